This design comes from an exercise in tuning for small area on the open sky130 flow, not from production work. RTL that was checked went through simulation tests only; none was proved equivalent to the original. Runs are listed by start time; runs that overlapped did not see each other's results, and the first one shown may already differ from the original design. Some runs may be left out. An edit can pass the tests and still lose a function that they never use. Function not checked in run 8: the RTL went through the layout flow alone. The clock port is modelled as an ideal driver; clocking choices that lean on that would not hold on a real chip. Power figures rest on the tool's default switching activity, not on a simulated workload.

`flow/config.mk`:
```
export PLATFORM = sky130hd
export DESIGN_NAME = pe_array_drain
export DESIGN_NICKNAME = pe_array_drain
export VERILOG_FILES = /design/flow/design.v
export SDC_FILE = /design/flow/constraint.sdc
export NUM_CORES = 4
export LEC_CHECK = 0
export CAP_MARGIN = 20
export CORE_MARGIN = 2
export CORE_UTILIZATION = 40
export SLEW_MARGIN = 20
```
`flow/constraint.sdc`:
```
create_clock -name core_clock -period 10.0 [get_ports {clk}]
set_input_delay 2.0000 -clock core_clock [delete_from_list [all_inputs] [get_ports {clk}]]
set_output_delay 2.0000 -clock core_clock [all_outputs]
set_load 0.01 [all_outputs]
```
`flow/design.v`:
```
package pe_array_pkg;
  localparam int DEF_ACTIVATION_WIDTH  = 16;
  localparam int DEF_ACCUMULATOR_WIDTH = 40;
  localparam int DEF_ARRAY_X           = 4;
  localparam int DEF_ARRAY_Y           = 4;
  localparam int DEF_ADDR_WIDTH        = 16;
  typedef enum logic [1:0] {
    IDLE  = 2'd0,
    DRAIN = 2'd1,
    DONE  = 2'd2
  } drain_state_t;
  localparam int ACT_MAX = (2 ** (DEF_ACTIVATION_WIDTH - 1)) - 1;
  localparam int ACT_MIN = -(2 ** (DEF_ACTIVATION_WIDTH - 1));
endpackage
module pe_requant_sat
#(
  parameter int activation_width  = pe_array_pkg::DEF_ACTIVATION_WIDTH,
  parameter int accumulator_width = pe_array_pkg::DEF_ACCUMULATOR_WIDTH
) (
  input  logic signed [accumulator_width-1:0]       acc,
  input  logic        [$clog2(accumulator_width)-1:0] shift,
  output logic signed [activation_width-1:0]        q
);
  localparam logic signed [accumulator_width-1:0] SAT_MAX =
    {{(accumulator_width-activation_width+1){1'b0}}, {(activation_width-1){1'b1}}};
  localparam logic signed [accumulator_width-1:0] SAT_MIN =
    {{(accumulator_width-activation_width+1){1'b1}}, {(activation_width-1){1'b0}}};
  logic signed [accumulator_width-1:0] shifted;
  logic signed [accumulator_width-1:0] clipped;
  assign shifted = acc >>> shift;
  always_comb begin
    clipped = shifted;
    if (clipped > SAT_MAX)      q = SAT_MAX[activation_width-1:0];
    else if (clipped < SAT_MIN) q = SAT_MIN[activation_width-1:0];
    else                        q = clipped[activation_width-1:0];
  end
endmodule
module pe_array_drain
#(
  parameter int activation_width  = pe_array_pkg::DEF_ACTIVATION_WIDTH,
  parameter int accumulator_width = pe_array_pkg::DEF_ACCUMULATOR_WIDTH,
  parameter int array_x           = pe_array_pkg::DEF_ARRAY_X,
  parameter int array_y           = pe_array_pkg::DEF_ARRAY_Y,
  parameter int addr_width        = pe_array_pkg::DEF_ADDR_WIDTH
) (
  input  logic                                   clk,
  input  logic                                   rstn,
  input  logic                                   start,
  input  logic        [addr_width-1:0]           base_addr,
  input  logic        [$clog2(accumulator_width)-1:0] shift,
  input  logic        [array_x*array_y*accumulator_width-1:0] acc_in,
  output logic                                   pe_clear,
  output logic                                   wr_valid,
  input  logic                                   wr_ready,
  output logic        [addr_width-1:0]           wr_addr,
  output logic signed [activation_width-1:0]     wr_data,
  output logic                                   busy,
  output logic                                   done
);
  localparam int N     = array_x * array_y;
  localparam int IDX_W = $clog2(N);
  localparam int SH_W  = $clog2(accumulator_width);
  localparam logic [IDX_W-1:0] LAST = IDX_W'(N - 1);
  localparam logic [1:0] S_IDLE  = pe_array_pkg::IDLE;
  localparam logic [1:0] S_DRAIN = pe_array_pkg::DRAIN;
  localparam logic [1:0] S_DONE  = pe_array_pkg::DONE;
  logic [1:0]                          state;
  logic [IDX_W-1:0]                    idx;
  logic [addr_width-1:0]               base_q;
  logic [SH_W-1:0]                     shift_q;
  logic signed [accumulator_width-1:0] snap [N];
  logic signed [activation_width-1:0]  q_w;
  for (genvar gx = 0; gx < array_x; gx++) begin : g_x
    for (genvar gy = 0; gy < array_y; gy++) begin : g_y
      always_ff @(posedge clk or negedge rstn) begin
        if (!rstn)                           snap[gx*array_y+gy] <= '0;
        else if (state == S_IDLE && start)   snap[gx*array_y+gy] <= acc_in[(gx*array_y+gy)*accumulator_width +: accumulator_width];
      end
    end
  end
  always_ff @(posedge clk or negedge rstn) begin
    if (!rstn) begin
      state       <= S_IDLE;
      idx         <= '0;
      base_q      <= '0;
      shift_q     <= '0;
      pe_clear    <= 1'b0;
      wr_valid <= 1'b0;
      busy        <= 1'b0;
      done        <= 1'b0;
    end else begin
      pe_clear <= 1'b0;
      done     <= 1'b0;
      case (state)
        S_IDLE: begin
          if (start) begin
            state       <= S_DRAIN;
            idx         <= '0;
            base_q      <= base_addr;
            shift_q     <= shift;
            pe_clear    <= 1'b1;
            wr_valid <= 1'b1;
            busy        <= 1'b1;
          end
        end
        S_DRAIN: begin
          if (wr_ready) begin
            if (idx == LAST) begin
              state       <= S_DONE;
              wr_valid <= 1'b0;
              busy        <= 1'b0;
              done        <= 1'b1;
            end else begin
              idx <= idx + IDX_W'(1);
            end
          end
        end
        S_DONE: begin
          state <= S_IDLE;
          idx   <= '0;
        end
        default: state <= S_IDLE;
      endcase
    end
  end
  pe_requant_sat #(
    .activation_width (activation_width),
    .accumulator_width(accumulator_width)
  ) u_requant (
    .acc  (snap[idx]),
    .shift(shift_q),
    .q    (q_w)
  );
  assign wr_data = q_w;
  assign wr_addr = base_q + {{(addr_width-IDX_W){1'b0}}, idx};
endmodule
```
`flow/run.sh`:
```
#!/bin/bash
# synth_recipe.tcl (not shown) runs the flow's synth.tcl, then flattens the netlist and writes it again
# the make line also repeats each setting of config.mk as NAME=value (left out here)
make -C /OpenROAD-flow-scripts/flow DESIGN_CONFIG=/design/flow/config.mk WORK_HOME=/design/flow/orfs CLKGATE_MAP_FILE= SYNTH_SCRIPT=/design/flow/synth_recipe.tcl finish
```
==> flow_results.xml, run 1 <==
<?xml version="1.0" encoding="UTF-8"?>
<metrics>
  <group name="floorplanning">
    <metric name="rows" unit="">106</metric>
    <metric name="fp.dieH" unit="um">295</metric>
    <metric name="chipWidth" unit="um">295</metric>
    <metric name="design.die.area" unit="mm^2">0.0870</metric>
    <metric name="core_region_area" unit="mm^2">0.0837</metric>
    <metric name="initial_core_util" unit="%">40.5</metric>
    <metric name="ios" unit="">702</metric>
  </group>
  <group name="detailed_routing">
    <metric name="detail_route.vias_per_cell" unit="">6.01</metric>
    <metric name="num_vias" unit="">27200</metric>
    <metric name="final_antenna_net_count" unit="">0</metric>
    <metric name="routed_wire_length_per_instance" unit="um">31.8</metric>
    <metric name="initialDrtViolationCount" unit="">2336</metric>
    <metric name="drtPass1Iterations" unit="">7</metric>
    <metric name="drt_wl_total" unit="um">144000</metric>
    <metric name="drcViolationCount" unit="">0</metric>
  </group>
  <group name="placement">
    <metric name="gp_congestion" unit="">0.937</metric>
    <metric name="numPlacedInstances" unit="">4360</metric>
    <metric name="place_hpwl" unit="um">108000</metric>
    <metric name="number_of_i_o_port_buffers" unit="">701</metric>
  </group>
  <group name="finish">
    <metric name="finish.net_count" unit="">3981</metric>
    <metric name="syn_to_final_growth" unit="%">31.4</metric>
    <metric name="final_util" unit="%">53.2</metric>
    <metric name="share_of_layout_cells_above_drive_strength_1" unit="%">27.9</metric>
    <metric name="final_cell_count_no_fill" unit="">4532</metric>
  </group>
  <group name="synth">
    <metric name="ys_ff_latch" unit="">671</metric>
    <metric name="synth_top_cells_by_area" unit="">sky130_fd_sc_hd__dfrtp_1 50%, sky130_fd_sc_hd__mux2_2 23%, sky130_fd_sc_hd__mux2i_1 2.2%</metric>
    <metric name="mappedNetlistNets" unit="">3372</metric>
    <metric name="async_reset_ff_share" unit="%">100</metric>
    <metric name="cell_type_contributing_the_most_total_cell_area_after_synthesis" unit="">sky130_fd_sc_hd__dfrtp_1</metric>
    <metric name="synth-warning-count" unit="">4</metric>
    <metric name="synth_cell_type_count" unit="">106</metric>
    <metric name="netlist_area" unit="mm^2">0.0339</metric>
    <metric name="synthesis.instances" unit="">2697</metric>
    <metric name="synth-main-ff-cell" unit="">sky130_fd_sc_hd__dfrtp_1</metric>
    <metric name="synth_enable_flop_cells" unit="">0</metric>
    <metric name="synth_largest_type_area_fraction" unit="%">49.6</metric>
    <metric name="ys_seq_area_share" unit="%">49.6</metric>
    <metric name="postSynthAreaPerCell" unit="um^2">12.6</metric>
  </group>
  <group name="clocking">
    <metric name="cts.repair_timing.setup_buffer_count" unit="">0</metric>
    <metric name="cts.htree.levels" unit="">3</metric>
    <metric name="cts.sinks" unit="">671</metric>
    <metric name="clk_root_buffer_cell" unit="">sky130_fd_sc_hd__clkbuf_16</metric>
    <metric name="worstSkewPairLatency" unit="ns">0.65</metric>
    <metric name="cts_tree" unit="">built</metric>
    <metric name="cts_repair_resize_count" unit="">0</metric>
    <metric name="cts_hold_buf" unit="">0</metric>
    <metric name="number_of_buffers_on_the_longest_clock_path" unit="">3</metric>
    <metric name="tritoncts.num_buffers" unit="">78</metric>
    <metric name="clk_transition_reported_paths" unit="ns">0.05</metric>
  </group>
  <group name="pwr">
    <metric name="irDropWorstVdd" unit="mV">0.218</metric>
    <metric name="cellPowerDensity" unit="mW/mm^2">383</metric>
    <metric name="totalPowerFinal" unit="mW">17.0</metric>
    <metric name="leakage" unit="nW">18.1</metric>
  </group>
  <group name="sta">
    <metric name="drv_slew" unit="">0</metric>
    <metric name="tns" unit="ns">0</metric>
    <metric name="final-setup-viol-count" unit="">0</metric>
    <metric name="final-hold-violation-count" unit="">0</metric>
    <metric name="min_period_over_period" unit="%">89.0</metric>
    <metric name="setup_repair_after_global_routing_missed_its_margin" unit="">no</metric>
    <metric name="clock.fmax" unit="MHz">112</metric>
    <metric name="period_minus_slack" unit="ns">8.90</metric>
    <metric name="worst_margin_pin_slew" unit="ns">1.27</metric>
    <metric name="final.setup_skew" unit="ns">0.0303</metric>
    <metric name="fin_hold_ws" unit="ns">0.504</metric>
    <metric name="slew-limit-headroom" unit="%">15.6</metric>
  </group>
  <group name="global_routing">
    <metric name="top_usage_layer" unit="">met2</metric>
    <metric name="met1_usage" unit="%">43.3</metric>
    <metric name="first_global_vias" unit="">28300</metric>
    <metric name="grt_start_max_net_pins" unit="">179</metric>
    <metric name="grt_first_pass_wirelength" unit="um">204000</metric>
    <metric name="use_met2" unit="%">52.7</metric>
    <metric name="groute.usage.overall" unit="%">32.5</metric>
    <metric name="globalRouteOverflowTotal" unit="">0</metric>
    <metric name="grt_antenna_before_repair" unit="">45</metric>
    <metric name="met3_global_route_usage" unit="%">6.28</metric>
  </group>
  <group name="setup_path">
    <metric name="crit_path_max_fanout" unit="">37</metric>
    <metric name="critPathKind" unit="">reg2out</metric>
    <metric name="cp_cell_sequence" unit="">inv_1, ha_4, and3_2, buf_4, o2bb2ai_1, a2111oi_1, a21oi_1, a31oi_1, o211ai_1, mux2i_1, a32oi_1, nor4b_1, a41oi_2, a41o_1, clkdlybuf4s50_1</metric>
    <metric name="crit_path_max_incr_delay" unit="ns">0.95</metric>
    <metric name="timing.critical_path.to_type" unit="">primary output</metric>
    <metric name="slowest_stage" unit="">sky130_fd_sc_hd__a2111oi_1</metric>
    <metric name="timing.critical_path.required" unit="ns">8.00</metric>
    <metric name="worst_ep_arrival_time" unit="ns">6.90</metric>
    <metric name="timing.critical_path.from_type" unit="">register</metric>
  </group>
  <group name="worst_hold_path">
    <metric name="min-delay-path-class" unit="">reg2reg</metric>
  </group>
  <group name="status">
    <metric name="status" unit="">timing/DRC/antenna clean</metric>
  </group>
  <group name="flow_run">
    <metric name="max-cap-violations" unit="">0</metric>
  </group>
</metrics>
[cells in the mapped netlist (13+ instances only)]
master	n
sky130_fd_sc_hd__and3b_1	19
sky130_fd_sc_hd__o22ai_1	21
sky130_fd_sc_hd__inv_1	19
sky130_fd_sc_hd__mux4_2	15
sky130_fd_sc_hd__a21o_1	22
sky130_fd_sc_hd__nor2_1	93
sky130_fd_sc_hd__nand4_1	13
sky130_fd_sc_hd__clkbuf_1	131
sky130_fd_sc_hd__mux2i_1	76
sky130_fd_sc_hd__mux2_2	684
sky130_fd_sc_hd__a222oi_1	23
sky130_fd_sc_hd__a21oi_1	51
sky130_fd_sc_hd__nor3_1	22
sky130_fd_sc_hd__nand3_1	27
sky130_fd_sc_hd__a221oi_1	51
sky130_fd_sc_hd__a211oi_1	45
sky130_fd_sc_hd__o21ai_0	74
sky130_fd_sc_hd__buf_2	40
sky130_fd_sc_hd__a22oi_1	87
sky130_fd_sc_hd__buf_6	26
sky130_fd_sc_hd__dfrtp_1	671
sky130_fd_sc_hd__a22o_1	48
sky130_fd_sc_hd__nand2_1	95
sky130_fd_sc_hd__a31oi_1	13
sky130_fd_sc_hd__o2bb2ai_1	17
sky130_fd_sc_hd__buf_4	19
sky130_fd_sc_hd__o211ai_1	18
[worst paths after layout]
check | startpoint | to | slack [ns] | cells after the start
setup / recovery | idx[1] | wr_data[8] | 1.10 | 15
hold / removal | snap[5][16] | snap[5][16] | 0.50 | 1
setup reg to reg | state[0] | snap[0][7] | 6.46 | 5
hold reg to reg | snap[5][16] | snap[5][16] | 0.50 | 1
max in group asynchronous | rstn | snap[14][38] | 6.47 | 3
min in group asynchronous | rstn | snap[15][24] | 1.35 | 1
[layout by cell type, fill, tap and decap left out, types with 18 or more instances in the layout]
master / netlist / layout
sky130_fd_sc_hd__dfrtp_1: 671 / 669
sky130_fd_sc_hd__clkbuf_8: 0 / 19
sky130_fd_sc_hd__nor2_1: 93 / 93
sky130_fd_sc_hd__buf_4: 19 / 46
sky130_fd_sc_hd__a21oi_1: 51 / 51
sky130_fd_sc_hd__a221oi_1: 51 / 51
sky130_fd_sc_hd__clkdlybuf4s50_1: 0 / 700
sky130_fd_sc_hd__and3b_1: 19 / 19
sky130_fd_sc_hd__a222oi_1: 23 / 23
sky130_fd_sc_hd__o21ai_0: 74 / 74
sky130_fd_sc_hd__nand2_1: 95 / 94
sky130_fd_sc_hd__nor3_1: 22 / 22
sky130_fd_sc_hd__mux2_2: 684 / 684
sky130_fd_sc_hd__clkbuf_16: 0 / 78
sky130_fd_sc_hd__inv_1: 19 / 18
sky130_fd_sc_hd__nand3_1: 27 / 27
sky130_fd_sc_hd__o22ai_1: 21 / 21
sky130_fd_sc_hd__diode_2: 0 / 35
sky130_fd_sc_hd__mux2i_1: 76 / 76
sky130_fd_sc_hd__a21o_1: 22 / 22
sky130_fd_sc_hd__a22o_1: 48 / 48
sky130_fd_sc_hd__a211oi_1: 45 / 45
sky130_fd_sc_hd__a22oi_1: 87 / 87
sky130_fd_sc_hd__o211ai_1: 18 / 18
[metal layers]
| layer | up-vias | routed length [um] |
|---|---|---|
| met1 | 14200 | 59600 |
| met4 | 24 | 4590 |
| li1 | 11600 | - |
| met2 | 1218 | 69100 |
| met3 | 233 | 10600 |
| met5 | - | 144 |
[layout make-up]
| type | count | area (um^2) |
|---|---|---|
| Clock buffer | 107 | 2250 |
| Timing Repair Buffer | 755 | 7520 |
| Sequential cell | 671 | 16800 |
| Tap cell | 1134 | 1420 |
| Fill cell | 7254 | 39200 |
| Inverter | 23 | 86.3 |
| Clock inverter | 30 | 443 |
| Antenna cell | 35 | 87.6 |
| Multi-Input combinational cell | 1777 | 15900 |
[report_power, final]
part	leakage, nW	internal (mW)	switching, mW
clock network	1.32	1.77	1.22
registers	8.17	4.07	1.00
logic	8.64	3.86	5.11
total	18.1	9.69	7.34
[sequential cells by signal, indices dropped and copies added (netlist names)]
signal    count
snap        640
base_q       16
shift_q       6
idx           4
state         2
done          1
pe_clear      1
wr_valid      1
[kinds of logic after synthesis]
kind of cell / Yosys count / synth area share (%)
buffers and inverters: 249 / 3.69
muxes: 777 / 26.1
DFF: 671 / 49.6
xor gates and xnor gates: 14 / 0.362
and+or+nand+nor: 347 / 5.34
adders and majority gates: 9 / 0.355
AOI/OAI and AO/OA: 630 / 14.6
[critical path, delay by kind of cell (launching register included)]
family | cells | cell delay, ns
compound gates | 8 | 3.19
buf+inv | 3 | 0.97
simple gates | 2 | 0.84
flops | 1 | 0.47
fa+ha+maj | 1 | 0.36
mux | 1 | 0.36
[through the flow]
stage | worst slack (ns) | cell area (um^2)
3_5_place_dp | 1.86 | 41700
5_1_grt | 0.863 | 44500
3_3_place_gp | 1.99 | 41700
6_report | 1.10 | 44500
4_1_cts | 1.15 | 44400
2_1_floorplan | 4.31 | 33900
==> run 2: changes to the inputs <==
==> flow/design.v (replaced) <==
package pe_array_pkg;
  localparam int DEF_ACTIVATION_WIDTH  = 16;
  localparam int DEF_ACCUMULATOR_WIDTH = 40;
  localparam int DEF_ARRAY_X           = 4;
  localparam int DEF_ARRAY_Y           = 4;
  localparam int DEF_ADDR_WIDTH        = 16;
  typedef enum logic [1:0] {
    IDLE  = 2'd0,
    DRAIN = 2'd1,
    DONE  = 2'd2
  } drain_state_t;
  localparam int ACT_MAX = (2 ** (DEF_ACTIVATION_WIDTH - 1)) - 1;
  localparam int ACT_MIN = -(2 ** (DEF_ACTIVATION_WIDTH - 1));
endpackage
module pe_requant_sat
#(
  parameter int activation_width  = pe_array_pkg::DEF_ACTIVATION_WIDTH,
  parameter int accumulator_width = pe_array_pkg::DEF_ACCUMULATOR_WIDTH
) (
  input  logic signed [accumulator_width-1:0]       acc,
  input  logic        [$clog2(accumulator_width)-1:0] shift,
  output logic signed [activation_width-1:0]        q
);
  localparam int AW = accumulator_width;
  localparam int QW = activation_width;
  localparam int SW = $clog2(accumulator_width);
  localparam int NC = AW - QW;
  logic              sgn;
  logic [QW-1:0]     win;
  logic              ovf;
  logic [NC-1:0]     dif;
  logic [NC-1:0]     reach;
  assign sgn = acc[AW-1];
  always_comb begin
    logic [AW+(1<<SW)-1:0] st;
    st = {{(1<<SW){sgn}}, acc};
    for (int b = SW - 1; b >= 0; b--) begin
      if (shift[b]) st = st >> (1 << b);
      st[AW+(1<<SW)-1 -: (1<<SW)] = {(1<<SW){sgn}};
    end
    win = st[QW-1:0];
  end
  always_comb begin
    for (int k = 0; k < NC; k++) begin
      dif[k]   = acc[QW-1+k] ^ sgn;
      reach[k] = ({1'b0, shift} <= (SW+1)'(k));
    end
    ovf = |(dif & reach);
  end
  assign q = ovf ? {sgn, {(QW-1){~sgn}}} : win;
endmodule
module pe_array_drain
#(
  parameter int activation_width  = pe_array_pkg::DEF_ACTIVATION_WIDTH,
  parameter int accumulator_width = pe_array_pkg::DEF_ACCUMULATOR_WIDTH,
  parameter int array_x           = pe_array_pkg::DEF_ARRAY_X,
  parameter int array_y           = pe_array_pkg::DEF_ARRAY_Y,
  parameter int addr_width        = pe_array_pkg::DEF_ADDR_WIDTH
) (
  input  logic                                   clk,
  input  logic                                   rstn,
  input  logic                                   start,
  input  logic        [addr_width-1:0]           base_addr,
  input  logic        [$clog2(accumulator_width)-1:0] shift,
  input  logic        [array_x*array_y*accumulator_width-1:0] acc_in,
  output logic                                   pe_clear,
  output logic                                   wr_valid,
  input  logic                                   wr_ready,
  output logic        [addr_width-1:0]           wr_addr,
  output logic signed [activation_width-1:0]     wr_data,
  output logic                                   busy,
  output logic                                   done
);
  localparam int N     = array_x * array_y;
  localparam int IDX_W = $clog2(N);
  localparam int SH_W  = $clog2(accumulator_width);
  localparam logic [IDX_W-1:0] LAST = IDX_W'(N - 1);
  logic                                drain_q;
  logic [IDX_W-1:0]                    idx;
  logic [addr_width-1:0]               base_q;
  logic [SH_W-1:0]                     shift_q;
  logic signed [accumulator_width-1:0] snap [N];
  logic signed [activation_width-1:0]  q_w;
  logic                                hs;
  assign hs = drain_q & wr_ready;
  for (genvar gi = 0; gi < N; gi++) begin : g_snap
    always_ff @(posedge clk) begin
      if (!drain_q) snap[gi] <= acc_in[gi*accumulator_width +: accumulator_width];
    end
  end
  always_ff @(posedge clk) begin
    if (!drain_q) begin
      base_q  <= base_addr;
      shift_q <= shift;
    end
  end
  always_ff @(posedge clk or negedge rstn) begin
    if (!rstn)   idx <= '0;
    else if (hs) idx <= idx + IDX_W'(1);
  end
  always_ff @(posedge clk or negedge rstn) begin
    if (!rstn) begin
      drain_q  <= 1'b0;
      pe_clear <= 1'b0;
      done     <= 1'b0;
    end else begin
      pe_clear <= start & ~drain_q & ~done;
      done     <= hs & (idx == LAST);
      drain_q  <= drain_q ? ~(wr_ready & (idx == LAST)) : (start & ~done);
    end
  end
  assign wr_valid = drain_q;
  assign busy     = drain_q;
  pe_requant_sat #(
    .activation_width (activation_width),
    .accumulator_width(accumulator_width)
  ) u_requant (
    .acc  (snap[idx]),
    .shift(shift_q),
    .q    (q_w)
  );
  assign wr_data = q_w;
  assign wr_addr = base_q + {{(addr_width-IDX_W){1'b0}}, idx};
endmodule
==> run 2 against run 1 <==
Synthesized cell count shrank 31%. Sequential power shrank 19%. Utilization grew 1.7 points. Routed wire length shrank 15%. Flip-flop and latch count shrank 2. Cell count shrank 22%. Non-clock buffer count shrank 18. Count of clock-buffer cells in the layout shrank 18. Highest routed layer unchanged.
==> flow_results.xml, run 2 <==
<?xml version="1.0" encoding="UTF-8"?>
<metrics>
  <group name="status">
    <metric name="status" unit="">timing/DRC/antenna clean</metric>
  </group>
  <group name="clocking">
    <metric name="cts_hold_buf" unit="">0</metric>
    <metric name="cts.htree.levels" unit="">3</metric>
    <metric name="clk_transition_reported_paths" unit="ns">0.06</metric>
    <metric name="cts.sinks" unit="">669</metric>
    <metric name="cts.repair_timing.setup_buffer_count" unit="">0</metric>
    <metric name="cts_repair_resize_count" unit="">0</metric>
    <metric name="tritoncts.num_buffers" unit="">72</metric>
    <metric name="number_of_buffers_on_the_longest_clock_path" unit="">3</metric>
    <metric name="clk_root_buffer_cell" unit="">sky130_fd_sc_hd__clkbuf_16</metric>
    <metric name="cts_tree" unit="">built</metric>
    <metric name="worstSkewPairLatency" unit="ns">0.64</metric>
  </group>
  <group name="floorplanning">
    <metric name="ios" unit="">702</metric>
    <metric name="rows" unit="">97</metric>
    <metric name="chipWidth" unit="um">270</metric>
    <metric name="design.die.area" unit="mm^2">0.0728</metric>
    <metric name="fp.dieH" unit="um">270</metric>
    <metric name="core_region_area" unit="mm^2">0.0700</metric>
    <metric name="initial_core_util" unit="%">40.4</metric>
  </group>
  <group name="finish">
    <metric name="final_util" unit="%">54.8</metric>
    <metric name="share_of_layout_cells_above_drive_strength_1" unit="%">8.00</metric>
    <metric name="finish.net_count" unit="">3211</metric>
    <metric name="layout_top_registers" unit="">snap: 640 flops, base_q: 16 flops, shift_q: 6 flops</metric>
    <metric name="largest_register_ffs" unit="">640</metric>
    <metric name="final_instance_area" unit="mm^2">0.0384</metric>
    <metric name="syn_to_final_growth" unit="%">35.9</metric>
    <metric name="final_cell_count_no_fill" unit="">3554</metric>
    <metric name="layout.cells.most_common" unit="">sky130_fd_sc_hd__clkdlybuf4s50_1</metric>
    <metric name="max_flop_register" unit="">snap</metric>
    <metric name="mostFrequentLayoutCells" unit="">701 x sky130_fd_sc_hd__clkdlybuf4s50_1, 662 x sky130_fd_sc_hd__edfxtp_1, 104 x sky130_fd_sc_hd__nand2_1, 99 x sky130_fd_sc_hd__a22oi_1, 84 x sky130_fd_sc_hd__nor2_1</metric>
  </group>
  <group name="sta">
    <metric name="tns" unit="ns">0</metric>
    <metric name="drv_slew" unit="">0</metric>
    <metric name="worst_setup_margin" unit="ns">1.16</metric>
    <metric name="period_minus_slack" unit="ns">8.84</metric>
    <metric name="final.setup_skew" unit="ns">0.0236</metric>
    <metric name="final-setup-viol-count" unit="">0</metric>
    <metric name="min_period_over_period" unit="%">88.4</metric>
    <metric name="setup_repair_after_global_routing_missed_its_margin" unit="">no</metric>
    <metric name="fin_hold_ws" unit="ns">0.571</metric>
    <metric name="slew-limit-headroom" unit="%">21.3</metric>
    <metric name="clock.fmax" unit="MHz">113</metric>
    <metric name="worst_margin_pin_slew" unit="ns">1.18</metric>
    <metric name="final-hold-violation-count" unit="">0</metric>
  </group>
  <group name="setup_path">
    <metric name="timing.critical_path.required" unit="ns">8.00</metric>
    <metric name="crit_path_max_fanout" unit="">47</metric>
    <metric name="crit_path_max_incr_delay" unit="ns">0.67</metric>
    <metric name="cp_cell_sequence" unit="">inv_1, ha_4, o21a_1, or2_2, buf_4, o21ai_0, a31oi_1, a211oi_1, o211ai_1, o221ai_1, o22ai_1, nor3_1, o21ai_0, clkdlybuf4s50_1</metric>
    <metric name="cpLargestDelayFamily" unit="">compound AO/OA/AOI/OAI gates</metric>
    <metric name="timing.critical_path.buf_inv" unit="">3</metric>
    <metric name="worst_ep_arrival_time" unit="ns">6.84</metric>
    <metric name="critPathKind" unit="">reg2out</metric>
    <metric name="timing.critical_path.from_type" unit="">register</metric>
    <metric name="timing.critical_path.to_type" unit="">primary output</metric>
    <metric name="slowest_stage" unit="">sky130_fd_sc_hd__a31oi_1</metric>
    <metric name="critical_path.most_common_cell" unit="">sky130_fd_sc_hd__o21ai_0</metric>
  </group>
  <group name="placement">
    <metric name="number_of_i_o_port_buffers" unit="">701</metric>
    <metric name="numPlacedInstances" unit="">3402</metric>
    <metric name="gp_congestion" unit="">0.986</metric>
    <metric name="place_hpwl" unit="um">91300</metric>
    <metric name="postPlaceCellArea" unit="mm^2">0.0361</metric>
    <metric name="pre_cts_ws" unit="ns">1.91</metric>
  </group>
  <group name="global_routing">
    <metric name="grt_antenna_before_repair" unit="">27</metric>
    <metric name="grt_start_max_net_pins" unit="">167</metric>
    <metric name="groute.usage.overall" unit="%">32.8</metric>
    <metric name="grt_first_pass_wirelength" unit="um">167000</metric>
    <metric name="globalRouteOverflowTotal" unit="">0</metric>
    <metric name="first_global_vias" unit="">21400</metric>
  </group>
  <group name="detailed_routing">
    <metric name="detail_route.vias_per_cell" unit="">6.00</metric>
    <metric name="final_antenna_net_count" unit="">0</metric>
    <metric name="drtPass1Iterations" unit="">9</metric>
    <metric name="initialDrtViolationCount" unit="">2719</metric>
    <metric name="routed_wire_length_per_instance" unit="um">34.3</metric>
    <metric name="drt_wl_total" unit="um">122000</metric>
    <metric name="num_vias" unit="">21300</metric>
    <metric name="drcViolationCount" unit="">0</metric>
  </group>
  <group name="synth">
    <metric name="ys_ff_latch" unit="">669</metric>
    <metric name="mappedNetlistNets" unit="">2533</metric>
    <metric name="async_reset_ff_share" unit="%">1.05</metric>
    <metric name="ys_seq_area_share" unit="%">71.0</metric>
    <metric name="synth_cell_type_count" unit="">99</metric>
    <metric name="netlist_area" unit="mm^2">0.0283</metric>
    <metric name="cell_type_contributing_the_most_total_cell_area_after_synthesis" unit="">sky130_fd_sc_hd__edfxtp_1</metric>
    <metric name="synth_top_cells_by_area" unit="">sky130_fd_sc_hd__edfxtp_1 70%, sky130_fd_sc_hd__a22oi_1 2.6%, sky130_fd_sc_hd__mux2i_1 2.2%</metric>
    <metric name="synth-main-ff-cell" unit="">sky130_fd_sc_hd__edfxtp_1</metric>
    <metric name="synth_enable_flop_cells" unit="">662</metric>
    <metric name="synth-warning-count" unit="">4</metric>
    <metric name="synth_largest_type_area_fraction" unit="%">70.3</metric>
    <metric name="most_frequently_used_cell_type_in_the_post_synthesis_netlist" unit="">sky130_fd_sc_hd__edfxtp_1</metric>
    <metric name="synth_common_cells" unit="">662 x sky130_fd_sc_hd__edfxtp_1, 105 x sky130_fd_sc_hd__nand2_1, 99 x sky130_fd_sc_hd__a22oi_1, 84 x sky130_fd_sc_hd__nor2_1, 74 x sky130_fd_sc_hd__a21oi_1</metric>
    <metric name="postSynthAreaPerCell" unit="um^2">15.2</metric>
    <metric name="synthesis.instances" unit="">1858</metric>
  </group>
  <group name="pwr">
    <metric name="totalPowerFinal" unit="mW">12.0</metric>
    <metric name="cellPowerDensity" unit="mW/mm^2">313</metric>
    <metric name="irDropWorstVdd" unit="mV">0.254</metric>
    <metric name="leakage" unit="nW">12.5</metric>
  </group>
  <group name="flow_run">
    <metric name="max-cap-violations" unit="">0</metric>
  </group>
  <group name="worst_hold_path">
    <metric name="min-delay-path-class" unit="">reg2reg</metric>
  </group>
</metrics>
run 2: cell count changes in the layout (fill, tap and decap cells not counted), sizes merged, moves of 21 or more:
cell / change
mux2: -660
edfxtp: +662
dfrtp: -664
o22ai: +21
a21oi: +21
o21ai: -30
run 2: where the power goes:
| group | total, mW | switching [mW] | internal, mW | leakage (nW) |
|---|---|---|---|---|
| Sequential | 4.09 | 0.318 | 3.77 | 6.10 |
| Combinational | 5.35 | 3.56 | 1.80 | 5.38 |
| Clock | 2.58 | 1.14 | 1.44 | 1.06 |
run 2: cell type report:
cell class | count | area (um^2)
Clock buffer | 89 | 1870
Fill cell | 5813 | 31600
Timing Repair Buffer | 737 | 7310
Inverter | 22 | 91.3
Antenna cell | 27 | 67.6
Tap cell | 940 | 1180
Multi-Input combinational cell | 1034 | 7470
Clock inverter | 36 | 357
Sequential cell | 669 | 20100
run 2: final timing paths:
check / startpoint / to / slack [ns] / depth (start not counted)
max: idx[1] / wr_data[4] / 1.16 / 14
min: done / pe_clear / 0.57 / 2
max reg2reg: drain_q / snap[5][38] / 6.24 / 4
min reg2reg: done / pe_clear / 0.57 / 2
max in group asynchronous: rstn / idx[3] / 7.66 / 1
min in group asynchronous: rstn / idx[2] / 1.81 / 1
run 2: worst min-delay path, delay by kind of cell, from the launching register on:
family	cells	cell delay [ns]
DFF	1	0.35
and+or+nand+nor	2	0.18
run 2: cell families after synthesis:
family	count (synthesis)	synth area share (%)
DFF	669	71.0
AOI/OAI and AO/OA	567	15.1
and+or+nand+nor	344	6.17
buffers and inverters	155	2.92
muxes	94	3.77
xor gates and xnor gates	19	0.589
adders and majority gates	10	0.461
run 2: layer usage:
| metal | share of wire [%] | GRT usage [%] |
|---|---|---|
| met5 | 0.026 | 0 |
| met3 | 7.2 | 5.21 |
| met4 | 3.5 | 12.7 |
| met2 | 49 | 54.2 |
| met1 | 40 | 43.7 |
==> run 3: changes to the inputs <==
--- a/flow/design.v
+++ b/flow/design.v
@@ -12,6 +12,146 @@
   localparam int ACT_MAX = (2 ** (DEF_ACTIVATION_WIDTH - 1)) - 1;
   localparam int ACT_MIN = -(2 ** (DEF_ACTIVATION_WIDTH - 1));
 endpackage
+module pe_aoi222 (
+  input  logic a0, b0, a1, b1, a2, b2,
+  output logic y
+);
+  assign y = ~((a0 & b0) | (a1 & b1) | (a2 & b2));
+endmodule
+module pe_nand2 (
+  input  logic a, b,
+  output logic y
+);
+  assign y = ~(a & b);
+endmodule
+module pe_nor2 (
+  input  logic a, b,
+  output logic y
+);
+  assign y = ~(a | b);
+endmodule
+module pe_nandn #(parameter int N = 2) (
+  input  logic [N-1:0] a,
+  output logic         y
+);
+  assign y = ~&a;
+endmodule
+module pe_sel #(parameter int N = 3) (
+  input  logic [N-1:0] s,
+  input  logic [N-1:0] d,
+  output logic         y
+);
+  localparam int G3 = N / 3;
+  localparam int R  = N % 3;
+  localparam int NG = G3 + R;
+  logic [NG-1:0] g;
+  for (genvar i = 0; i < G3; i++) begin : g_aoi
+    pe_aoi222 u (.a0(s[3*i]), .b0(d[3*i]), .a1(s[3*i+1]), .b1(d[3*i+1]),
+                 .a2(s[3*i+2]), .b2(d[3*i+2]), .y(g[i]));
+  end
+  for (genvar i = 0; i < R; i++) begin : g_nand
+    pe_nand2 u (.a(s[3*G3+i]), .b(d[3*G3+i]), .y(g[G3+i]));
+  end
+  if (NG == 1) begin : g_one
+    assign y = ~g[0];
+  end else begin : g_many
+    pe_nandn #(.N(NG)) u_or (.a(g), .y(y));
+  end
+endmodule
+module pe_rd16 (
+  input  logic [15:0] s,
+  input  logic [15:0] d,
+  output logic        y
+);
+  pe_sel #(.N(16)) u (.s(s), .d(d), .y(y));
+endmodule
+module pe_dec24n (
+  input  logic [1:0] a,
+  output logic [3:0] yn
+);
+  always_comb for (int i = 0; i < 4; i++) yn[i] = ~(a == 2'(i));
+endmodule
+module pe_idxdec (
+  input  logic [3:0]  idx,
+  output logic [15:0] sel
+);
+  logic [3:0] lo_n, hi_n;
+  pe_dec24n u_lo (.a(idx[1:0]), .yn(lo_n));
+  pe_dec24n u_hi (.a(idx[3:2]), .yn(hi_n));
+  for (genvar e = 0; e < 16; e++) begin : g_sel
+    pe_nor2 u (.a(lo_n[e % 4]), .b(hi_n[e / 4]), .y(sel[e]));
+  end
+endmodule
+module pe_cdec (
+  input  logic [2:0] s,
+  output logic [3:0] c,
+  output logic       c4,
+  output logic       c5p,
+  output logic       c4p,
+  output logic       c3p
+);
+  always_comb begin
+    for (int i = 0; i < 4; i++) c[i] = (s == 3'(i));
+    c4  = (s == 3'd4);
+    c5p = (s >= 3'd5);
+    c4p = (s >= 3'd4);
+    c3p = (s >= 3'd3);
+  end
+endmodule
+module pe_ovflo (
+  input  logic [7:0] x,
+  input  logic [2:0] f,
+  input  logic       sgn,
+  output logic       y
+);
+  always_comb begin
+    y = 1'b0;
+    for (int i = 0; i < 8; i++) y = y | ((3'(i) >= f) & (x[i] ^ sgn));
+  end
+endmodule
+module pe_ovfhi (
+  input  logic [15:0] r,      
+  input  logic        sgn,
+  input  logic        c0,
+  input  logic        c1,
+  output logic        y
+);
+  logic a_hi, o_hi, a_lo, o_lo, d31, d23;
+  assign a_hi = &r[15:8];
+  assign o_hi = |r[15:8];
+  assign a_lo = &r[7:0];
+  assign o_lo = |r[7:0];
+  assign d31  = sgn ? ~a_hi : o_hi;
+  assign d23  = sgn ? ~(a_hi & a_lo) : (o_hi | o_lo);
+  assign y    = (c0 & d23) | (c1 & d31);
+endmodule
+module pe_satctl (
+  input  logic       ovf_lo,
+  input  logic       ovf_hi,
+  input  logic       sgn,
+  input  logic [2:0] f,
+  output logic [7:0] fg,
+  output logic       sat_hi,   
+  output logic       sat_lo    
+);
+  logic ovf;
+  assign ovf    = ovf_lo | ovf_hi;
+  always_comb for (int i = 0; i < 8; i++) fg[i] = (f == 3'(i)) & ~ovf;
+  assign sat_hi = ovf & ~sgn;
+  assign sat_lo = ovf & sgn;
+endmodule
+module pe_fine (
+  input  logic [7:0] fg,
+  input  logic [7:0] x,
+  input  logic       sat,
+  output logic       y
+);
+  logic [2:0] g;
+  pe_aoi222 u0 (.a0(fg[0]), .b0(x[0]), .a1(fg[1]), .b1(x[1]), .a2(fg[2]), .b2(x[2]), .y(g[0]));
+  pe_aoi222 u1 (.a0(fg[3]), .b0(x[3]), .a1(fg[4]), .b1(x[4]), .a2(fg[5]), .b2(x[5]), .y(g[1]));
+  pe_aoi222 u2 (.a0(fg[6]), .b0(x[6]), .a1(fg[7]), .b1(x[7]), .a2(sat), .b2(sat), .y(g[2]));
+  pe_nandn #(.N(3)) u_or (.a(g), .y(y));
+endmodule
 module pe_requant_sat
 #(
   parameter int activation_width  = pe_array_pkg::DEF_ACTIVATION_WIDTH,
@@ -21,33 +161,38 @@
   input  logic        [$clog2(accumulator_width)-1:0] shift,
   output logic signed [activation_width-1:0]        q
 );
-  localparam int AW = accumulator_width;
-  localparam int QW = activation_width;
-  localparam int SW = $clog2(accumulator_width);
-  localparam int NC = AW - QW;
-  logic              sgn;
-  logic [QW-1:0]     win;
-  logic              ovf;
-  logic [NC-1:0]     dif;
-  logic [NC-1:0]     reach;
-  assign sgn = acc[AW-1];
-  always_comb begin
-    logic [AW+(1<<SW)-1:0] st;
-    st = {{(1<<SW){sgn}}, acc};
-    for (int b = SW - 1; b >= 0; b--) begin
-      if (shift[b]) st = st >> (1 << b);
-      st[AW+(1<<SW)-1 -: (1<<SW)] = {(1<<SW){sgn}};
-    end
-    win = st[QW-1:0];
-  end
-  always_comb begin
-    for (int k = 0; k < NC; k++) begin
-      dif[k]   = acc[QW-1+k] ^ sgn;
-      reach[k] = ({1'b0, shift} <= (SW+1)'(k));
-    end
-    ovf = |(dif & reach);
-  end
-  assign q = ovf ? {sgn, {(QW-1){~sgn}}} : win;
+  logic        sgn;
+  logic [7:0]  fg;
+  logic [3:0]  c;
+  logic        c4, c5p, c4p, c3p;
+  logic [22:0] x1;
+  logic        ovf_lo, ovf_hi, sat_hi, sat_lo;
+  logic [15:0] satv;
+  assign sgn = acc[39];
+  pe_cdec u_cdec (.s(shift[5:3]), .c(c), .c4(c4), .c5p(c5p), .c4p(c4p), .c3p(c3p));
+  for (genvar k = 0; k < 23; k++) begin : g_coarse
+    if (k < 7) begin : g6
+      pe_sel #(.N(6)) u (.s({c5p, c4, c[3], c[2], c[1], c[0]}),
+                         .d({sgn, acc[k+32], acc[k+24], acc[k+16], acc[k+8], acc[k]}),
+                         .y(x1[k]));
+    end else if (k < 15) begin : g5
+      pe_sel #(.N(5)) u (.s({c4p, c[3], c[2], c[1], c[0]}),
+                         .d({sgn, acc[k+24], acc[k+16], acc[k+8], acc[k]}),
+                         .y(x1[k]));
+    end else begin : g4
+      pe_sel #(.N(4)) u (.s({c3p, c[2], c[1], c[0]}),
+                         .d({sgn, acc[k+16], acc[k+8], acc[k]}),
+                         .y(x1[k]));
+    end
+  end
+  pe_ovflo u_ovflo (.x(x1[22:15]), .f(shift[2:0]), .sgn(sgn), .y(ovf_lo));
+  pe_ovfhi u_ovfhi (.r(acc[38:23]), .sgn(sgn), .c0(c[0]), .c1(c[1]), .y(ovf_hi));
+  pe_satctl u_sat (.ovf_lo(ovf_lo), .ovf_hi(ovf_hi), .sgn(sgn), .f(shift[2:0]),
+                   .fg(fg), .sat_hi(sat_hi), .sat_lo(sat_lo));
+  assign satv = {sat_lo, {15{sat_hi}}};
+  for (genvar gj = 0; gj < 16; gj++) begin : g_fine
+    pe_fine u (.fg(fg), .x(x1[gj+7:gj]), .sat(satv[gj]), .y(q[gj]));
+  end
 endmodule
 module pe_array_drain
 #(
@@ -111,11 +256,21 @@
   end
   assign wr_valid = drain_q;
   assign busy     = drain_q;
+  logic [N-1:0]                 sel;
+  logic [accumulator_width-1:0] rd;
+  pe_idxdec u_idxdec (.idx(idx), .sel(sel));
+  for (genvar b = 0; b < accumulator_width; b++) begin : g_rd
+    logic [N-1:0] col;
+    for (genvar e = 0; e < N; e++) begin : g_col
+      assign col[e] = snap[e][b];
+    end
+    pe_rd16 u_rd (.s(sel), .d(col), .y(rd[b]));
+  end
   pe_requant_sat #(
     .activation_width (activation_width),
     .accumulator_width(accumulator_width)
   ) u_requant (
-    .acc  (snap[idx]),
+    .acc  (rd),
     .shift(shift_q),
     .q    (q_w)
   );
==> flow/flow/run.sh (new file) <==
#!/bin/bash
# Standard ORFS layout (standard.sh, unchanged synthesis) with
# single-drive port buffers and a clock tree of fewer, larger clusters.
# Each tool's log is under orfs/logs; the make output is in standard.log.
export BUFFER_PORTS_ARGS="-buffer_cell sky130_fd_sc_hd__buf_1"
export CTS_ARGS="-sink_clustering_enable -repair_clock_nets -dont_use_dummy_load -buf_list sky130_fd_sc_hd__clkbuf_8 -sink_clustering_size 30 -sink_clustering_max_diameter 100"
bash standard.sh > standard.log 2>&1
==> flow/standard.sh (new file) <==
#!/bin/bash
# synth_recipe.tcl (not shown) runs the flow's synth.tcl, then flattens the netlist and writes it again
# the make line also repeats each setting of config.mk as NAME=value (left out here)
make -C /OpenROAD-flow-scripts/flow DESIGN_CONFIG=/design/flow/config.mk WORK_HOME=/design/flow/orfs CLKGATE_MAP_FILE= SYNTH_SCRIPT=/design/flow/synth_recipe.tcl "${@:-finish}"
--- a/flow/config.mk
+++ b/flow/config.mk
@@ -7,5 +7,8 @@
 export LEC_CHECK = 0
 export CAP_MARGIN = 20
 export CORE_MARGIN = 2
-export CORE_UTILIZATION = 40
+export CORE_UTILIZATION = 70
+export PLACE_DENSITY = 0.85
 export SLEW_MARGIN = 20
+export SYNTH_HIERARCHICAL = 1
+export SYNTH_MINIMUM_KEEP_SIZE = 0
removed: flow/run.sh
==> run 3 against run 2 <==
The flow now stops in I/O pin placement. Synthesized cell count fell by 31%. Synthesized area is 12% lower.
==> flow_results.xml, run 3 <==
<?xml version="1.0" encoding="UTF-8"?>
<metrics>
  <group name="status">
    <metric name="tool.error" unit="">[ERROR PPL-0024] Number of IO pins (702) exceeds maximum number of available positions (688). Increase the die perimeter from 768.54um to 954.72um.</metric>
    <metric name="flow.stopped_at" unit="">I/O pin placement</metric>
    <metric name="status" unit="">did not finish</metric>
  </group>
  <group name="synth">
    <metric name="synth_top_cells_by_area" unit="">sky130_fd_sc_hd__edfxtp_1 80%, sky130_fd_sc_hd__a222oi_1 11%, sky130_fd_sc_hd__and4_1 1.4%</metric>
    <metric name="mappedNetlistNets" unit="">1949</metric>
    <metric name="synthesis.instances" unit="">1277</metric>
    <metric name="postSynthAreaPerCell" unit="um^2">19.4</metric>
    <metric name="async_reset_ff_share" unit="%">1.05</metric>
    <metric name="synth-warning-count" unit="">12</metric>
    <metric name="ys_ff_latch" unit="">669</metric>
    <metric name="synth-main-ff-cell" unit="">sky130_fd_sc_hd__edfxtp_1</metric>
    <metric name="cell_type_contributing_the_most_total_cell_area_after_synthesis" unit="">sky130_fd_sc_hd__edfxtp_1</metric>
    <metric name="most_frequently_used_cell_type_in_the_post_synthesis_netlist" unit="">sky130_fd_sc_hd__edfxtp_1</metric>
    <metric name="synth_cell_type_count" unit="">47</metric>
    <metric name="netlist_area" unit="mm^2">0.0248</metric>
    <metric name="ys_seq_area_share" unit="%">80.9</metric>
    <metric name="synth_enable_flop_cells" unit="">662</metric>
    <metric name="synth_common_cells" unit="">662 x sky130_fd_sc_hd__edfxtp_1, 278 x sky130_fd_sc_hd__a222oi_1, 90 x sky130_fd_sc_hd__nand2_1, 69 x sky130_fd_sc_hd__nand3_1, 40 x sky130_fd_sc_hd__and4_1</metric>
    <metric name="synth_largest_type_area_fraction" unit="%">80.2</metric>
  </group>
  <group name="floorplanning">
    <metric name="chipWidth" unit="um">192</metric>
    <metric name="fp.dieH" unit="um">192</metric>
    <metric name="rows" unit="">68</metric>
    <metric name="initial_core_util" unit="%">71.4</metric>
  </group>
</metrics>
==> run 3: cell types whose count changed after synthesis, moves of 44 or more <==
cell	delta
sky130_fd_sc_hd__a222oi_1	+261
sky130_fd_sc_hd__clkbuf_1	-45
sky130_fd_sc_hd__a21oi_1	-67
sky130_fd_sc_hd__mux2i_1	-61
sky130_fd_sc_hd__buf_2	-48
sky130_fd_sc_hd__nor2_1	-53
sky130_fd_sc_hd__o21ai_0	-44
sky130_fd_sc_hd__o22ai_1	-44
sky130_fd_sc_hd__a22oi_1	-99
==> run 3: logic make-up after synthesis <==
family | after synthesis | share of synthesized area [%]
AO/OA/AOI/OAI | 300 | 11.9
XOR/XNOR | 20 | 0.707
adder cells (fa/ha/maj) | 6 | 0.333
buffers and inverters | 4 | 0.0808
flip-flops | 669 | 80.9
multiplexers | 1 | 0.0454
AND/OR/NAND/NOR | 277 | 6.02
==> run 3: modules after synthesis, one instance, submodules excluded, excerpt <==
| module | cells | flip-flops and latches |
|---|---|---|
| pe_nand2 | 1 | 0 |
| pe_nor2 | 1 | 0 |
| pe_array_drain | 728 | 669 |
| pe_cdec | 8 | 0 |
| pe_ovflo | 23 | 0 |
| pe_dec24n | 4 | 0 |
| pe_ovfhi | 17 | 0 |
| pe_aoi222 | 1 | 0 |
| pe_satctl | 16 | 0 |
==> run 4: changes to the inputs <==
==> flow/flow/run.sh (replaced) <==
#!/bin/bash
# Layout: standard.sh (unchanged synthesis and flow scripts) with
#  - single-drive (buf_1) port buffers,
set -u
HERE=$(pwd)
export BUFFER_PORTS_ARGS="-buffer_cell sky130_fd_sc_hd__buf_1"
bash standard.sh place > standard_place.log 2>&1 || exit 1

RES=$HERE/orfs/results/sky130hd/pe_array_drain/base
export PLATFORM_LIB=$FLOW_HOME/platforms/sky130hd/lib/sky130_fd_sc_hd__tt_025C_1v80.lib
export PLACE_ODB=$RES/3_place.odb
export PLACE_SDC=$RES/3_place.sdc
export DONT_USE_LIST="sky130_fd_sc_hd__probe_p_8 sky130_fd_sc_hd__probec_p_8 sky130_fd_sc_hd__lpflow_*"
BASE="-sink_clustering_enable -repair_clock_nets -dont_use_dummy_load"
CFGS=(
  "-buf_list sky130_fd_sc_hd__clkbuf_8 -sink_clustering_size 30 -sink_clustering_max_diameter 100"
  "-buf_list sky130_fd_sc_hd__clkbuf_8 -sink_clustering_size 25 -sink_clustering_max_diameter 80"
  "-buf_list sky130_fd_sc_hd__clkbuf_8 -sink_clustering_size 20 -sink_clustering_max_diameter 60"
  "-buf_list sky130_fd_sc_hd__clkbuf_4 -sink_clustering_size 12 -sink_clustering_max_diameter 40"
  "-buf_list sky130_fd_sc_hd__clkbuf_8 -sink_clustering_size 15 -sink_clustering_max_diameter 50"
  "-buf_list sky130_fd_sc_hd__clkbuf_16 -sink_clustering_size 30 -sink_clustering_max_diameter 60"
)
for i in "${!CFGS[@]}"; do
  CTS_TRY_ARGS="$BASE ${CFGS[$i]}" openroad -no_init -no_splash -exit \
    $HERE/flow/cts_try.tcl > $HERE/cts_trial_$i.log 2>&1 &
  if (( (i + 1) % 4 == 0 )); then wait; fi
done
wait
best=""; best_area=1e9
for i in "${!CFGS[@]}"; do
  read -r _ area slew < <(grep '^CTS_TRIAL' $HERE/cts_trial_$i.log) || continue
  echo "trial $i: area $area slew $slew :: ${CFGS[$i]}" >> $HERE/cts_choice.log
  if awk -v s="$slew" -v a="$area" -v b="$best_area" 'BEGIN{exit !(s > 0 && s <= 0.105 && a < b)}'; then
    best=$i; best_area=$area
  fi
done
if [[ -n "$best" ]]; then
  export CTS_ARGS="$BASE ${CFGS[$best]}"
else
  export CTS_ARGS="$BASE -buf_list {sky130_fd_sc_hd__clkbuf_4 sky130_fd_sc_hd__clkbuf_8}"
fi
echo "chosen: $CTS_ARGS" >> $HERE/cts_choice.log
bash standard.sh > standard_finish.log 2>&1
==> flow/flow/cts_try.tcl (new file) <==
# Trial clock tree on the placed design: prints the clock-buffer area and the
# largest flip-flop clock-pin slew (placement parasitics) for CTS_TRY_ARGS.
read_liberty $::env(PLATFORM_LIB)
read_db $::env(PLACE_ODB)
read_sdc $::env(PLACE_SDC)
source $::env(FLOW_HOME)/platforms/sky130hd/setRC.tcl
set_dont_use $::env(DONT_USE_LIST)
clock_tree_synthesis {*}$::env(CTS_TRY_ARGS)
estimate_parasitics -placement
set area 0
foreach inst [[ord::get_db_block] getInsts] {
  set m [$inst getMaster]
  if {[string match "*clkbuf*" [$m getName]]} {
    set area [expr {$area + [$m getWidth] * [$m getHeight] / 1e6}]
  }
}
set mx 0
foreach pin [get_pins -hierarchical */CLK] {
  set s [get_property $pin slew_max]
  if {$s > $mx} { set mx $s }
}
puts "CTS_TRIAL $area $mx"
--- a/flow/config.mk
+++ b/flow/config.mk
@@ -7,8 +7,8 @@
 export LEC_CHECK = 0
 export CAP_MARGIN = 20
 export CORE_MARGIN = 2
-export CORE_UTILIZATION = 70
-export PLACE_DENSITY = 0.85
+export CORE_UTILIZATION = 55
+export PLACE_DENSITY = 0.7
 export SLEW_MARGIN = 20
 export SYNTH_HIERARCHICAL = 1
 export SYNTH_MINIMUM_KEEP_SIZE = 0
==> run 4 against run 3 <==
Now clean on timing, DRC and antenna. Synthesized cell count stayed put. Synthesized area stayed put.
==> flow_results.xml, run 4 <==
<?xml version="1.0" encoding="UTF-8"?>
<metrics>
  <group name="pwr">
    <metric name="leakage" unit="nW">8.70</metric>
    <metric name="irDropWorstVdd" unit="mV">0.155</metric>
    <metric name="totalPowerFinal" unit="mW">8.13</metric>
    <metric name="cellPowerDensity" unit="mW/mm^2">277</metric>
  </group>
  <group name="synth">
    <metric name="cell_type_contributing_the_most_total_cell_area_after_synthesis" unit="">sky130_fd_sc_hd__edfxtp_1</metric>
    <metric name="ys_seq_area_share" unit="%">80.9</metric>
    <metric name="synthesis.instances" unit="">1277</metric>
    <metric name="synth_largest_type_area_fraction" unit="%">80.2</metric>
    <metric name="postSynthAreaPerCell" unit="um^2">19.4</metric>
    <metric name="mappedNetlistNets" unit="">1949</metric>
    <metric name="synth_common_cells" unit="">662 x sky130_fd_sc_hd__edfxtp_1, 278 x sky130_fd_sc_hd__a222oi_1, 90 x sky130_fd_sc_hd__nand2_1, 69 x sky130_fd_sc_hd__nand3_1, 40 x sky130_fd_sc_hd__and4_1</metric>
    <metric name="synth-warning-count" unit="">12</metric>
    <metric name="synth-main-ff-cell" unit="">sky130_fd_sc_hd__edfxtp_1</metric>
    <metric name="netlist_area" unit="mm^2">0.0248</metric>
    <metric name="async_reset_ff_share" unit="%">1.05</metric>
    <metric name="ys_ff_latch" unit="">669</metric>
    <metric name="synth_top_cells_by_area" unit="">sky130_fd_sc_hd__edfxtp_1 80%, sky130_fd_sc_hd__a222oi_1 11%, sky130_fd_sc_hd__and4_1 1.4%</metric>
    <metric name="most_frequently_used_cell_type_in_the_post_synthesis_netlist" unit="">sky130_fd_sc_hd__edfxtp_1</metric>
    <metric name="synth_cell_type_count" unit="">47</metric>
    <metric name="synth_enable_flop_cells" unit="">662</metric>
  </group>
  <group name="sta">
    <metric name="setup_repair_after_global_routing_missed_its_margin" unit="">no</metric>
    <metric name="final.setup_skew" unit="ns">0.0495</metric>
    <metric name="worst_setup_margin" unit="ns">1.42</metric>
    <metric name="slew-limit-headroom" unit="%">21.7</metric>
    <metric name="final-hold-violation-count" unit="">0</metric>
    <metric name="final-setup-viol-count" unit="">0</metric>
    <metric name="drv_slew" unit="">0</metric>
    <metric name="worst_margin_pin_slew" unit="ns">1.17</metric>
    <metric name="min_period_over_period" unit="%">85.8</metric>
    <metric name="fin_hold_ws" unit="ns">0.530</metric>
    <metric name="clock.fmax" unit="MHz">117</metric>
    <metric name="period_minus_slack" unit="ns">8.58</metric>
    <metric name="tns" unit="ns">0</metric>
  </group>
  <group name="finish">
    <metric name="n_fill_cell" unit="">3219</metric>
    <metric name="syn_to_final_growth" unit="%">18.4</metric>
    <metric name="final_cell_count_no_fill" unit="">2676</metric>
    <metric name="share_of_layout_cells_above_drive_strength_1" unit="%">5.88</metric>
    <metric name="finish.net_count" unit="">2733</metric>
    <metric name="multiInputGateArea" unit="mm^2">0.00484</metric>
    <metric name="max_flop_register" unit="">snap</metric>
    <metric name="layout_top_registers" unit="">snap: 640 flops, base_q: 16 flops, shift_q: 6 flops</metric>
    <metric name="layout.cells.most_common" unit="">sky130_fd_sc_hd__buf_1</metric>
    <metric name="largest_register_ffs" unit="">640</metric>
    <metric name="seqCellArea" unit="mm^2">0.0201</metric>
    <metric name="mostFrequentLayoutCells" unit="">701 x sky130_fd_sc_hd__buf_1, 662 x sky130_fd_sc_hd__edfxtp_1, 278 x sky130_fd_sc_hd__a222oi_1, 90 x sky130_fd_sc_hd__nand2_1, 69 x sky130_fd_sc_hd__nand3_1</metric>
  </group>
  <group name="detailed_routing">
    <metric name="detail_route.vias_per_cell" unit="">6.69</metric>
    <metric name="routed_wire_length_per_instance" unit="um">31.6</metric>
    <metric name="initialDrtViolationCount" unit="">3593</metric>
    <metric name="drtPass1Iterations" unit="">14</metric>
    <metric name="drcViolationCount" unit="">0</metric>
    <metric name="num_vias" unit="">17900</metric>
    <metric name="drt_wl_total" unit="um">84600</metric>
    <metric name="final_antenna_net_count" unit="">0</metric>
  </group>
  <group name="status">
    <metric name="status" unit="">timing/DRC/antenna clean</metric>
  </group>
  <group name="global_routing">
    <metric name="groute.usage.overall" unit="%">35.2</metric>
    <metric name="grt_start_max_net_pins" unit="">189</metric>
    <metric name="grt_antenna_before_repair" unit="">24</metric>
    <metric name="first_global_vias" unit="">17400</metric>
    <metric name="grt_first_pass_wirelength" unit="um">117000</metric>
    <metric name="globalRouteOverflowTotal" unit="">0</metric>
  </group>
  <group name="placement">
    <metric name="number_of_i_o_port_buffers" unit="">701</metric>
    <metric name="pre_cts_ws" unit="ns">2.15</metric>
    <metric name="numPlacedInstances" unit="">2596</metric>
    <metric name="gp_congestion" unit="">0.991</metric>
    <metric name="place_hpwl" unit="um">61900</metric>
  </group>
  <group name="worst_hold_path">
    <metric name="min-delay-start" unit="">drain_q</metric>
    <metric name="min_delay_path_depth" unit="">1</metric>
    <metric name="min-delay-path-class" unit="">reg2reg</metric>
  </group>
  <group name="setup_path">
    <metric name="timing.critical_path.required" unit="ns">8.00</metric>
    <metric name="critPathKind" unit="">reg2out</metric>
    <metric name="timing.critical_path.to_type" unit="">primary output</metric>
    <metric name="rr_startpoint" unit="">drain_q</metric>
    <metric name="worstRegToRegCells" unit="">3</metric>
    <metric name="timing.critical_path.from_type" unit="">register</metric>
    <metric name="crit_path_max_fanout" unit="">36</metric>
    <metric name="crit_path_start" unit="">idx[1]</metric>
    <metric name="worst_ep_arrival_time" unit="ns">6.58</metric>
  </group>
  <group name="clocking">
    <metric name="cts.repair_timing.setup_buffer_count" unit="">0</metric>
    <metric name="clk_transition_reported_paths" unit="ns">0.09</metric>
    <metric name="cts.sinks" unit="">669</metric>
    <metric name="worstSkewPairLatency" unit="ns">0.68</metric>
    <metric name="tritoncts.num_buffers" unit="">55</metric>
    <metric name="cts_tree" unit="">built</metric>
    <metric name="cts_hold_buf" unit="">0</metric>
    <metric name="cts_repair_resize_count" unit="">0</metric>
  </group>
  <group name="floorplanning">
    <metric name="rows" unit="">77</metric>
    <metric name="initial_core_util" unit="%">55.9</metric>
    <metric name="chipWidth" unit="um">216</metric>
    <metric name="fp.dieH" unit="um">216</metric>
    <metric name="design.die.area" unit="mm^2">0.0468</metric>
    <metric name="ios" unit="">702</metric>
    <metric name="core_region_area" unit="mm^2">0.0443</metric>
  </group>
  <group name="flow_run">
    <metric name="max-cap-violations" unit="">0</metric>
  </group>
</metrics>
==> run 4: critical path, cell delays in order (launching register included) <==
cell and delay [ns]:
sky130_fd_sc_hd__dfrtp_1 0.48, sky130_fd_sc_hd__or2_1 0.41, sky130_fd_sc_hd__nor2_4 0.61, sky130_fd_sc_hd__buf_4 0.47
sky130_fd_sc_hd__a222oi_1 0.19, sky130_fd_sc_hd__and4_1 0.21, sky130_fd_sc_hd__nand3_1 0.15, sky130_fd_sc_hd__buf_4 0.38
sky130_fd_sc_hd__nand2_1 0.08, sky130_fd_sc_hd__nand2_1 0.32, sky130_fd_sc_hd__and3_1 0.22, sky130_fd_sc_hd__nor2_1 0.04
sky130_fd_sc_hd__o21ai_0 0.09, sky130_fd_sc_hd__nand4_1 0.20, sky130_fd_sc_hd__or3b_4 0.45, sky130_fd_sc_hd__nor2_1 0.89
sky130_fd_sc_hd__a222oi_1 0.23, sky130_fd_sc_hd__nand3_1 0.28, sky130_fd_sc_hd__buf_1 0.21
==> run 4: cell type report <==
cell class,instances,area share (%)
diodes,25,0.213
clock buffers,55,2.58
inverters,1,0.0256
multi-input cells,604,16.5
flip-flops and latches,669,68.4
well taps,592,2.53
repair buffers,730,9.77
==> run 4: metal layers <==
layer  vias to the layer above  track usage [%]  wire length, um
met5                         -                0               34
met4                         6             16.3             3750
met3                       213             7.12            10200
met1                      8694             45.7            29300
li1                       7448                -                -
met2                      1549             57.8            41300
==> run 4: path summary, 6_finish.rpt <==
check,to,slack (ns)
worst max-delay path,wr_data[1],1.42
worst min-delay path,pe_clear,0.53
worst max register to register,snap[5][18],6.73
worst min register to register,pe_clear,0.53
max in group asynchronous,idx[2],8.35
min in group asynchronous,done,1.28
==> run 4: per-module statistics from Yosys (local to each module, per instance), excerpt <==
module | cells inside | copies in the design | flip-flops and latches | cell area [um^2]
pe_array_drain | 728 | 1 | 669 | 20500
pe_ovflo | 23 | 1 | 0 | 144
pe_ovfhi | 17 | 1 | 0 | 100
pe_satctl | 16 | 1 | 0 | 95.1
pe_cdec | 8 | 1 | 0 | 57.6
pe_dec24n | 4 | 2 | 0 | 22.5
pe_aoi222 | 1 | 278 | 0 | 10.0
pe_nand2 | 1 | 64 | 0 | 3.75
pe_nor2 | 1 | 16 | 0 | 3.75
==> run 4: per-stage QoR <==
step | area [um^2] | utilization, %
final | 29300 | 66.2
after global routing | 29300 | 66.2
after CTS | 29300 | 66.0
after detailed placement | 28500 | 64.3
after global placement | 28500 | 64.3
after floorplan | 24800 | -
==> run 4: power breakdown <==
group / internal, mW / switching (mW)
clock: 0.490 / 0.824
combinational: 0.907 / 2.16
sequential: 3.59 / 0.165
total: 4.98 / 3.15
==> run 4: logic make-up (layout without fill, tap and decap cells) <==
family	count (synthesis)	after routing	share of synthesized area, %
compound gates	300	300	11.9
xor+xnor	20	20	0.707
fa+ha+maj	6	6	0.333
buf+inv	4	786	0.0808
flops	669	669	80.9
mux	1	1	0.0454
other cells	0	25	0
simple gates	277	277	6.02
==> run 5: changes to the inputs <==
==> flow/flow/run.sh (replaced) <==
#!/bin/bash
# Standard ORFS layout (standard.sh, unchanged synthesis) with
# single-drive port buffers and a clock tree of fewer, larger clusters.
# Each tool's log is under orfs/logs; the make output is in standard.log.
export BUFFER_PORTS_ARGS="-buffer_cell sky130_fd_sc_hd__buf_1"
export CTS_ARGS="-sink_clustering_enable -repair_clock_nets -dont_use_dummy_load -buf_list sky130_fd_sc_hd__clkbuf_8 -sink_clustering_size 20 -sink_clustering_max_diameter 60"
bash standard.sh > standard.log 2>&1
--- a/flow/config.mk
+++ b/flow/config.mk
@@ -7,8 +7,8 @@
 export LEC_CHECK = 0
 export CAP_MARGIN = 20
 export CORE_MARGIN = 2
-export CORE_UTILIZATION = 55
-export PLACE_DENSITY = 0.7
+export CORE_UTILIZATION = 60
+export PLACE_DENSITY = 0.75
 export SLEW_MARGIN = 20
 export SYNTH_HIERARCHICAL = 1
 export SYNTH_MINIMUM_KEEP_SIZE = 0
removed: flow/flow/cts_try.tcl
==> run 5 against run 4 <==
Still clean. Global-route usage is 1.9 points higher. Critical path depth decreased by 1. Setup slack got worse by 0.17 ns. Critical path type unchanged. Largest power group unchanged.
==> flow_results.xml, run 5 <==
<?xml version="1.0" encoding="UTF-8"?>
<metrics>
  <group name="clocking">
    <metric name="cts.sinks" unit="">669</metric>
    <metric name="clk_root_buffer_cell" unit="">sky130_fd_sc_hd__clkbuf_8</metric>
    <metric name="tritoncts.num_buffers" unit="">43</metric>
    <metric name="cts_tree" unit="">built</metric>
    <metric name="number_of_buffers_on_the_longest_clock_path" unit="">3</metric>
    <metric name="cts_repair_resize_count" unit="">0</metric>
    <metric name="worstSkewPairLatency" unit="ns">0.67</metric>
    <metric name="cts.htree.levels" unit="">2</metric>
    <metric name="cts.repair_timing.setup_buffer_count" unit="">0</metric>
    <metric name="cts_hold_buf" unit="">0</metric>
    <metric name="clk_transition_reported_paths" unit="ns">0.11</metric>
  </group>
  <group name="sta">
    <metric name="final-hold-violation-count" unit="">0</metric>
    <metric name="min_period_over_period" unit="%">87.5</metric>
    <metric name="fin_hold_ws" unit="ns">0.544</metric>
    <metric name="final.setup_skew" unit="ns">0.0551</metric>
    <metric name="worst_margin_pin_slew" unit="ns">1.16</metric>
    <metric name="clock.fmax" unit="MHz">114</metric>
    <metric name="setup_repair_after_global_routing_missed_its_margin" unit="">no</metric>
    <metric name="final-setup-viol-count" unit="">0</metric>
    <metric name="worst_setup_margin" unit="ns">1.25</metric>
    <metric name="period_minus_slack" unit="ns">8.75</metric>
    <metric name="drv_slew" unit="">0</metric>
    <metric name="slew-limit-headroom" unit="%">22.4</metric>
  </group>
  <group name="synth">
    <metric name="synth-main-ff-cell" unit="">sky130_fd_sc_hd__edfxtp_1</metric>
    <metric name="synth_common_cells" unit="">662 x sky130_fd_sc_hd__edfxtp_1, 278 x sky130_fd_sc_hd__a222oi_1, 90 x sky130_fd_sc_hd__nand2_1, 69 x sky130_fd_sc_hd__nand3_1, 40 x sky130_fd_sc_hd__and4_1</metric>
    <metric name="synth_largest_type_area_fraction" unit="%">80.2</metric>
    <metric name="synth-warning-count" unit="">12</metric>
    <metric name="cell_type_contributing_the_most_total_cell_area_after_synthesis" unit="">sky130_fd_sc_hd__edfxtp_1</metric>
    <metric name="ys_ff_latch" unit="">669</metric>
    <metric name="synth_cell_type_count" unit="">47</metric>
    <metric name="ys_seq_area_share" unit="%">80.9</metric>
    <metric name="most_frequently_used_cell_type_in_the_post_synthesis_netlist" unit="">sky130_fd_sc_hd__edfxtp_1</metric>
    <metric name="async_reset_ff_share" unit="%">1.05</metric>
    <metric name="synth_top_cells_by_area" unit="">sky130_fd_sc_hd__edfxtp_1 80%, sky130_fd_sc_hd__a222oi_1 11%, sky130_fd_sc_hd__and4_1 1.4%</metric>
    <metric name="netlist_area" unit="mm^2">0.0248</metric>
    <metric name="synthesis.instances" unit="">1277</metric>
    <metric name="synth_enable_flop_cells" unit="">662</metric>
    <metric name="postSynthAreaPerCell" unit="um^2">19.4</metric>
    <metric name="mappedNetlistNets" unit="">1949</metric>
  </group>
  <group name="detailed_routing">
    <metric name="routed_wire_length_per_instance" unit="um">31.3</metric>
    <metric name="initialDrtViolationCount" unit="">4211</metric>
    <metric name="drtPass1Iterations" unit="">13</metric>
    <metric name="detail_route.vias_per_cell" unit="">6.81</metric>
    <metric name="num_vias" unit="">17800</metric>
    <metric name="final_antenna_net_count" unit="">0</metric>
    <metric name="drt_wl_total" unit="um">81900</metric>
    <metric name="drcViolationCount" unit="">0</metric>
  </group>
  <group name="worst_hold_path">
    <metric name="min-delay-path-class" unit="">reg2reg</metric>
  </group>
  <group name="finish">
    <metric name="layout.cells.most_common" unit="">sky130_fd_sc_hd__buf_1</metric>
    <metric name="finish.net_count" unit="">2718</metric>
    <metric name="largest_register_ffs" unit="">640</metric>
    <metric name="final_util" unit="%">71.3</metric>
    <metric name="n_fill_cell" unit="">2651</metric>
    <metric name="syn_to_final_growth" unit="%">17.6</metric>
    <metric name="multiInputGateArea" unit="mm^2">0.00485</metric>
    <metric name="layout_top_registers" unit="">snap: 640 flops, base_q: 16 flops, shift_q: 6 flops</metric>
    <metric name="mostFrequentLayoutCells" unit="">701 x sky130_fd_sc_hd__buf_1, 662 x sky130_fd_sc_hd__edfxtp_1, 278 x sky130_fd_sc_hd__a222oi_1, 90 x sky130_fd_sc_hd__nand2_1, 69 x sky130_fd_sc_hd__nand3_1</metric>
    <metric name="share_of_layout_cells_above_drive_strength_1" unit="%">5.28</metric>
    <metric name="max_flop_register" unit="">snap</metric>
    <metric name="seqCellArea" unit="mm^2">0.0201</metric>
  </group>
  <group name="floorplanning">
    <metric name="design.die.area" unit="mm^2">0.0429</metric>
    <metric name="ios" unit="">702</metric>
    <metric name="chipWidth" unit="um">207</metric>
    <metric name="rows" unit="">74</metric>
    <metric name="fp.dieH" unit="um">207</metric>
    <metric name="core_region_area" unit="mm^2">0.0408</metric>
    <metric name="initial_core_util" unit="%">60.7</metric>
  </group>
  <group name="placement">
    <metric name="gp_congestion" unit="">0.924</metric>
    <metric name="pre_cts_ws" unit="ns">1.93</metric>
    <metric name="place_hpwl" unit="um">58400</metric>
    <metric name="number_of_i_o_port_buffers" unit="">701</metric>
  </group>
  <group name="setup_path">
    <metric name="slowest_stage" unit="">sky130_fd_sc_hd__nor2_1</metric>
    <metric name="worst_ep_arrival_time" unit="ns">6.75</metric>
    <metric name="timing.critical_path.to_type" unit="">primary output</metric>
    <metric name="critPathKind" unit="">reg2out</metric>
    <metric name="cpLargestDelayFamily" unit="">simple AND/OR/NAND/NOR gates</metric>
    <metric name="crit_path_max_incr_delay" unit="ns">0.89</metric>
    <metric name="timing.critical_path.buf_inv" unit="">3</metric>
    <metric name="timing.critical_path.from_type" unit="">register</metric>
    <metric name="cp_cell_sequence" unit="">or2_1, nor2_4, buf_4, a222oi_1, and4_1, nand3_1, buf_4, nand2_1, nand2_1, xor2_1, o211ai_1, nand4_1, or3b_4, nor2_1, a222oi_1, nand3_1, buf_1</metric>
    <metric name="crit_path_max_fanout" unit="">25</metric>
    <metric name="timing.critical_path.required" unit="ns">8.00</metric>
  </group>
  <group name="global_routing">
    <metric name="globalRouteOverflowTotal" unit="">0</metric>
    <metric name="grt_antenna_before_repair" unit="">38</metric>
    <metric name="grt_first_pass_wirelength" unit="um">115000</metric>
    <metric name="grt_start_max_net_pins" unit="">204</metric>
    <metric name="groute.usage.overall" unit="%">37.1</metric>
    <metric name="first_global_vias" unit="">17200</metric>
  </group>
  <group name="pwr">
    <metric name="irDropWorstVdd" unit="mV">0.157</metric>
    <metric name="leakage" unit="nW">8.60</metric>
    <metric name="cellPowerDensity" unit="mW/mm^2">273</metric>
  </group>
  <group name="flow_run">
    <metric name="max-cap-violations" unit="">0</metric>
  </group>
  <group name="status">
    <metric name="status" unit="">timing/DRC/antenna clean</metric>
  </group>
</metrics>
[run 5: cell counts after synthesis]
No cell type changed its count.
[run 5: stage by stage]
stage	std cells	TNS, ns	power (mW)	cell area, um^2
floorplan	1277	-504.06	5.67	24800
global placement	2532	0	6.73	28400
global route	2610	0	8.25	29100
finish	2615	0	7.97	29100
CTS	2575	0	7.91	29000
detailed placement	2532	0	6.78	28400
[run 5: power by group]
part	switching (mW)	internal [mW]
sequential	0.146	3.58
combinational	2.16	0.910
clock	0.782	0.389
[run 5: kinds of logic (layout without fill, tap and decap cells)]
logic type | count (synthesis) | after routing | share of synthesized area, %
fa+ha+maj | 6 | 6 | 0.333
flops | 669 | 669 | 80.9
compound gates | 300 | 300 | 11.9
buf+inv | 4 | 771 | 0.0808
simple gates | 277 | 277 | 6.02
other cells | 0 | 39 | 0
xor+xnor | 20 | 20 | 0.707
mux | 1 | 1 | 0.0454
[run 5: final timing paths]
path,from,endpoint,slack (ns),cells past startpoint
max in group asynchronous,rstn,drain_q,8.34,1
worst max-delay path,idx[1],wr_data[0],1.25,17
worst min register to register,drain_q,pe_clear,0.54,1
min in group asynchronous,rstn,pe_clear,1.30,1
worst min-delay path,drain_q,pe_clear,0.54,1
worst max register to register,drain_q,snap[12][36],6.76,3
[run 5: layout make-up]
class | instances | area share, %
Clock buffer | 43 | 2.03
Tap cell | 532 | 2.29
Sequential cell | 669 | 68.9
Multi-Input combinational cell | 604 | 16.6
Antenna cell | 39 | 0.335
Timing Repair Buffer | 727 | 9.83
Inverter | 1 | 0.0258
[run 5: per-layer routing]
metal | up-vias | GRT usage, % | share of wire (%)
li1 | 7419 | - | -
met1 | 8619 | 48.1 | 33
met2 | 1544 | 59.3 | 49
met3 | 233 | 8.70 | 13
met4 | 6 | 19.6 | 4.9
met5 | - | 0 | 0.050
[run 5: modules after synthesis, one instance, submodules excluded, a selection]
module	cells	copies in the design	flops+latches
pe_aoi222	1	278	0
pe_array_drain	728	1	669
pe_cdec	8	1	0
pe_dec24n	4	2	0
pe_nand2	1	64	0
pe_nor2	1	16	0
pe_ovfhi	17	1	0
pe_ovflo	23	1	0
pe_satctl	16	1	0
==> run 6: changes to the inputs <==
==> flow/flow/run.sh (replaced) <==
#!/bin/bash
# Layout: standard.sh (unchanged synthesis and flow scripts) with
#  - single-drive (buf_1) port buffers,
set -u
HERE=$(pwd)
export BUFFER_PORTS_ARGS="-buffer_cell sky130_fd_sc_hd__buf_1"
bash standard.sh place > standard_place.log 2>&1 || exit 1

RES=$HERE/orfs/results/sky130hd/pe_array_drain/base
export PLATFORM_LIB=$FLOW_HOME/platforms/sky130hd/lib/sky130_fd_sc_hd__tt_025C_1v80.lib
export PLACE_ODB=$RES/3_place.odb
export PLACE_SDC=$RES/3_place.sdc
export DONT_USE_LIST="sky130_fd_sc_hd__probe_p_8 sky130_fd_sc_hd__probec_p_8 sky130_fd_sc_hd__lpflow_*"
BASE="-sink_clustering_enable -repair_clock_nets -dont_use_dummy_load"
CFGS=(
  "-buf_list sky130_fd_sc_hd__clkbuf_8 -sink_clustering_size 30 -sink_clustering_max_diameter 100"
  "-buf_list sky130_fd_sc_hd__clkbuf_8 -sink_clustering_size 25 -sink_clustering_max_diameter 80"
  "-buf_list sky130_fd_sc_hd__clkbuf_8 -sink_clustering_size 20 -sink_clustering_max_diameter 60"
  "-buf_list sky130_fd_sc_hd__clkbuf_4 -sink_clustering_size 12 -sink_clustering_max_diameter 40"
  "-buf_list sky130_fd_sc_hd__clkbuf_8 -sink_clustering_size 15 -sink_clustering_max_diameter 50"
  "-buf_list sky130_fd_sc_hd__clkbuf_16 -sink_clustering_size 30 -sink_clustering_max_diameter 100"
  "-buf_list sky130_fd_sc_hd__clkbuf_16 -sink_clustering_size 30 -sink_clustering_max_diameter 60"
  "-buf_list sky130_fd_sc_hd__clkbuf_16 -sink_clustering_size 25 -sink_clustering_max_diameter 80"
)
for i in "${!CFGS[@]}"; do
  CTS_TRY_ARGS="$BASE ${CFGS[$i]}" openroad -no_init -no_splash -exit \
    $HERE/flow/cts_try.tcl > $HERE/cts_trial_$i.log 2>&1 &
  if (( (i + 1) % 4 == 0 )); then wait; fi
done
wait
best=""; best_area=1e9
for i in "${!CFGS[@]}"; do
  read -r _ area slew < <(grep '^CTS_TRIAL' $HERE/cts_trial_$i.log) || continue
  echo "trial $i: area $area slew $slew :: ${CFGS[$i]}" >> $HERE/cts_choice.log
  if awk -v s="$slew" -v a="$area" -v b="$best_area" 'BEGIN{exit !(s > 0 && s <= 0.115 && a < b)}'; then
    best=$i; best_area=$area
  fi
done
if [[ -n "$best" ]]; then
  export CTS_ARGS="$BASE ${CFGS[$best]}"
else
  export CTS_ARGS="$BASE -buf_list {sky130_fd_sc_hd__clkbuf_4 sky130_fd_sc_hd__clkbuf_8}"
fi
echo "chosen: $CTS_ARGS" >> $HERE/cts_choice.log
bash standard.sh > standard_finish.log 2>&1
==> flow/flow/cts_try.tcl (new file) <==
# Trial clock tree on the placed design: prints the clock-buffer area and the
# largest flip-flop clock-pin slew (placement parasitics) for CTS_TRY_ARGS.
read_liberty $::env(PLATFORM_LIB)
read_db $::env(PLACE_ODB)
read_sdc $::env(PLACE_SDC)
source $::env(FLOW_HOME)/platforms/sky130hd/setRC.tcl
set_dont_use $::env(DONT_USE_LIST)
clock_tree_synthesis {*}$::env(CTS_TRY_ARGS)
estimate_parasitics -placement
set area 0
foreach inst [[ord::get_db_block] getInsts] {
  set m [$inst getMaster]
  if {[string match "*clkbuf*" [$m getName]]} {
    set area [expr {$area + [$m getWidth] * [$m getHeight] / 1e6}]
  }
}
set mx 0
foreach pin [get_pins -hierarchical */CLK] {
  set s [get_property $pin slew_max]
  if {$s > $mx} { set mx $s }
}
puts "CTS_TRIAL $area $mx"
==> flow/config.mk (replaced) <==
export PLATFORM = sky130hd
export DESIGN_NAME = pe_array_drain
export DESIGN_NICKNAME = pe_array_drain
export VERILOG_FILES = /design/flow/design.v
export SDC_FILE = /design/flow/constraint.sdc
export NUM_CORES = 4
export LEC_CHECK = 0
export CAP_MARGIN = 5
export CORE_MARGIN = 2
export CORE_UTILIZATION = 45
export SLEW_MARGIN = 5
export SYNTH_HIERARCHICAL = 1
export SYNTH_MINIMUM_KEEP_SIZE = 0
==> run 6 against run 5 <==
Flip-flop and latch count unchanged. Global-route usage down 7.4 points. Highest routed layer unchanged. Sequential power barely moved. Critical path type unchanged.
==> flow_results.xml, run 6 <==
<?xml version="1.0" encoding="UTF-8"?>
<metrics>
  <group name="finish">
    <metric name="layout_top_registers" unit="">snap: 640 flops, base_q: 16 flops, shift_q: 6 flops</metric>
    <metric name="max_flop_register" unit="">snap</metric>
    <metric name="mostFrequentLayoutCells" unit="">701 x sky130_fd_sc_hd__buf_1, 662 x sky130_fd_sc_hd__edfxtp_1, 278 x sky130_fd_sc_hd__a222oi_1, 90 x sky130_fd_sc_hd__nand2_1, 69 x sky130_fd_sc_hd__nand3_1</metric>
    <metric name="share_of_layout_cells_above_drive_strength_1" unit="%">6.10</metric>
    <metric name="finish.net_count" unit="">2740</metric>
    <metric name="seqCellArea" unit="mm^2">0.0201</metric>
    <metric name="final_cell_count_no_fill" unit="">2781</metric>
    <metric name="largest_register_ffs" unit="">640</metric>
    <metric name="final_util" unit="%">53.9</metric>
    <metric name="syn_to_final_growth" unit="%">19.2</metric>
    <metric name="layout.cells.most_common" unit="">sky130_fd_sc_hd__buf_1</metric>
    <metric name="multiInputGateArea" unit="mm^2">0.00484</metric>
    <metric name="n_fill_cell" unit="">4546</metric>
  </group>
  <group name="sta">
    <metric name="clock.fmax" unit="MHz">114</metric>
    <metric name="final-setup-viol-count" unit="">0</metric>
    <metric name="final.setup_skew" unit="ns">0.0590</metric>
    <metric name="worst_margin_pin_slew" unit="ns">1.21</metric>
    <metric name="period_minus_slack" unit="ns">8.76</metric>
    <metric name="worst_setup_margin" unit="ns">1.24</metric>
    <metric name="drv_slew" unit="">0</metric>
    <metric name="final-hold-violation-count" unit="">0</metric>
    <metric name="min_period_over_period" unit="%">87.6</metric>
    <metric name="setup_repair_after_global_routing_missed_its_margin" unit="">no</metric>
    <metric name="slew-limit-headroom" unit="%">18.8</metric>
  </group>
  <group name="setup_path">
    <metric name="critical_path.most_common_cell" unit="">sky130_fd_sc_hd__nand3_1</metric>
    <metric name="timing.critical_path.buf_inv" unit="">3</metric>
    <metric name="critPathKind" unit="">reg2out</metric>
    <metric name="slowest_stage" unit="">sky130_fd_sc_hd__nor2_1</metric>
    <metric name="cpLargestDelayFamily" unit="">simple AND/OR/NAND/NOR gates</metric>
    <metric name="crit_path_max_fanout" unit="">24</metric>
    <metric name="timing.critical_path.to_type" unit="">primary output</metric>
    <metric name="timing.critical_path.from_type" unit="">register</metric>
    <metric name="timing.critical_path.required" unit="ns">8.00</metric>
    <metric name="cp_cell_sequence" unit="">nand2b_1, nor2_4, buf_4, a222oi_1, nand3_1, buf_4, nand2_1, nand2_1, nand3_1, o211ai_1, nand4_1, or3b_4, nor2_1, a222oi_1, nand3_1, buf_1</metric>
    <metric name="worst_ep_arrival_time" unit="ns">6.76</metric>
    <metric name="crit_path_max_incr_delay" unit="ns">0.88</metric>
  </group>
  <group name="global_routing">
    <metric name="grt_start_max_net_pins" unit="">205</metric>
    <metric name="groute.usage.overall" unit="%">29.8</metric>
    <metric name="first_global_vias" unit="">17300</metric>
    <metric name="globalRouteOverflowTotal" unit="">0</metric>
    <metric name="grt_first_pass_wirelength" unit="um">120000</metric>
    <metric name="grt_antenna_before_repair" unit="">21</metric>
  </group>
  <group name="synth">
    <metric name="cell_type_contributing_the_most_total_cell_area_after_synthesis" unit="">sky130_fd_sc_hd__edfxtp_1</metric>
    <metric name="synth_largest_type_area_fraction" unit="%">80.2</metric>
    <metric name="synth_cell_type_count" unit="">47</metric>
    <metric name="synthesis.instances" unit="">1277</metric>
    <metric name="synth_compound_gate_area_share" unit="%">11.9</metric>
    <metric name="synth-warning-count" unit="">12</metric>
    <metric name="ys_seq_area_share" unit="%">80.9</metric>
    <metric name="synth_top_cells_by_area" unit="">sky130_fd_sc_hd__edfxtp_1 80%, sky130_fd_sc_hd__a222oi_1 11%, sky130_fd_sc_hd__and4_1 1.4%</metric>
    <metric name="yosys.area_share.xor_xnor" unit="%">0.707</metric>
    <metric name="synth-main-ff-cell" unit="">sky130_fd_sc_hd__edfxtp_1</metric>
    <metric name="dominant_combinational_cell_family_by_area_after_synthesis" unit="">compound AO/OA/AOI/OAI gates</metric>
    <metric name="synthSimpleGateAreaFrac" unit="%">6.02</metric>
    <metric name="mappedNetlistNets" unit="">1949</metric>
    <metric name="most_frequently_used_cell_type_in_the_post_synthesis_netlist" unit="">sky130_fd_sc_hd__edfxtp_1</metric>
    <metric name="ys_ff_latch" unit="">669</metric>
    <metric name="postSynthAreaPerCell" unit="um^2">19.4</metric>
    <metric name="synth_common_cells" unit="">662 x sky130_fd_sc_hd__edfxtp_1, 278 x sky130_fd_sc_hd__a222oi_1, 90 x sky130_fd_sc_hd__nand2_1, 69 x sky130_fd_sc_hd__nand3_1, 40 x sky130_fd_sc_hd__and4_1</metric>
    <metric name="synth_enable_flop_cells" unit="">662</metric>
    <metric name="async_reset_ff_share" unit="%">1.05</metric>
    <metric name="netlist_area" unit="mm^2">0.0248</metric>
    <metric name="muxShareOfSynthArea" unit="%">0.0454</metric>
    <metric name="post_synthesis_adder_cell_area_fraction" unit="%">0.333</metric>
  </group>
  <group name="placement">
    <metric name="numPlacedInstances" unit="">2710</metric>
    <metric name="gp_congestion" unit="">0.913</metric>
    <metric name="number_of_i_o_port_buffers" unit="">701</metric>
    <metric name="pre_cts_ws" unit="ns">2.08</metric>
    <metric name="place_hpwl" unit="um">63400</metric>
  </group>
  <group name="floorplanning">
    <metric name="chipWidth" unit="um">239</metric>
    <metric name="design.die.area" unit="mm^2">0.0570</metric>
    <metric name="core_region_area" unit="mm^2">0.0548</metric>
    <metric name="rows" unit="">86</metric>
    <metric name="initial_core_util" unit="%">45.2</metric>
    <metric name="ios" unit="">702</metric>
    <metric name="fp.dieH" unit="um">239</metric>
  </group>
  <group name="clocking">
    <metric name="tritoncts.num_buffers" unit="">60</metric>
    <metric name="cts.repair_timing.setup_buffer_count" unit="">0</metric>
    <metric name="cts_hold_buf" unit="">0</metric>
    <metric name="cts.sinks" unit="">669</metric>
    <metric name="clk_transition_reported_paths" unit="ns">0.10</metric>
    <metric name="cts_repair_resize_count" unit="">0</metric>
    <metric name="worstSkewPairLatency" unit="ns">0.70</metric>
    <metric name="cts_tree" unit="">built</metric>
  </group>
  <group name="status">
    <metric name="status" unit="">timing/DRC/antenna clean</metric>
  </group>
  <group name="detailed_routing">
    <metric name="drcViolationCount" unit="">0</metric>
    <metric name="initialDrtViolationCount" unit="">3260</metric>
    <metric name="final_antenna_net_count" unit="">0</metric>
    <metric name="drt_wl_total" unit="um">87500</metric>
    <metric name="num_vias" unit="">17600</metric>
    <metric name="detail_route.vias_per_cell" unit="">6.32</metric>
    <metric name="routed_wire_length_per_instance" unit="um">31.5</metric>
    <metric name="drtPass1Iterations" unit="">12</metric>
  </group>
  <group name="flow_run">
    <metric name="max-cap-violations" unit="">0</metric>
  </group>
  <group name="pwr">
    <metric name="leakage" unit="nW">8.75</metric>
    <metric name="cellPowerDensity" unit="mW/mm^2">279</metric>
    <metric name="irDropWorstVdd" unit="mV">0.169</metric>
  </group>
  <group name="worst_hold_path">
    <metric name="min-delay-path-class" unit="">reg2reg</metric>
  </group>
</metrics>
==> run 6: cell count changes in the layout (fill, tap and decap cells not counted) <==
| cell | delta |
|---|---|
| sky130_fd_sc_hd__nor2_1 | +4 |
| sky130_fd_sc_hd__nor2_2 | -4 |
| sky130_fd_sc_hd__buf_12 | -1 |
| sky130_fd_sc_hd__buf_4 | +6 |
| sky130_fd_sc_hd__clkbuf_8 | +17 |
| sky130_fd_sc_hd__diode_2 | -28 |
==> run 6: area by class of cell <==
| cell class | instances | share of cell area [%] |
|---|---|---|
| sequential | 669 | 67.9 |
| antenna | 11 | 0.0932 |
| multi-input combinational | 604 | 16.4 |
| tap | 704 | 2.98 |
| clock buffer | 60 | 2.80 |
| timing repair buffer | 732 | 9.79 |
| inverter | 1 | 0.0254 |
==> run 6: logic make-up (layout without fill, tap and decap cells) <==
kind of cell | count (synthesis) | after routing
multiplexers | 1 | 1
adder cells (fa/ha/maj) | 6 | 6
AND/OR/NAND/NOR | 277 | 277
buffers and inverters | 4 | 793
XOR/XNOR | 20 | 20
other | 0 | 11
flip-flops | 669 | 669
AO/OA/AOI/OAI | 300 | 300
==> run 6: through the flow <==
stage                     power [mW]  TNS [ns]  instance area, um^2  hold slack [ns]
final                           8.25         0                29500            0.477
after global routing            8.59         0                29500            0.491
after CTS                       8.25         0                29500            0.477
after detailed placement        6.90         0                28700            0.495
after global placement          6.87         0                28700            0.489
after floorplan                 5.67   -504.06                24800            0.511
==> run 6: Yosys stat by module (local to each module, per instance), excerpt <==
module / flops+latches / area [um^2]
pe_dec24n: 0 / 22.5
pe_array_drain: 669 / 20500
pe_ovfhi: 0 / 100
pe_nand2: 0 / 3.75
pe_ovflo: 0 / 144
pe_cdec: 0 / 57.6
pe_nor2: 0 / 3.75
pe_satctl: 0 / 95.1
pe_aoi222: 0 / 10.0
==> run 6: worst register-to-register path: cells and delay by family, from the launching register on <==
| kind | cells | cell delay (ns) |
|---|---|---|
| flops | 1 | 0.44 |
| buf+inv | 4 | 2.77 |
==> run 6: per-layer routing <==
| layer | vias to the layer above | wire [um] | track usage [%] |
|---|---|---|---|
| li1 | 7440 | - | - |
| met5 | - | 146 | 0 |
| met3 | 168 | 9620 | 6.65 |
| met4 | 22 | 2570 | 9.85 |
| met1 | 8743 | 31800 | 38.1 |
| met2 | 1211 | 43400 | 50.4 |
==> run 6: final timing paths <==
check                         from          to  slack, ns  cells past startpoint
min in group asynchronous     rstn        done       1.26                      1
hold reg to reg            drain_q    pe_clear       0.48                      1
max in group asynchronous     rstn     drain_q       8.32                      1
setup reg to reg           drain_q  shift_q[5]       6.17                      4
setup / recovery            idx[1]  wr_data[4]       1.24                     16
hold / removal             drain_q    pe_clear       0.48                      1
==> run 6: power breakdown <==
part | internal (mW) | switching [mW]
Combinational | 0.915 | 2.21
Sequential | 3.59 | 0.155
Clock | 0.531 | 0.847
Total | 5.03 | 3.22
==> run 7: changes to the inputs <==
--- a/flow/flow/run.sh
+++ b/flow/flow/run.sh
@@ -1,6 +1,9 @@
 #!/bin/bash
 # Layout: standard.sh (unchanged synthesis and flow scripts) with
 #  - single-drive (buf_1) port buffers,
+#  - a power-recovery resize pass after CTS (flow/post_cts.tcl).
+# Each tool's log is under orfs/logs; make output in standard_*.log,
+# trial CTS runs in cts_trial_*.log.
 set -u
 HERE=$(pwd)
 export BUFFER_PORTS_ARGS="-buffer_cell sky130_fd_sc_hd__buf_1"
@@ -42,4 +45,5 @@
   export CTS_ARGS="$BASE -buf_list {sky130_fd_sc_hd__clkbuf_4 sky130_fd_sc_hd__clkbuf_8}"
 fi
 echo "chosen: $CTS_ARGS" >> $HERE/cts_choice.log
+export POST_CTS_TCL=$HERE/flow/post_cts.tcl
 bash standard.sh > standard_finish.log 2>&1
==> flow/flow/post_cts.tcl (new file) <==
# After clock tree synthesis and its timing repair: downsize cells on paths
# with positive slack (OpenROAD's power recovery), then re-legalize.
repair_timing -recover_power 100 -verbose
detailed_placement
check_placement -verbose
--- a/flow/config.mk
+++ b/flow/config.mk
@@ -5,9 +5,10 @@
 export SDC_FILE = /design/flow/constraint.sdc
 export NUM_CORES = 4
 export LEC_CHECK = 0
-export CAP_MARGIN = 5
+export CAP_MARGIN = 20
 export CORE_MARGIN = 2
-export CORE_UTILIZATION = 45
-export SLEW_MARGIN = 5
+export CORE_UTILIZATION = 60
+export PLACE_DENSITY = 0.75
+export SLEW_MARGIN = 20
 export SYNTH_HIERARCHICAL = 1
 export SYNTH_MINIMUM_KEEP_SIZE = 0
==> run 7 against run 6 <==
Combinational power down 1%. Die area decreased by 25%. Non-clock buffer count up 2. Still clean. Highest routed layer unchanged. Cell count down 6.2%. Synthesized area unchanged. Global-route usage increased by 7.2 points. Design area decreased by 0.74%.
==> flow_results.xml, run 7 <==
<?xml version="1.0" encoding="UTF-8"?>
<metrics>
  <group name="status">
    <metric name="status" unit="">timing/DRC/antenna clean</metric>
  </group>
  <group name="floorplanning">
    <metric name="chipWidth" unit="um">207</metric>
    <metric name="design.die.area" unit="mm^2">0.0429</metric>
    <metric name="fp.dieH" unit="um">207</metric>
    <metric name="initial_core_util" unit="%">60.7</metric>
    <metric name="ios" unit="">702</metric>
    <metric name="rows" unit="">74</metric>
    <metric name="core_region_area" unit="mm^2">0.0408</metric>
  </group>
  <group name="setup_path">
    <metric name="timing.critical_path.from_type" unit="">register</metric>
    <metric name="cpLargestDelayFamily" unit="">simple AND/OR/NAND/NOR gates</metric>
    <metric name="worstRegToRegCells" unit="">5</metric>
    <metric name="critPathKind" unit="">reg2out</metric>
    <metric name="crit_path_max_fanout" unit="">25</metric>
    <metric name="worst_ep_arrival_time" unit="ns">7.28</metric>
    <metric name="timing.critical_path.required" unit="ns">8.00</metric>
    <metric name="timing.critical_path.buf_inv" unit="">3</metric>
    <metric name="regToRegSetupSlack" unit="ns">6.67</metric>
    <metric name="timing.critical_path.to_type" unit="">primary output</metric>
    <metric name="rr_startpoint" unit="">drain_q</metric>
    <metric name="cp_cell_sequence" unit="">or2_0, nor2_4, buf_4, a222oi_1, and4_1, nand3_1, clkbuf_1, nand2_1, nand2_1, xor2_1, o211ai_1, nand4_1, or3b_4, nor2_1, a222oi_1, nand3_1, clkbuf_1</metric>
    <metric name="crit_path_max_incr_delay" unit="ns">0.90</metric>
    <metric name="reg2reg_to" unit="">snap[9][15]</metric>
    <metric name="slowest_stage" unit="">sky130_fd_sc_hd__nor2_1</metric>
  </group>
  <group name="sta">
    <metric name="drv_slew" unit="">0</metric>
    <metric name="final-setup-viol-count" unit="">0</metric>
    <metric name="fin_hold_ws" unit="ns">0.550</metric>
    <metric name="min_period_over_period" unit="%">92.8</metric>
    <metric name="slew-limit-headroom" unit="%">20.5</metric>
    <metric name="clock.fmax" unit="MHz">108</metric>
    <metric name="worst_margin_pin_slew" unit="ns">1.19</metric>
    <metric name="period_minus_slack" unit="ns">9.28</metric>
    <metric name="tns" unit="ns">0</metric>
    <metric name="setup_repair_after_global_routing_missed_its_margin" unit="">no</metric>
    <metric name="final-hold-violation-count" unit="">0</metric>
    <metric name="final.setup_skew" unit="ns">0.0389</metric>
  </group>
  <group name="synth">
    <metric name="cell_type_contributing_the_most_total_cell_area_after_synthesis" unit="">sky130_fd_sc_hd__edfxtp_1</metric>
    <metric name="synth_cell_type_count" unit="">47</metric>
    <metric name="ys_ff_latch" unit="">669</metric>
    <metric name="synth_enable_flop_cells" unit="">662</metric>
    <metric name="synth_largest_type_area_fraction" unit="%">80.2</metric>
    <metric name="netlist_area" unit="mm^2">0.0248</metric>
    <metric name="synth-warning-count" unit="">12</metric>
    <metric name="synth-main-ff-cell" unit="">sky130_fd_sc_hd__edfxtp_1</metric>
    <metric name="synth_common_cells" unit="">662 x sky130_fd_sc_hd__edfxtp_1, 278 x sky130_fd_sc_hd__a222oi_1, 90 x sky130_fd_sc_hd__nand2_1, 69 x sky130_fd_sc_hd__nand3_1, 40 x sky130_fd_sc_hd__and4_1</metric>
    <metric name="most_frequently_used_cell_type_in_the_post_synthesis_netlist" unit="">sky130_fd_sc_hd__edfxtp_1</metric>
    <metric name="mappedNetlistNets" unit="">1949</metric>
    <metric name="async_reset_ff_share" unit="%">1.05</metric>
    <metric name="synth_top_cells_by_area" unit="">sky130_fd_sc_hd__edfxtp_1 80%, sky130_fd_sc_hd__a222oi_1 11%, sky130_fd_sc_hd__and4_1 1.4%</metric>
    <metric name="synthesis.instances" unit="">1277</metric>
    <metric name="ys_seq_area_share" unit="%">80.9</metric>
    <metric name="postSynthAreaPerCell" unit="um^2">19.4</metric>
  </group>
  <group name="finish">
    <metric name="mostFrequentLayoutCells" unit="">698 x sky130_fd_sc_hd__buf_1, 662 x sky130_fd_sc_hd__edfxtp_1, 278 x sky130_fd_sc_hd__a222oi_1, 90 x sky130_fd_sc_hd__nand2_1, 69 x sky130_fd_sc_hd__nand3_1</metric>
    <metric name="finish.net_count" unit="">2708</metric>
    <metric name="max_flop_register" unit="">snap</metric>
    <metric name="largest_register_ffs" unit="">640</metric>
    <metric name="layout.cells.most_common" unit="">sky130_fd_sc_hd__buf_1</metric>
    <metric name="share_of_layout_cells_above_drive_strength_1" unit="%">4.52</metric>
    <metric name="syn_to_final_growth" unit="%">18.3</metric>
    <metric name="final_cell_count_no_fill" unit="">2608</metric>
    <metric name="layout_top_registers" unit="">snap: 640 flops, base_q: 16 flops, shift_q: 6 flops</metric>
  </group>
  <group name="detailed_routing">
    <metric name="drt_wl_total" unit="um">82100</metric>
    <metric name="wl_met2" unit="um">40400</metric>
    <metric name="initialDrtViolationCount" unit="">4213</metric>
    <metric name="route.met3.wl" unit="um">10600</metric>
    <metric name="drcViolationCount" unit="">0</metric>
    <metric name="maxUsedRoutingLayer" unit="">met5</metric>
    <metric name="num_vias" unit="">17800</metric>
    <metric name="routed_wire_length_per_instance" unit="um">31.5</metric>
    <metric name="drtPass1Iterations" unit="">11</metric>
    <metric name="final_antenna_net_count" unit="">0</metric>
    <metric name="detail_route.vias_per_cell" unit="">6.83</metric>
    <metric name="met1_length" unit="um">27300</metric>
  </group>
  <group name="global_routing">
    <metric name="grt_first_pass_wirelength" unit="um">115000</metric>
    <metric name="first_global_vias" unit="">17200</metric>
    <metric name="groute.usage.overall" unit="%">36.9</metric>
    <metric name="grt_start_max_net_pins" unit="">204</metric>
    <metric name="grt_antenna_before_repair" unit="">38</metric>
    <metric name="globalRouteOverflowTotal" unit="">0</metric>
  </group>
  <group name="pwr">
    <metric name="cellPowerDensity" unit="mW/mm^2">275</metric>
    <metric name="irDropWorstVdd" unit="mV">0.208</metric>
    <metric name="leakage" unit="nW">8.67</metric>
  </group>
  <group name="worst_hold_path">
    <metric name="min-delay-start" unit="">drain_q</metric>
    <metric name="holdPathEnd" unit="">pe_clear</metric>
    <metric name="min_delay_path_depth" unit="">1</metric>
    <metric name="min-delay-path-class" unit="">reg2reg</metric>
  </group>
  <group name="clocking">
    <metric name="cts_tree" unit="">built</metric>
    <metric name="worstSkewPairLatency" unit="ns">0.62</metric>
    <metric name="cts.sinks" unit="">669</metric>
    <metric name="clk_transition_reported_paths" unit="ns">0.12</metric>
  </group>
  <group name="flow_run">
    <metric name="max-cap-violations" unit="">0</metric>
  </group>
  <group name="placement">
    <metric name="numPlacedInstances" unit="">2532</metric>
    <metric name="gp_congestion" unit="">0.924</metric>
    <metric name="place_hpwl" unit="um">58400</metric>
    <metric name="number_of_i_o_port_buffers" unit="">701</metric>
  </group>
</metrics>
[run 7: routing by layer]
layer | up-vias | GRT usage [%]
met4 | 4 | 17.4
met1 | 8622 | 48.1
li1 | 7420 | -
met3 | 207 | 7.94
met2 | 1563 | 60.2
met5 | - | 0
[run 7: area by class of cell]
cell class	instances	area [um^2]
repair buffers	734	3000
multi-input cells	604	4820
inverters	1	7.51
fillers	2622	11500
well taps	532	666
diodes	42	105
flip-flops and latches	669	20100
clock buffers	26	651
[run 7: logic make-up after synthesis]
family | synth area share (%)
compound gates | 11.9
xor+xnor | 0.707
fa+ha+maj | 0.333
buf+inv | 0.0808
flops | 80.9
mux | 0.0454
simple gates | 6.02
[run 7: worst register-to-register path, delay by kind of cell (launching register included)]
family	cells	cell delay (ns)
buffers and inverters	5	2.45
flip-flops	1	0.47
[run 7: metrics by stage]
| stage | instance area, um^2 | power [mW] | utilization, % | setup slack (ns) |
|---|---|---|---|---|
| finish | 29300 | 8.06 | 71.8 | 0.721 |
| global route | 29300 | 8.32 | 71.7 | 0.444 |
| detailed placement | 28400 | 6.78 | 69.6 | 1.93 |
| global placement | 28400 | 6.73 | 69.6 | 2.00 |
| floorplan | 24800 | 5.67 | - | -0.761 |
[run 7: how the worst max path moves through the flow]
stage | start | end | depth (start not counted)
2_1_floorplan | drain_q | base_q[0] | 1
3_3_place_gp | idx[1] | wr_data[0] | 17
3_5_place_dp | idx[1] | wr_data[5] | 17
5_1_grt | idx[1] | wr_data[0] | 17
6_report | idx[1] | wr_data[0] | 17
[run 7: modules after synthesis, one instance, submodules excluded, excerpt]
module / cells inside / flip-flops and latches
pe_array_drain: 728 / 669
pe_ovflo: 23 / 0
pe_ovfhi: 17 / 0
pe_satctl: 16 / 0
pe_cdec: 8 / 0
pe_dec24n: 4 / 0
pe_aoi222: 1 / 0
pe_nand2: 1 / 0
pe_nor2: 1 / 0
[run 7: report_power, final]
part	total (mW)	internal, mW	switching, mW	leakage (nW)
clock	1.24	0.469	0.773	0.321
sequential	3.72	3.58	0.146	6.08
combinational	3.09	0.924	2.17	2.27
==> run 8: changes to the inputs <==
--- a/flow/design.v
+++ b/flow/design.v
@@ -73,13 +73,15 @@
 endmodule
 module pe_idxdec (
   input  logic [3:0]  idx,
-  output logic [15:0] sel
+  output logic [15:0] sel_a,
+  output logic [15:0] sel_b
 );
   logic [3:0] lo_n, hi_n;
   pe_dec24n u_lo (.a(idx[1:0]), .yn(lo_n));
   pe_dec24n u_hi (.a(idx[3:2]), .yn(hi_n));
   for (genvar e = 0; e < 16; e++) begin : g_sel
-    pe_nor2 u (.a(lo_n[e % 4]), .b(hi_n[e / 4]), .y(sel[e]));
+    pe_nor2 ua (.a(lo_n[e % 4]), .b(hi_n[e / 4]), .y(sel_a[e]));
+    pe_nor2 ub (.a(lo_n[e % 4]), .b(hi_n[e / 4]), .y(sel_b[e]));
   end
 endmodule
 module pe_cdec (
@@ -256,15 +258,19 @@
   end
   assign wr_valid = drain_q;
   assign busy     = drain_q;
-  logic [N-1:0]                 sel;
+  logic [N-1:0]                 sel_a, sel_b;
   logic [accumulator_width-1:0] rd;
-  pe_idxdec u_idxdec (.idx(idx), .sel(sel));
+  pe_idxdec u_idxdec (.idx(idx), .sel_a(sel_a), .sel_b(sel_b));
   for (genvar b = 0; b < accumulator_width; b++) begin : g_rd
     logic [N-1:0] col;
     for (genvar e = 0; e < N; e++) begin : g_col
       assign col[e] = snap[e][b];
     end
-    pe_rd16 u_rd (.s(sel), .d(col), .y(rd[b]));
+    if (b < accumulator_width / 2) begin : g_a
+      pe_rd16 u_rd (.s(sel_a), .d(col), .y(rd[b]));
+    end else begin : g_b
+      pe_rd16 u_rd (.s(sel_b), .d(col), .y(rd[b]));
+    end
   end
   pe_requant_sat #(
     .activation_width (activation_width),
==> run 8 against run 7 <==
Design area up 0.55%. Synthesized area up 0.24%. Worst hold slack worse by 0.046 ns. Utilization up 0.40 points. Count of clock-buffer cells in the layout unchanged. Flip-flop and latch count unchanged. Die area up 0.24%. Sequential share of layout area down 0.38 points. Global-route usage up 1.6 points. Register-to-register slack better by 0.24 ns. Combinational power up 1%. Synthesized cell count up 1.3%.
==> flow_results.xml, run 8 <==
<?xml version="1.0" encoding="UTF-8"?>
<metrics>
  <group name="detailed_routing">
    <metric name="initialDrtViolationCount" unit="">3901</metric>
    <metric name="drt_wl_total" unit="um">85600</metric>
    <metric name="final_antenna_net_count" unit="">0</metric>
    <metric name="drtPass1Iterations" unit="">13</metric>
    <metric name="detail_route.vias_per_cell" unit="">6.91</metric>
    <metric name="num_vias" unit="">18200</metric>
    <metric name="drcViolationCount" unit="">0</metric>
    <metric name="routed_wire_length_per_instance" unit="um">32.6</metric>
  </group>
  <group name="status">
    <metric name="status" unit="">timing/DRC/antenna clean</metric>
  </group>
  <group name="synth">
    <metric name="synth_largest_type_area_fraction" unit="%">80.0</metric>
    <metric name="mappedNetlistNets" unit="">1965</metric>
    <metric name="cell_type_contributing_the_most_total_cell_area_after_synthesis" unit="">sky130_fd_sc_hd__edfxtp_1</metric>
    <metric name="synth_top_cells_by_area" unit="">sky130_fd_sc_hd__edfxtp_1 80%, sky130_fd_sc_hd__a222oi_1 11%, sky130_fd_sc_hd__and4_1 1.4%</metric>
    <metric name="postSynthAreaPerCell" unit="um^2">19.2</metric>
    <metric name="ys_ff_latch" unit="">669</metric>
    <metric name="synth-main-ff-cell" unit="">sky130_fd_sc_hd__edfxtp_1</metric>
    <metric name="synth_cell_type_count" unit="">47</metric>
    <metric name="ys_seq_area_share" unit="%">80.7</metric>
    <metric name="synth-warning-count" unit="">12</metric>
    <metric name="most_frequently_used_cell_type_in_the_post_synthesis_netlist" unit="">sky130_fd_sc_hd__edfxtp_1</metric>
    <metric name="netlist_area" unit="mm^2">0.0248</metric>
    <metric name="synth_common_cells" unit="">662 x sky130_fd_sc_hd__edfxtp_1, 278 x sky130_fd_sc_hd__a222oi_1, 90 x sky130_fd_sc_hd__nand2_1, 69 x sky130_fd_sc_hd__nand3_1, 47 x sky130_fd_sc_hd__nor2_1</metric>
    <metric name="synthesis.instances" unit="">1293</metric>
    <metric name="async_reset_ff_share" unit="%">1.05</metric>
    <metric name="synth_enable_flop_cells" unit="">662</metric>
  </group>
  <group name="pwr">
    <metric name="sw_frac_of_total" unit="%">38.3</metric>
    <metric name="irDropWorstVdd" unit="mV">0.208</metric>
    <metric name="internal_power" unit="mW">5.00</metric>
    <metric name="combinationalPowerShare" unit="%">38.6</metric>
    <metric name="power.net_switching" unit="mW">3.10</metric>
    <metric name="totalPowerFinal" unit="mW">8.10</metric>
    <metric name="p_seq_share" unit="%">46.0</metric>
    <metric name="leakage" unit="nW">8.77</metric>
    <metric name="cellPowerDensity" unit="mW/mm^2">275</metric>
    <metric name="power.clock.fraction" unit="%">15.3</metric>
  </group>
  <group name="global_routing">
    <metric name="grt_start_max_net_pins" unit="">195</metric>
    <metric name="groute.usage.overall" unit="%">38.5</metric>
    <metric name="grt_antenna_before_repair" unit="">36</metric>
    <metric name="globalRouteOverflowTotal" unit="">0</metric>
    <metric name="grt_first_pass_wirelength" unit="um">119000</metric>
    <metric name="first_global_vias" unit="">17200</metric>
  </group>
  <group name="floorplanning">
    <metric name="rows" unit="">74</metric>
    <metric name="core_region_area" unit="mm^2">0.0408</metric>
    <metric name="design.die.area" unit="mm^2">0.0430</metric>
    <metric name="ios" unit="">702</metric>
    <metric name="fp.dieH" unit="um">207</metric>
    <metric name="chipWidth" unit="um">207</metric>
    <metric name="initial_core_util" unit="%">60.8</metric>
  </group>
  <group name="sta">
    <metric name="slew-limit-headroom" unit="%">21.4</metric>
    <metric name="final-hold-violation-count" unit="">0</metric>
    <metric name="min_period_over_period" unit="%">83.7</metric>
    <metric name="setup_repair_after_global_routing_missed_its_margin" unit="">no</metric>
    <metric name="clock.fmax" unit="MHz">119</metric>
    <metric name="worst_margin_pin_slew" unit="ns">1.18</metric>
    <metric name="final.setup_skew" unit="ns">0.0803</metric>
    <metric name="drv_slew" unit="">0</metric>
    <metric name="period_minus_slack" unit="ns">8.37</metric>
    <metric name="final-setup-viol-count" unit="">0</metric>
    <metric name="fin_hold_ws" unit="ns">0.504</metric>
  </group>
  <group name="setup_path">
    <metric name="timing.critical_path.from_type" unit="">register</metric>
    <metric name="worst_ep_arrival_time" unit="ns">6.37</metric>
    <metric name="crit_path_max_fanout" unit="">36</metric>
    <metric name="timing.critical_path.to_type" unit="">primary output</metric>
    <metric name="critPathKind" unit="">reg2out</metric>
    <metric name="timing.critical_path.required" unit="ns">8.00</metric>
    <metric name="regToRegSetupSlack" unit="ns">6.91</metric>
  </group>
  <group name="placement">
    <metric name="gp_congestion" unit="">0.940</metric>
    <metric name="place_hpwl" unit="um">63100</metric>
    <metric name="number_of_i_o_port_buffers" unit="">701</metric>
    <metric name="postPlaceCellArea" unit="mm^2">0.0285</metric>
  </group>
  <group name="finish">
    <metric name="largest_register_ffs" unit="">640</metric>
    <metric name="syn_to_final_growth" unit="%">18.6</metric>
    <metric name="final_util" unit="%">72.2</metric>
    <metric name="layout_top_registers" unit="">snap: 640 flops, base_q: 16 flops, shift_q: 6 flops</metric>
    <metric name="max_flop_register" unit="">snap</metric>
    <metric name="finish.net_count" unit="">2738</metric>
    <metric name="n_fill_cell" unit="">2634</metric>
    <metric name="share_of_layout_cells_above_drive_strength_1" unit="%">6.10</metric>
    <metric name="final_instance_area" unit="mm^2">0.0295</metric>
    <metric name="layout.cells.most_common" unit="">sky130_fd_sc_hd__buf_1</metric>
    <metric name="mostFrequentLayoutCells" unit="">696 x sky130_fd_sc_hd__buf_1, 662 x sky130_fd_sc_hd__edfxtp_1, 278 x sky130_fd_sc_hd__a222oi_1, 90 x sky130_fd_sc_hd__nand2_1, 69 x sky130_fd_sc_hd__nand3_1</metric>
  </group>
  <group name="clocking">
    <metric name="worstSkewPairLatency" unit="ns">0.63</metric>
    <metric name="clk_transition_reported_paths" unit="ns">0.11</metric>
    <metric name="cts_tree" unit="">built</metric>
    <metric name="cts.sinks" unit="">669</metric>
  </group>
  <group name="worst_hold_path">
    <metric name="min-delay-path-class" unit="">reg2reg</metric>
  </group>
  <group name="flow_run">
    <metric name="max-cap-violations" unit="">0</metric>
  </group>
</metrics>
-- run 8: cell count changes after synthesis, sizes merged --
| cell | delta |
|---|---|
| nor2 | +16 |
-- run 8: path summary, 6_finish.rpt --
check / cells past startpoint / startpoint / end
max in group asynchronous: 1 / rstn / drain_q
min in group asynchronous: 1 / rstn / idx[2]
hold / removal: 1 / drain_q / pe_clear
setup / recovery: 17 / idx[0] / wr_data[1]
hold reg to reg: 1 / drain_q / pe_clear
setup reg to reg: 7 / drain_q / snap[11][27]
-- run 8: per-module statistics from Yosys (local to each module, per instance), a selection --
module,cell area [um^2],flip-flops and latches,cells,times used
pe_dec24n,22.5,0,4,2
pe_ovfhi,100,0,17,1
pe_nor2,3.75,0,1,32
pe_cdec,57.6,0,8,1
pe_nand2,3.75,0,1,64
pe_aoi222,10.0,0,1,278
pe_ovflo,144,0,23,1
pe_satctl,95.1,0,16,1
pe_array_drain,20500,669,728,1
-- run 8: layout make-up --
cell class              count  area [um^2]  area share, %
diodes                     33         82.6          0.280
clock buffers              26          651           2.21
inverters                   1         7.51         0.0255
multi-input cells         620         4870           16.5
flip-flops and latches    669        20100           68.1
well taps                 532          666           2.26
repair buffers            748         3140           10.6
-- run 8: through the flow --
stage	setup slack (ns)	TNS, ns	std cells
floorplan	-0.761	-504.06	1293
global placement	2.42	0	2560
detailed placement	2.30	0	2561
global route	1.32	0	2621
finish	1.63	0	2629
-- run 8: routing by layer --
metal	wire [um]	share of wire [%]	up-vias	track usage, %
met4	4030	4.7	14	15.7
met3	12400	15	252	11.0
li1	-	-	7495	-
met2	40500	47	1663	60.9
met5	90	0.11	-	0
met1	28600	33	8739	51.0
-- run 8: kinds of logic after synthesis --
kind of cell	synth area share [%]
simple gates	6.25
buf+inv	0.0806
compound gates	11.8
fa+ha+maj	0.332
mux	0.0453
xor+xnor	0.705
flops	80.7
-- run 8: critical path, stage by stage (launching register included) --
cell                       delay [ns]
sky130_fd_sc_hd__dfrtp_1         0.48
sky130_fd_sc_hd__nand2b_1        0.39
sky130_fd_sc_hd__nor2_2          0.98
sky130_fd_sc_hd__a222oi_1        0.29
sky130_fd_sc_hd__and4_1          0.29
sky130_fd_sc_hd__nand3_1         0.10
sky130_fd_sc_hd__buf_4           0.35
sky130_fd_sc_hd__nand2_1         0.09
sky130_fd_sc_hd__nand2_1         0.28
sky130_fd_sc_hd__and3_1          0.21
sky130_fd_sc_hd__nor2_1          0.04
sky130_fd_sc_hd__o21ai_0         0.08
sky130_fd_sc_hd__nand4_1         0.16
sky130_fd_sc_hd__or3_4           0.44
sky130_fd_sc_hd__nor3_2          0.82
sky130_fd_sc_hd__a222oi_1        0.33
sky130_fd_sc_hd__nand3_1         0.20
sky130_fd_sc_hd__buf_1           0.17
-- run 8: power groups by stage --
stage          clock, mW  combinational (mW)  sequential, mW
2_1_floorplan          0                1.73            3.95
3_3_place_gp           0                2.97            3.78
3_5_place_dp           0                2.99            3.79
5_1_grt             1.32                3.29            3.75
6_report            1.24                3.13            3.73
==> run 9: changes to the inputs <==
--- a/flow/design.v
+++ b/flow/design.v
@@ -73,15 +73,13 @@
 endmodule
 module pe_idxdec (
   input  logic [3:0]  idx,
-  output logic [15:0] sel_a,
-  output logic [15:0] sel_b
+  output logic [15:0] sel
 );
   logic [3:0] lo_n, hi_n;
   pe_dec24n u_lo (.a(idx[1:0]), .yn(lo_n));
   pe_dec24n u_hi (.a(idx[3:2]), .yn(hi_n));
   for (genvar e = 0; e < 16; e++) begin : g_sel
-    pe_nor2 ua (.a(lo_n[e % 4]), .b(hi_n[e / 4]), .y(sel_a[e]));
-    pe_nor2 ub (.a(lo_n[e % 4]), .b(hi_n[e / 4]), .y(sel_b[e]));
+    pe_nor2 u (.a(lo_n[e % 4]), .b(hi_n[e / 4]), .y(sel[e]));
   end
 endmodule
 module pe_cdec (
@@ -258,19 +256,15 @@
   end
   assign wr_valid = drain_q;
   assign busy     = drain_q;
-  logic [N-1:0]                 sel_a, sel_b;
+  logic [N-1:0]                 sel;
   logic [accumulator_width-1:0] rd;
-  pe_idxdec u_idxdec (.idx(idx), .sel_a(sel_a), .sel_b(sel_b));
+  pe_idxdec u_idxdec (.idx(idx), .sel(sel));
   for (genvar b = 0; b < accumulator_width; b++) begin : g_rd
     logic [N-1:0] col;
     for (genvar e = 0; e < N; e++) begin : g_col
       assign col[e] = snap[e][b];
     end
-    if (b < accumulator_width / 2) begin : g_a
-      pe_rd16 u_rd (.s(sel_a), .d(col), .y(rd[b]));
-    end else begin : g_b
-      pe_rd16 u_rd (.s(sel_b), .d(col), .y(rd[b]));
-    end
+    pe_rd16 u_rd (.s(sel), .d(col), .y(rd[b]));
   end
   pe_requant_sat #(
     .activation_width (activation_width),
==> flow/run.sh (new file) <==
#!/bin/bash
# synth_recipe.tcl (not shown) runs the flow's synth.tcl, then flattens the netlist and writes it again
# the make line also repeats each setting of config.mk as NAME=value (left out here)
make -C /OpenROAD-flow-scripts/flow DESIGN_CONFIG=/design/flow/config.mk WORK_HOME=/design/flow/orfs CLKGATE_MAP_FILE= SYNTH_SCRIPT=/design/flow/synth_recipe.tcl finish
--- a/flow/config.mk
+++ b/flow/config.mk
@@ -7,8 +7,7 @@
 export LEC_CHECK = 0
 export CAP_MARGIN = 20
 export CORE_MARGIN = 2
-export CORE_UTILIZATION = 60
-export PLACE_DENSITY = 0.75
+export CORE_UTILIZATION = 40
 export SLEW_MARGIN = 20
 export SYNTH_HIERARCHICAL = 1
 export SYNTH_MINIMUM_KEEP_SIZE = 0
removed: flow/flow/run.sh
removed: flow/flow/cts_try.tcl
removed: flow/flow/post_cts.tcl
removed: flow/standard.sh
==> run 9 against run 8 <==
Global-route usage down 10 points. Sequential share of layout area down 11 points. Total power up 22%. Worst hold slack better by 0.0072 ns. Die area up 49%.
==> flow_results.xml, run 9 <==
<?xml version="1.0" encoding="UTF-8"?>
<metrics>
  <group name="status">
    <metric name="status" unit="">timing/DRC/antenna clean</metric>
  </group>
  <group name="global_routing">
    <metric name="met3_global_route_usage" unit="%">7.39</metric>
    <metric name="grt_first_pass_wirelength" unit="um">128000</metric>
    <metric name="top_usage_layer" unit="">met2</metric>
    <metric name="globalRouteOverflowTotal" unit="">0</metric>
    <metric name="grt_antenna_before_repair" unit="">22</metric>
    <metric name="met1_usage" unit="%">36.0</metric>
    <metric name="first_global_vias" unit="">17800</metric>
    <metric name="groute.usage.overall" unit="%">28.2</metric>
    <metric name="grt_start_max_net_pins" unit="">166</metric>
    <metric name="use_met2" unit="%">48.1</metric>
  </group>
  <group name="synth">
    <metric name="ys_seq_area_share" unit="%">80.9</metric>
    <metric name="synth-main-ff-cell" unit="">sky130_fd_sc_hd__edfxtp_1</metric>
    <metric name="synth_largest_type_area_fraction" unit="%">80.2</metric>
    <metric name="netlist_area" unit="mm^2">0.0248</metric>
    <metric name="synth_cell_type_count" unit="">47</metric>
    <metric name="postSynthAreaPerCell" unit="um^2">19.4</metric>
    <metric name="mappedNetlistNets" unit="">1949</metric>
    <metric name="synth_enable_flop_cells" unit="">662</metric>
    <metric name="synth_common_cells" unit="">662 x sky130_fd_sc_hd__edfxtp_1, 278 x sky130_fd_sc_hd__a222oi_1, 90 x sky130_fd_sc_hd__nand2_1, 69 x sky130_fd_sc_hd__nand3_1, 40 x sky130_fd_sc_hd__and4_1</metric>
    <metric name="ys_ff_latch" unit="">669</metric>
    <metric name="synth-warning-count" unit="">12</metric>
    <metric name="most_frequently_used_cell_type_in_the_post_synthesis_netlist" unit="">sky130_fd_sc_hd__edfxtp_1</metric>
    <metric name="synthesis.instances" unit="">1277</metric>
    <metric name="synth_top_cells_by_area" unit="">sky130_fd_sc_hd__edfxtp_1 80%, sky130_fd_sc_hd__a222oi_1 11%, sky130_fd_sc_hd__and4_1 1.4%</metric>
    <metric name="cell_type_contributing_the_most_total_cell_area_after_synthesis" unit="">sky130_fd_sc_hd__edfxtp_1</metric>
    <metric name="async_reset_ff_share" unit="%">1.05</metric>
  </group>
  <group name="detailed_routing">
    <metric name="initialDrtViolationCount" unit="">3069</metric>
    <metric name="num_vias" unit="">17600</metric>
    <metric name="drt_wl_total" unit="um">92800</metric>
    <metric name="drcViolationCount" unit="">0</metric>
    <metric name="detail_route.vias_per_cell" unit="">6.01</metric>
    <metric name="final_antenna_net_count" unit="">0</metric>
    <metric name="drtPass1Iterations" unit="">10</metric>
    <metric name="routed_wire_length_per_instance" unit="um">31.7</metric>
  </group>
  <group name="sta">
    <metric name="min_period_over_period" unit="%">88.1</metric>
    <metric name="period_minus_slack" unit="ns">8.81</metric>
    <metric name="final-hold-violation-count" unit="">0</metric>
    <metric name="final.setup_skew" unit="ns">0.0268</metric>
    <metric name="fin_hold_ws" unit="ns">0.511</metric>
    <metric name="drv_slew" unit="">0</metric>
    <metric name="setup_repair_after_global_routing_missed_its_margin" unit="">no</metric>
    <metric name="final-setup-viol-count" unit="">0</metric>
    <metric name="worst_margin_pin_slew" unit="ns">1.21</metric>
    <metric name="slew-limit-headroom" unit="%">19.2</metric>
    <metric name="worst_setup_margin" unit="ns">1.19</metric>
    <metric name="clock.fmax" unit="MHz">114</metric>
  </group>
  <group name="setup_path">
    <metric name="timing.critical_path.to_type" unit="">primary output</metric>
    <metric name="rr_startpoint" unit="">drain_q</metric>
    <metric name="regToRegSetupSlack" unit="ns">6.75</metric>
    <metric name="timing.critical_path.from_type" unit="">register</metric>
    <metric name="timing.critical_path.required" unit="ns">8.00</metric>
    <metric name="critPathKind" unit="">reg2out</metric>
    <metric name="crit_path_start" unit="">idx[1]</metric>
    <metric name="reg2reg_to" unit="">snap[7][26]</metric>
    <metric name="worstRegToRegCells" unit="">3</metric>
    <metric name="crit_path_max_fanout" unit="">34</metric>
    <metric name="worst_ep_arrival_time" unit="ns">6.81</metric>
  </group>
  <group name="flow_run">
    <metric name="max-cap-violations" unit="">0</metric>
  </group>
  <group name="pwr">
    <metric name="irDropWorstVdd" unit="mV">0.193</metric>
    <metric name="leakage" unit="nW">11.3</metric>
    <metric name="cellPowerDensity" unit="mW/mm^2">278</metric>
  </group>
  <group name="clocking">
    <metric name="clk_root_buffer_cell" unit="">sky130_fd_sc_hd__clkbuf_16</metric>
    <metric name="cts_tree" unit="">built</metric>
    <metric name="number_of_buffers_on_the_longest_clock_path" unit="">3</metric>
    <metric name="clk_transition_reported_paths" unit="ns">0.06</metric>
    <metric name="cts_hold_buf" unit="">0</metric>
    <metric name="tritoncts.num_buffers" unit="">72</metric>
    <metric name="cts.sinks" unit="">669</metric>
    <metric name="cts.repair_timing.setup_buffer_count" unit="">0</metric>
    <metric name="worstSkewPairLatency" unit="ns">0.64</metric>
    <metric name="cts.htree.levels" unit="">3</metric>
    <metric name="cts_repair_resize_count" unit="">0</metric>
  </group>
  <group name="worst_hold_path">
    <metric name="min-delay-path-class" unit="">reg2reg</metric>
    <metric name="min_delay_path_depth" unit="">1</metric>
    <metric name="min-delay-start" unit="">drain_q</metric>
    <metric name="holdPathEnd" unit="">pe_clear</metric>
  </group>
  <group name="placement">
    <metric name="pre_cts_ws" unit="ns">1.84</metric>
    <metric name="number_of_i_o_port_buffers" unit="">701</metric>
    <metric name="place_hpwl" unit="um">66000</metric>
    <metric name="gp_congestion" unit="">0.886</metric>
  </group>
  <group name="finish">
    <metric name="n_fill_cell" unit="">4751</metric>
    <metric name="finish.net_count" unit="">2749</metric>
    <metric name="largest_register_ffs" unit="">640</metric>
    <metric name="layout_top_registers" unit="">snap: 640 flops, base_q: 16 flops, shift_q: 6 flops</metric>
    <metric name="mostFrequentLayoutCells" unit="">701 x sky130_fd_sc_hd__clkdlybuf4s50_1, 662 x sky130_fd_sc_hd__edfxtp_1, 278 x sky130_fd_sc_hd__a222oi_1, 90 x sky130_fd_sc_hd__nand2_1, 72 x sky130_fd_sc_hd__clkbuf_16</metric>
    <metric name="share_of_layout_cells_above_drive_strength_1" unit="%">7.56</metric>
    <metric name="syn_to_final_growth" unit="%">42.9</metric>
    <metric name="layout.cells.most_common" unit="">sky130_fd_sc_hd__clkdlybuf4s50_1</metric>
    <metric name="seqCellArea" unit="mm^2">0.0201</metric>
    <metric name="multiInputGateArea" unit="mm^2">0.00486</metric>
    <metric name="max_flop_register" unit="">snap</metric>
    <metric name="final_util" unit="%">57.6</metric>
  </group>
  <group name="floorplanning">
    <metric name="ios" unit="">702</metric>
    <metric name="initial_core_util" unit="%">40.3</metric>
    <metric name="rows" unit="">91</metric>
    <metric name="design.die.area" unit="mm^2">0.0639</metric>
    <metric name="core_region_area" unit="mm^2">0.0615</metric>
    <metric name="chipWidth" unit="um">253</metric>
    <metric name="fp.dieH" unit="um">253</metric>
  </group>
</metrics>
## run 9: changes by cell type in the layout (fill, tap and decap cells not counted), sizes merged
cell | previous run | this run
inv | 0 | 2
clkinv | 0 | 28
nor2 | 47 | 31
clkbuf | 37 | 93
diode | 33 | 11
bufinv | 0 | 3
buf | 737 | 28
clkdlybuf4s50 | 0 | 701
## run 9: final cells by class
type | instances | area share (%)
Clock buffer | 93 | 5.31
Clock inverter | 33 | 0.926
Tap cell | 790 | 2.79
Sequential cell | 669 | 56.7
Timing Repair Buffer | 729 | 20.5
Inverter | 1 | 0.0212
Antenna cell | 11 | 0.0778
Multi-Input combinational cell | 604 | 13.7
## run 9: routing by layer
metal / vias to the layer above / part of all wire, %
met4: 22 / 2.1
met3: 127 / 10
li1: 7537 / -
met1: 8832 / 38
met2: 1077 / 50
met5: - / 0.16
## run 9: modules after synthesis, one instance, submodules excluded, excerpt
module	cells	cell area [um^2]	times used	flops+latches
pe_aoi222	1	10.0	278	0
pe_nor2	1	3.75	16	0
pe_nand2	1	3.75	64	0
pe_array_drain	728	20500	1	669
pe_ovfhi	17	100	1	0
pe_cdec	8	57.6	1	0
pe_dec24n	4	22.5	2	0
pe_ovflo	23	144	1	0
pe_satctl	16	95.1	1	0
## run 9: logic make-up (layout without fill, tap and decap cells)
logic type	count (synthesis)	after routing	share of synthesized area [%]
simple gates	277	277	6.02
xor+xnor	20	20	0.707
compound gates	300	300	11.9
buf+inv	4	856	0.0808
flops	669	669	80.9
fa+ha+maj	6	6	0.333
mux	1	1	0.0454
other cells	0	11	0
## run 9: how the worst max path moves through the flow
stage / to / slack (ns) / depth (start not counted)
global route: wr_data[5] / 0.79 / 15
detailed placement: wr_data[14] / 1.84 / 15
global placement: wr_data[14] / 1.56 / 17
finish: wr_data[1] / 1.19 / 15
floorplan: base_q[0] / -0.76 / 1
CTS: wr_data[14] / 1.14 / 15
## run 9: report_power, final
group / leakage [nW] / switching [mW] / internal, mW
registers: 6.08 / 0.146 / 3.59
clock network: 1.07 / 1.10 / 1.42
logic: 4.13 / 2.29 / 1.30
total: 11.3 / 3.53 / 6.31
## run 9: through the flow
step | setup TNS (ns) | cells | total power [mW] | area, um^2
after detailed placement | 0 | 2793 | 7.34 | 33100
after CTS | 0 | 2919 | 9.86 | 35400
after floorplan | -504.06 | 1277 | 5.67 | 24800
after global placement | 0 | 2793 | 7.32 | 33100
after global routing | 0 | 2928 | 10.2 | 35400
final | 0 | 2930 | 9.84 | 35400
## run 9: worst max-delay path, cell delays in order, from the launching register on
cell                              delay (ns)
sky130_fd_sc_hd__dfrtp_1                0.51
sky130_fd_sc_hd__nand2b_1               0.41
sky130_fd_sc_hd__nor2_4                 0.13
sky130_fd_sc_hd__buf_4                  0.33
sky130_fd_sc_hd__a222oi_1               0.56
sky130_fd_sc_hd__nand3_1                0.43
sky130_fd_sc_hd__a222oi_1               0.46
sky130_fd_sc_hd__nand2_1                0.33
sky130_fd_sc_hd__o31a_1                 0.36
sky130_fd_sc_hd__o211ai_1               0.10
sky130_fd_sc_hd__nand4_1                0.18
sky130_fd_sc_hd__or3_4                  0.45
sky130_fd_sc_hd__nor3_2                 0.81
sky130_fd_sc_hd__a222oi_1               0.31
sky130_fd_sc_hd__nand3_1                0.16
sky130_fd_sc_hd__clkdlybuf4s50_1        0.62

static timing again, ports no longer ideal:
In the flow no input, the clock included, has a driving cell. The finished layouts below were timed again as built, in two steps.
Step 1: set_driving_cell puts a clkbuf_16 on clk and a buf_2 on each other input, an assumption about the parent block.
Step 2 times the ports against the registers' clock, not the clock port: input delays grow and output delays shrink by t, the midpoint of the rising clock arrivals with the driver on.
Three values: no drivers, after step 1, after step 2; two values: the first two.
run | t (ns) | setup WS [ns] | worst setup path after step 2 | worst slew at a driven data input, ns | pins driven straight from the clock port
run 1 | 0.690 | 1.100 / 1.031 / 1.721 | register to output | 0.18 | 1
run 2 | 0.687 | 1.161 / 1.097 / 1.784 | register to output | 0.13 | 1
run 4 | 0.705 | 1.418 / 1.362 / 2.067 | register to output | 0.12 | 1
run 5 | 0.688 | 1.246 / 1.192 / 1.880 | register to output | 0.14 | 1
run 6 | 0.725 | 1.240 / 1.180 / 1.905 | register to output | 0.13 | 1
run 7 | 0.648 | 0.721 / 0.661 / 1.309 | register to output | 0.14 | 1
run 8 | 0.648 | 1.631 / 1.572 / 2.220 | register to output | 0.14 | 1
run 9 | 0.683 | 1.193 / 1.128 / 1.812 | register to output | 0.13 | 1
After both steps setup and hold are still met in every run listed.
